Background: an optimization exercise with open tools, aiming at small area. Do not read the settings as production practice. In this exercise RTL edits were held to simulation tests only and were not proved equivalent to the original. The runs stand in the order in which they began. Some may have run side by side, so a run need not build on the results above it, and the first need not be the original design. Some runs may be left out. An edit can pass the tests and still lose a function that they never use. Power and IR drop assume default switching activity.

File: flow/config.mk
export PLATFORM = sky130hd
export DESIGN_NAME = reg_file_mp
export DESIGN_NICKNAME = reg_file_mp
export VERILOG_FILES = /design/flow/design.v
export SDC_FILE = /design/flow/constraint.sdc
export NUM_CORES = 8
export LEC_CHECK = 0
export CAP_MARGIN = 20
export CORE_MARGIN = 2
export CORE_UTILIZATION = 40
export SLEW_MARGIN = 20
File: flow/constraint.sdc
create_clock -name core_clock -period 7.0 [get_ports {clk}]
set_input_delay 1.4000 -clock core_clock [delete_from_list [all_inputs] [get_ports {clk}]]
set_output_delay 1.4000 -clock core_clock [all_outputs]
set_load 0.01 [all_outputs]
File: flow/design.v
`default_nettype none
package rv_pkg;
    localparam int XLEN   = 32;
    localparam int NREGS  = 32;
    localparam int REG_AW = $clog2(NREGS);
    localparam logic [REG_AW-1:0] ZERO_REG = '0;
endpackage
`default_nettype wire
`default_nettype none
module rf_scoreboard #(
    parameter int NREGS = 32,
    parameter int NWR   = 2,
    parameter int AW    = $clog2(NREGS)
) (
    input  logic              clk,
    input  logic              rstn,
    input  logic [NWR-1:0]    wr_en,
    input  logic [NWR*AW-1:0] wr_addr,
    input  logic              flush,
    input  logic              alloc_en,
    input  logic [AW-1:0]     alloc_addr,
    output logic [NREGS-1:0]  busy,
    output logic [AW:0]       busy_cnt
);
    localparam logic [AW-1:0] ZERO_ADDR = AW'(rv_pkg::ZERO_REG);
    localparam logic [AW:0]   ONE       = (AW+1)'(1);
    logic              alloc_ok;
    logic [NREGS-1:0]  busy_nxt;
    logic [AW:0]       inc;
    logic [AW:0]       dec;
    logic [AW:0]       cnt_nxt;
    always_comb begin
        logic [AW-1:0] addr;
        logic          dup;
        alloc_ok = alloc_en && (alloc_addr != ZERO_ADDR);
        busy_nxt = busy;
        inc      = '0;
        dec      = '0;
        addr     = '0;
        dup      = 1'b0;
        for (int k = 0; k < NWR; k++) begin
            addr = wr_addr[k*AW +: AW];
            if (wr_en[k] && (addr != ZERO_ADDR)) begin
                busy_nxt[addr] = 1'b0;
                dup = 1'b0;
                for (int j = k + 1; j < NWR; j++) begin
                    if (wr_en[j] && (wr_addr[j*AW +: AW] == addr)) begin
                        dup = 1'b1;
                    end
                end
                if (busy[addr] && !dup && !(alloc_ok && (alloc_addr == addr))) begin
                    dec = dec + ONE;
                end
            end
        end
        if (alloc_ok) begin
            if (!busy[alloc_addr]) begin
                inc = ONE;
            end
            busy_nxt[alloc_addr] = 1'b1;
        end
        if (flush) begin
            busy_nxt = '0;
        end
        cnt_nxt = flush ? '0 : (busy_cnt + inc - dec);
    end
    always_ff @(posedge clk or negedge rstn) begin
        if (!rstn) begin
            busy     <= '0;
            busy_cnt <= '0;
        end else begin
            busy     <= busy_nxt;
            busy_cnt <= cnt_nxt;
        end
    end
endmodule
`default_nettype wire
`default_nettype none
module reg_file_mp #(
    parameter int XLEN  = 32,
    parameter int NREGS = 32,
    parameter int NRD   = 2,
    parameter int NWR   = 2,
    parameter int AW    = $clog2(NREGS)
) (
    input  logic                clk,
    input  logic                rstn,
    input  logic [NWR-1:0]      wr_en,
    input  logic [NWR*AW-1:0]   wr_addr,
    input  logic [NWR*XLEN-1:0] wr_data,
    input  logic [NRD-1:0]      rd_en,
    input  logic [NRD*AW-1:0]   rd_addr,
    output logic [NRD*XLEN-1:0] rd_data,
    output logic [NRD-1:0]      rd_busy,
    input  logic                alloc_en,
    input  logic [AW-1:0]       alloc_addr,
    output logic [AW:0]         busy_cnt,
    input  logic                flush
);
    localparam logic [AW-1:0] ZERO_ADDR = AW'(rv_pkg::ZERO_REG);
    logic [XLEN-1:0]  regs [NREGS];
    logic [NREGS-1:0] busy;
    rf_scoreboard #(
        .NREGS (NREGS),
        .NWR   (NWR),
        .AW    (AW)
    ) u_scoreboard (
        .clk        (clk),
        .rstn       (rstn),
        .wr_en      (wr_en),
        .wr_addr    (wr_addr),
        .flush      (flush),
        .alloc_en   (alloc_en),
        .alloc_addr (alloc_addr),
        .busy       (busy),
        .busy_cnt   (busy_cnt)
    );
    always_ff @(posedge clk or negedge rstn) begin
        if (!rstn) begin
            for (int i = 0; i < NREGS; i++) begin
                regs[i] <= '0;
            end
        end else begin
            for (int k = 0; k < NWR; k++) begin
                if (wr_en[k] && (wr_addr[k*AW +: AW] != ZERO_ADDR)) begin
                    regs[wr_addr[k*AW +: AW]] <= wr_data[k*XLEN +: XLEN];
                end
            end
        end
    end
    for (genvar p = 0; p < NRD; p++) begin : g_rd
        logic [AW-1:0]   addr;
        logic [XLEN-1:0] data;
        logic            bsy;
        assign addr = rd_addr[p*AW +: AW];
        always_comb begin
            data = (addr == ZERO_ADDR) ? '0 : regs[addr];
            bsy  = busy[addr];
        end
        assign rd_data[p*XLEN +: XLEN] = (rstn && rd_en[p]) ? data : '0;
        assign rd_busy[p]              = rstn && rd_en[p] && bsy;
    end
endmodule
`default_nettype wire
File: flow/run.sh
#!/bin/bash
# synth_recipe.tcl (not shown) runs the flow's synth.tcl, then flattens the netlist and writes it again
# the make line also repeats each setting of config.mk as NAME=value (left out here)
make -C /OpenROAD-flow-scripts/flow DESIGN_CONFIG=/design/flow/config.mk WORK_HOME=/design/flow/orfs CLKGATE_MAP_FILE= SYNTH_SCRIPT=/design/flow/synth_recipe.tcl finish
==> results.py, run 1 <==
metrics = {
    "outcome": {
        "status": "timing/DRC/antenna clean",
    },
    "setup_path": {
        "cpMostUsedCell": "buf_4",
        "max_stage_delay_ps": 720,
        "rrSetupSlack_ps": 3190,
        "cp.arrival_ps": 5280,
        "cp-end-kind": "output pin",
        "worstPathMaxFanout": 28,
        "cpMaxStageDelayCell": "nor2_4",
        "crit_buf_inv": 4,
        "worstSetupPathType": "primary input to output pin",
        "cp.required_ps": 5600,
        "cp_cell_sequence": "buf_2, buf_4, nand3b_2, nor2_4, buf_4, a222oi_1, nand3_1, nor2_1, a21oi_1, clkdlybuf4s50_1",
        "start_kind": "primary input",
        "crit_family": "buffers and inverters",
    },
    "sta": {
        "hold_violations": 0,
        "relSlewSlack_pct": 11.5,
        "fin_ws_ps": 318,
        "rsz0062_at_grt": "false",
        "period_needed_ps": 6680,
        "finalClockSkew_ps": 11.2,
        "clock.fmax_mhz": 150,
        "tightest_slew_ps": 1330,
        "min_period_over_period_pct": 95.5,
        "slew_violations": 0,
        "setup_viol": 0,
        "timing.setup.tns_ps": 0,
    },
    "routing": {
        "top_layer": "met5",
        "ant_nets": 0,
        "routed_via_density": 7.26,
        "wl_met1_um": 130000,
        "drt_wl_total_um": 368000,
        "met2RoutedLength_um": 140000,
        "route.met3.wl_um": 62100,
        "drc_errors": 0,
        "vias": 65300,
        "drt_pass1_iterations": 13,
        "drt_iter0_markers": 13400,
        "routedWlPerCell_um": 41.0,
    },
    "logic_synthesis": {
        "dominantRegCellSynth": "dfrtp_1",
        "ys_warn_count": 3,
        "synth-edff-count": 0,
        "ys_seq_area_share_pct": 41.0,
        "avgSynthCellArea_um2": 9.04,
        "syn_inst": 6950,
        "ys_ff_latch": 1030,
        "async_flop_share_pct": 100,
        "yosysUniqueCellTypes": 81,
        "synthesis.area_mm2": 0.0628,
    },
    "power": {
        "finalPower_uw": 19700,
        "comb_power_share_pct": 17.9,
        "p_seq_share_pct": 47.8,
        "p_leak_uw": 0.0298,
        "swShare_pct": 34.3,
        "vdd_drop_max_mv": 0.238,
        "clockPowerShare_pct": 34.3,
        "internal_power_uw": 12900,
        "powerDensity_mw_per_mm2": 275,
        "p_switching_uw": 6760,
    },
    "worst_hold_path": {
        "hold_class": "primary input to async pin",
    },
    "grt": {
        "grt_max_degree": 144,
        "track_usage_pct": 44.2,
        "overflow": 0,
        "grt_pass1_wl_um": 499000,
        "antenna_found_initial": 33,
        "grt_pass1_vias": 59700,
    },
    "floorplan": {
        "io_pins": 169,
        "die_area_mm2": 0.160,
        "die_width_um": 400,
        "start_util_pct": 40.3,
        "rows": 145,
        "coreArea_mm2": 0.156,
        "die_y_um": 400,
    },
    "clock_network": {
        "cts_tree": "done",
        "post-cts-setup-buffer-count": 0,
        "insertion_delay_ps": 810,
        "numClockSinks": 1030,
        "cts_buffers": 119,
        "post_cts_resized": 0,
        "postCtsHoldBufs": 0,
        "clk_pin_slew_ps": 60,
        "htreeDepth": 3,
        "clockRootBuffer": "clkbuf_16",
        "clk_path_buf_depth": 3,
    },
    "placed_design": {
        "place_congestion": 1.05,
        "portBuffers": 168,
        "placed_cell_area_mm2": 0.0674,
        "dp.final_hpwl_um": 220000,
        "post-place-ws_ps": 581,
    },
    "final_layout": {
        "design_area_mm2": 0.0716,
        "drive_gt1_share_pct": 10.9,
        "syn_to_final_growth_pct": 14.0,
        "fin_util_pct": 45.9,
        "nets": 6929,
    },
    "flow_run": {
        "cap_violations": 0,
    },
}
[power groups by stage]
stage	Combinational, µW	Clock (µW)	Sequential [µW]
after floorplan	2370	0	8540
after global placement	3290	0	9290
after detailed placement	3420	0	9300
after CTS	3410	6700	9220
after global routing	3830	6940	9430
final	3520	6750	9400
[synth_stat cells (19+ instances only)]
library cell,count,area [µm²]
buf_2,217,1090
nor2b_1,19,119
nand2_1,612,2300
nor2_1,783,2940
a21oi_1,730,3650
a22oi_1,811,6090
a32oi_1,23,201
buf_4,75,563
ha_1,24,300
inv_1,19,71.3
o21ai_0,459,2300
mux2i_1,1015,10200
a22o_1,26,228
mux4_2,42,946
and2_1,19,119
nor3_1,70,350
dfrtp_1,1030,25800
nor2_2,21,131
nand3_1,83,415
clkbuf_1,429,1610
nand4_1,120,751
nor4_1,26,163
a222oi_1,34,340
[cells in the final DEF, fill, tap and decap left out, types with 77 or more instances in the layout]
master / synthesis / routed
dfrtp_1: 1030 / 1030
mux2i_1: 1015 / 1015
a22oi_1: 811 / 811
a21oi_1: 730 / 729
nor2_1: 783 / 728
nand2_1: 612 / 598
o21ai_0: 459 / 459
buf_4: 75 / 268
clkdlybuf4s50_1: 0 / 125
clkbuf_16: 0 / 121
nand4_1: 120 / 120
nor2_4: 1 / 77
[worst paths after layout]
check,startpoint,to,cells past startpoint
min in group core_clock,regs[1][2]$_DFF_PN0_,regs[1][2]$_DFF_PN0_,2
max in group asynchronous,rstn,regs[22][12]$_DFF_PN0_,5
hold reg to reg,regs[1][2]$_DFF_PN0_,regs[1][2]$_DFF_PN0_,2
setup / recovery,rd_addr[6],rd_data[47],10
hold / removal,rstn,regs[20][30]$_DFF_PN0_,1
setup reg to reg,u_scoreboard.busy[17]$_DFF_PN0_,u_scoreboard.busy_cnt[4]$_DFF_PN0_,16
[layer usage]
metal	vias to the layer above	global-route usage [%]
li1	25200	-
met1	31100	54.8
met2	6742	58.9
met3	2212	21.8
met4	30	31.5
met5	-	1.60
[area by class of cell]
| class | instances | area [µm²] |
|---|---|---|
| multi-input cells | 5140 | 34300 |
| inverters | 22 | 82.6 |
| clock inverters | 40 | 542 |
| flip-flops and latches | 1030 | 25800 |
| clock buffers | 182 | 3580 |
| well taps | 2058 | 2570 |
| fillers | 15000 | 84400 |
| repair buffers | 494 | 4660 |
| diodes | 22 | 55.1 |
[flip-flops by register name, indices dropped and copies added, names as in the netlist]
| register | flops |
|---|---|
| u_scoreboard.busy_cnt | 6 |
| u_scoreboard.busy | 32 |
| regs | 992 |
[through the flow]
| stage | hold slack (ps) | cells |
|---|---|---|
| 2_1_floorplan | 544 | 6950 |
| 3_3_place_gp | 577 | 8740 |
| 3_5_place_dp | 590 | 8741 |
| 4_1_cts | 447 | 8963 |
| 5_1_grt | 454 | 8970 |
| 6_report | 449 | 8988 |
[logic make-up (layout without fill, tap and decap cells)]
logic type               after synthesis  after routing  share of synthesized area, %
AO/OA/AOI/OAI                       2179           2179                          21.6
AND/OR/NAND/NOR                     1844           1844                          12.8
multiplexers                        1062           1062                          17.8
flip-flops                          1030           1030                          41.0
buffers and inverters                780            738                          5.78
XOR/XNOR                              30             30                         0.418
adder cells (fa/ha/maj)               25             25                         0.510
other                                  0             22                             0
==> run 2, diff against run 1 <==
==> flow/design.v (replaced) <==
`default_nettype none
package rv_pkg;
    localparam int XLEN   = 32;
    localparam int NREGS  = 32;
    localparam int REG_AW = $clog2(NREGS);
    localparam logic [REG_AW-1:0] ZERO_REG = '0;
endpackage
`default_nettype wire
`default_nettype none
module rf_scoreboard #(
    parameter int NREGS = 32,
    parameter int AW    = $clog2(NREGS)
) (
    input  logic [NREGS-1:1] busy,
    output logic [AW:0]      busy_cnt
);
    logic [AW-1:0] cnt;
    rf_popcnt #(.K(AW)) u_pc (.x(busy), .y(cnt));
    assign busy_cnt = {1'b0, cnt};
endmodule
module rf_popcnt #(
    parameter int K = 5
) (
    input  logic [2**K-2:0] x,
    output logic [K-1:0]    y
);
    if (K == 2) begin : g_leaf
        rf_fa u_fa (.a(x[0]), .b(x[1]), .c(x[2]), .s(y[0]), .co(y[1]));
    end else begin : g_node
        logic [K-2:0] ya, yb;
        logic [K-2:0] c;
        rf_popcnt #(.K(K-1)) u_a (.x(x[2**(K-1)-2:0]),      .y(ya));
        rf_popcnt #(.K(K-1)) u_b (.x(x[2**K-3:2**(K-1)-1]), .y(yb));
        assign c[0] = x[2**K-2];
        for (genvar i = 0; i < K-2; i++) begin : g_fa
            rf_fa u_fa (.a(ya[i]), .b(yb[i]), .c(c[i]), .s(y[i]), .co(c[i+1]));
        end
        rf_fa u_fa_msb (.a(ya[K-2]), .b(yb[K-2]), .c(c[K-2]), .s(y[K-2]), .co(y[K-1]));
    end
endmodule
module rf_fa (
    input  logic a, b, c,
    output logic s, co
);
    assign s  = a ^ b ^ c;
    assign co = (a && b) || (a && c) || (b && c);
endmodule
module rf_inv (
    input  logic a,
    output logic y
);
    assign y = !a;
endmodule
module rf_aoi222 (
    input  logic a1, a2, b1, b2, c1, c2,
    output logic y
);
    assign y = !((a1 && a2) || (b1 && b2) || (c1 && c2));
endmodule
module rf_nand2 (
    input  logic a, b,
    output logic y
);
    assign y = !(a && b);
endmodule
module rf_nand3 (
    input  logic a, b, c,
    output logic y
);
    assign y = !(a && b && c);
endmodule
module rf_nand4 (
    input  logic a, b, c, d,
    output logic y
);
    assign y = !(a && b && c && d);
endmodule
module rf_or3 (
    input  logic a, b, c,
    output logic y
);
    assign y = a || b || c;
endmodule
module rf_nor2 (
    input  logic a, b,
    output logic y
);
    assign y = !(a || b);
endmodule
module rf_aoi221 (
    input  logic a1, a2, b1, b2, c,
    output logic y
);
    assign y = !((a1 && a2) || (b1 && b2) || c);
endmodule
module rf_wbit (
    input  logic w1,
    input  logic d1n,
    input  logic w0,
    input  logic d0n,
    input  logic hit,
    input  logic q,
    output logic d
);
    logic hq;    
    rf_nor2   u_h (.a(hit), .b(q), .y(hq));
    rf_aoi221 u_a (.a1(w1), .a2(d1n), .b1(w0), .b2(d0n), .c(hq), .y(d));
endmodule
module rf_rbit (
    input  logic [31:1] s,
    input  logic [31:1] q,
    output logic        y
);
    logic [10:0] n;    
    logic [2:0]  t;
    for (genvar i = 0; i < 10; i++) begin : g_aoi
        rf_aoi222 u (.a1(s[3*i+1]), .a2(q[3*i+1]), .b1(s[3*i+2]), .b2(q[3*i+2]),
                     .c1(s[3*i+3]), .c2(q[3*i+3]), .y(n[i]));
    end
    rf_nand2 u_n31 (.a(s[31]), .b(q[31]), .y(n[10]));
    rf_nand4 u_t0 (.a(n[0]), .b(n[1]), .c(n[2]),  .d(n[3]), .y(t[0]));
    rf_nand4 u_t1 (.a(n[4]), .b(n[5]), .c(n[6]),  .d(n[7]), .y(t[1]));
    rf_nand3 u_t2 (.a(n[8]), .b(n[9]), .c(n[10]),           .y(t[2]));
    rf_or3   u_y  (.a(t[0]), .b(t[1]), .c(t[2]), .y(y));
endmodule
`default_nettype wire
`default_nettype none
module reg_file_mp #(
    parameter int XLEN  = 32,
    parameter int NREGS = 32,
    parameter int NRD   = 2,
    parameter int NWR   = 2,
    parameter int AW    = $clog2(NREGS)
) (
    input  logic                clk,
    input  logic                rstn,
    input  logic [NWR-1:0]      wr_en,
    input  logic [NWR*AW-1:0]   wr_addr,
    input  logic [NWR*XLEN-1:0] wr_data,
    input  logic [NRD-1:0]      rd_en,
    input  logic [NRD*AW-1:0]   rd_addr,
    output logic [NRD*XLEN-1:0] rd_data,
    output logic [NRD-1:0]      rd_busy,
    input  logic                alloc_en,
    input  logic [AW-1:0]       alloc_addr,
    output logic [AW:0]         busy_cnt,
    input  logic                flush
);
    logic [NREGS-1:1] qt [XLEN];       
    logic [NREGS-1:1] valid;
    logic [NREGS-1:1] busy;
    logic [NREGS-1:1] sel1, sel0;      
    logic [NREGS-1:1] wr_hit;
    logic [XLEN-1:0]  d1n, d0n;
    assign d1n = ~wr_data[XLEN +: XLEN];
    assign d0n = ~wr_data[0 +: XLEN];
    for (genvar r = 1; r < NREGS; r++) begin : g_reg
        logic [XLEN-1:0] q;
        logic [XLEN-1:0] nxt;
        logic            v;
        logic            bsy;
        assign sel1[r]   = wr_en[1] && (wr_addr[AW +: AW] == AW'(r));
        assign sel0[r]   = wr_en[0] && (wr_addr[0 +: AW] == AW'(r)) && !sel1[r];
        assign wr_hit[r] = sel1[r] || sel0[r];
        for (genvar b = 0; b < XLEN; b++) begin : g_bit
            rf_wbit u_w (.w1(sel1[r]), .d1n(d1n[b]), .w0(sel0[r]), .d0n(d0n[b]),
                         .hit(wr_hit[r]), .q(q[b]), .d(nxt[b]));
            assign qt[b][r] = q[b];
        end
        always_ff @(posedge clk) begin
            q <= nxt;
        end
        always_ff @(posedge clk or negedge rstn) begin
            if (!rstn) begin
                v <= 1'b0;
            end else begin
                v <= v || wr_hit[r];
            end
        end
        always_ff @(posedge clk or negedge rstn) begin
            if (!rstn) begin
                bsy <= 1'b0;
            end else begin
                bsy <= !flush && ((alloc_en && (alloc_addr == AW'(r))) || (bsy && !wr_hit[r]));
            end
        end
        assign valid[r] = v;
        assign busy[r]  = bsy;
    end
    rf_scoreboard #(
        .NREGS (NREGS),
        .AW    (AW)
    ) u_scoreboard (
        .busy     (busy),
        .busy_cnt (busy_cnt)
    );
    for (genvar p = 0; p < NRD; p++) begin : g_rd
        logic [AW-1:0]    addr;
        logic [NREGS-1:1] dec;
        logic [NREGS-1:1] s;
        assign addr = rd_addr[p*AW +: AW];
        for (genvar r = 1; r < NREGS; r++) begin : g_dec
            assign dec[r] = rstn && rd_en[p] && (addr == AW'(r));
            assign s[r]   = dec[r] && valid[r];
        end
        for (genvar b = 0; b < XLEN; b++) begin : g_bit
            rf_rbit u_r (.s(s), .q(qt[b]), .y(rd_data[p*XLEN + b]));
        end
        assign rd_busy[p] = |(dec & busy);
    end
endmodule
`default_nettype wire
==> flow/flow/run.sh (new file) <==
#!/bin/bash
# Standard synthesis, then every combinational cell swapped to its smallest
# drive strength, then the standard layout with ABC buffers removed, small
# port buffers and a clock tree of fewer, larger sink clusters without dummy
# loads. Each tool's output goes to its own log here.
set -euo pipefail
R=orfs/results/sky130hd/reg_file_mp/base
bash standard.sh synth > synth.log 2>&1
SYNTH_ODB=$R/1_synth.odb openroad -no_init -exit flow/downsize.tcl > downsize.log 2>&1
touch $R/1_synth.sdc
bash standard.sh REMOVE_ABC_BUFFERS=1 \
  'BUFFER_PORTS_ARGS=-buffer_cell sky130_fd_sc_hd__buf_1' \
  'CTS_ARGS=-sink_clustering_enable -repair_clock_nets -dont_use_dummy_load -buf_list sky130_fd_sc_hd__clkbuf_16 -sink_clustering_size 24 -sink_clustering_max_diameter 100' \
  finish > layout.log 2>&1
==> flow/flow/downsize.tcl (new file) <==
# Swap every combinational cell of the synthesized netlist to the smallest
# drive strength of the same cell (same function and pins). Flip-flops, tie
# cells and everything that is not a plain sky130_fd_sc_hd cell are left alone.
# Later repair steps size up whatever timing, slew or capacitance needs.
set odb $::env(SYNTH_ODB)
read_db $odb
set db [ord::get_db]
set block [ord::get_db_block]

set masters [dict create]
foreach lib [$db getLibs] {
  foreach m [$lib getMasters] {
    if { [regexp {^sky130_fd_sc_hd__(\w+)_(\d+)$} [$m getName] -> base sz] } {
      dict lappend masters $base [list $sz [$m getWidth] $m]
    }
  }
}

proc best_master { variants } {
  set best ""
  foreach v $variants {
    lassign $v sz w m
    if { $best eq "" } { set best $v; continue }
    lassign $best bsz bw bm
    # narrowest first; among equals the strongest
    if { $w < $bw || ($w == $bw && $sz > $bsz) } {
      set best $v
    }
  }
  return [lindex $best 2]
}

set n 0
foreach inst [$block getInsts] {
  set name [[$inst getMaster] getName]
  if { ![regexp {^sky130_fd_sc_hd__(\w+)_(\d+)$} $name -> base sz] } { continue }
  if { [regexp {^(df|sdf|edf|sedf|dl|conb|tap|fill|decap|diode|clk)} $base] } { continue }
  set m [best_master [dict get $masters $base]]
  if { [$m getName] ne $name } {
    $inst swapMaster $m
    incr n
  }
}
puts "downsized $n instances"
write_db $odb
==> flow/standard.sh (new file) <==
#!/bin/bash
# synth_recipe.tcl (not shown) runs the flow's synth.tcl, then flattens the netlist and writes it again
# the make line also repeats each setting of config.mk as NAME=value (left out here)
make -C /OpenROAD-flow-scripts/flow DESIGN_CONFIG=/design/flow/config.mk WORK_HOME=/design/flow/orfs CLKGATE_MAP_FILE= SYNTH_SCRIPT=/design/flow/synth_recipe.tcl "${@:-finish}"
--- a/flow/config.mk
+++ b/flow/config.mk
@@ -7,5 +7,7 @@
 export LEC_CHECK = 0
 export CAP_MARGIN = 20
 export CORE_MARGIN = 2
-export CORE_UTILIZATION = 40
+export CORE_UTILIZATION = 50
+export PLACE_DENSITY = 0.65
 export SLEW_MARGIN = 20
+export SYNTH_HIERARCHICAL = 1
removed: flow/run.sh
==> run 2 against run 1 <==
Routed wire length down 32%. Non-clock buffer count down 204. Sequential power down 2.3%. Core utilization grew 10 points. Synthesized cell count fell by 34%. First-iteration DRC count rose by 8.1%. Die area shrank 42%.
==> results.py, run 2 <==
metrics = {
    "outcome": {
        "status": "timing/DRC/antenna clean",
    },
    "setup_path": {
        "start_kind": "primary input",
        "timing.rr.start": "g_reg[1].bsy$_DFF_PN0_",
        "max_stage_delay_ps": 790,
        "cpMaxStageDelayCell": "nand4_1",
        "r2r-end": "g_reg[1].bsy$_DFF_PN0_",
        "worstPathMaxFanout": 32,
        "cpMostUsedCell": "buf_1",
        "worstSetupPathType": "primary input to output pin",
        "crit_family": "simple AND/OR/NAND/NOR gates",
        "cp_cell_sequence": "buf_1, nor2_1, and3_2, a222oi_1, nand4_1, or3_1, buf_1",
        "cp.required_ps": 5600,
        "cp-end-kind": "output pin",
        "rrSetupSlack_ps": 6070,
        "cp.depth": 7,
        "cp.arrival_ps": 5060,
        "worstSetupEndpoint": "rd_data[24]",
        "crit_buf_inv": 2,
        "startpoint": "rd_addr[3]",
        "reg2reg_depth": 2,
    },
    "final_layout": {
        "final_cell_mix": "1051 x nor2_1, 993 x a221oi_1, 992 x dfxtp_1",
        "largest_reg_flops": 992,
        "reg_top3": "g.q: 992 flops, g.bsy: 31 flops, g.v: 31 flops",
        "syn_to_final_growth_pct": 11.0,
        "nets": 5040,
        "final_common_cell": "nor2_1",
        "drive_gt1_share_pct": 8.34,
        "max_flop_register": "g.q",
        "fill_cells": 8112,
    },
    "power": {
        "vdd_drop_max_mv": 0.243,
        "powerDensity_mw_per_mm2": 303,
        "comb_power_share_pct": 18.3,
        "clockPowerShare_pct": 21.8,
        "p_seq_share_pct": 59.9,
        "p_leak_uw": 0.0184,
        "swShare_pct": 32.4,
        "p_switching_uw": 4970,
        "internal_power_uw": 10400,
    },
    "floorplan": {
        "io_pins": 169,
        "rows": 110,
        "start_util_pct": 50.5,
        "die_y_um": 306,
        "coreArea_mm2": 0.0901,
        "die_width_um": 306,
        "die_area_mm2": 0.0935,
    },
    "clock_network": {
        "cts_tree": "done",
        "postCtsHoldBufs": 0,
        "post_cts_resized": 0,
        "htreeDepth": 2,
        "clockRootBuffer": "clkbuf_16",
        "cts_buffers": 50,
        "clk_pin_slew_ps": 80,
        "numClockSinks": 1054,
        "post-cts-setup-buffer-count": 0,
        "insertion_delay_ps": 650,
        "clk_path_buf_depth": 3,
    },
    "placed_design": {
        "post-place-ws_ps": 1130,
        "dp.final_hpwl_um": 139000,
        "portBuffers": 167,
        "place_congestion": 0.987,
    },
    "routing": {
        "drt_iter0_markers": 14500,
        "drc_errors": 0,
        "route.met3.wl_um": 48300,
        "ant_nets": 0,
        "wl_met1_um": 84900,
        "vias": 53500,
        "routedWlPerCell_um": 41.2,
        "top_layer": "met5",
        "met2RoutedLength_um": 95900,
        "drt_wl_total_um": 251000,
        "drt_pass1_iterations": 17,
        "routed_via_density": 8.77,
    },
    "grt": {
        "track_usage_pct": 50.7,
        "overflow": 0,
        "antenna_found_initial": 17,
        "grt_pass1_wl_um": 349000,
        "grt_pass1_vias": 49500,
        "grt_max_degree": 36,
    },
    "flow_run": {
        "cap_violations": 0,
    },
    "sta": {
        "slew_violations": 0,
        "tightest_slew_ps": 1320,
        "fin_ws_ps": 538,
        "period_needed_ps": 6460,
        "rsz0062_at_grt": "false",
        "clock.fmax_mhz": 155,
        "hold_violations": 0,
        "finalClockSkew_ps": 0,
        "relSlewSlack_pct": 11.9,
        "timing.setup.tns_ps": 0,
        "min_period_over_period_pct": 92.3,
        "setup_viol": 0,
    },
    "logic_synthesis": {
        "avgSynthCellArea_um2": 9.88,
        "ys_warn_count": 9,
        "syn_inst": 4608,
        "synthesis.area_mm2": 0.0455,
    },
    "worst_hold_path": {
        "hold_class": "flop to flop",
        "hold_depth": 1,
    },
}
[run 2: layout make-up]
| class | instances | area [µm²] | area share (%) |
|---|---|---|---|
| well taps | 1176 | 1470 | 2.91 |
| multi-input cells | 3421 | 24200 | 47.8 |
| inverters | 100 | 377 | 0.745 |
| repair buffers | 290 | 1840 | 3.64 |
| flip-flops and latches | 1054 | 21400 | 42.4 |
| diodes | 7 | 17.5 | 0.0346 |
| clock buffers | 50 | 1250 | 2.47 |
[run 2: metrics by stage]
stage	power (µW)	hold WS [ps]	instances	cell area [µm²]	util, %
6_report	15300	482	6098	50600	56.1
5_1_grt	15900	516	6093	50500	56.1
4_1_cts	15000	481	6081	50300	55.8
3_5_place_dp	11800	458	6031	49100	54.4
3_3_place_gp	11700	456	6026	48900	54.3
2_1_floorplan	10900	440	4575	45400	-
[run 2: power by group through the flow]
stage | Clock [µW] | Combinational (µW) | Sequential [µW]
finish | 3340 | 2800 | 9180
global route | 3470 | 3060 | 9340
CTS | 3280 | 2680 | 9080
detailed placement | 0 | 2660 | 9190
global placement | 0 | 2560 | 9170
floorplan | 0 | 2050 | 8820
[run 2: per-layer routing]
| metal | track usage, % | up-vias |
|---|---|---|
| met5 | 2.53 | - |
| met4 | 35.7 | 23 |
| met3 | 26.4 | 1342 |
| met2 | 67.5 | 5918 |
| met1 | 62.0 | 25500 |
| li1 | - | 20700 |
[run 2: worst min path at each step]
stage                     startpoint                     to
2_1_floorplan  g_reg[10].v$_DFF_PN0_  g_reg[10].v$_DFF_PN0_
3_3_place_gp   g_reg[24].v$_DFF_PN0_  g_reg[24].v$_DFF_PN0_
3_5_place_dp   g_reg[24].v$_DFF_PN0_  g_reg[24].v$_DFF_PN0_
4_1_cts        g_reg[24].v$_DFF_PN0_  g_reg[24].v$_DFF_PN0_
5_1_grt        g_reg[24].v$_DFF_PN0_  g_reg[24].v$_DFF_PN0_
6_report       g_reg[24].v$_DFF_PN0_  g_reg[24].v$_DFF_PN0_
==> run 3, diff against run 2 <==
==> flow/design.v (replaced) <==
`default_nettype none
package rv_pkg;
    localparam int XLEN   = 32;
    localparam int NREGS  = 32;
    localparam int REG_AW = $clog2(NREGS);
    localparam logic [REG_AW-1:0] ZERO_REG = '0;
endpackage
`default_nettype wire
`default_nettype none
module rf_scoreboard #(
    parameter int NREGS = 32,
    parameter int AW    = $clog2(NREGS)
) (
    input  logic [NREGS-1:1] busy,
    output logic [AW:0]      busy_cnt
);
    logic [AW-1:0] cnt;
    rf_popcnt #(.K(AW)) u_pc (.x(busy), .y(cnt));
    assign busy_cnt = {1'b0, cnt};
endmodule
module rf_popcnt #(
    parameter int K = 5
) (
    input  logic [2**K-2:0] x,
    output logic [K-1:0]    y
);
    if (K == 2) begin : g_leaf
        rf_fa u_fa (.a(x[0]), .b(x[1]), .c(x[2]), .s(y[0]), .co(y[1]));
    end else begin : g_node
        logic [K-2:0] ya, yb;
        logic [K-2:0] c;
        rf_popcnt #(.K(K-1)) u_a (.x(x[2**(K-1)-2:0]),      .y(ya));
        rf_popcnt #(.K(K-1)) u_b (.x(x[2**K-3:2**(K-1)-1]), .y(yb));
        assign c[0] = x[2**K-2];
        for (genvar i = 0; i < K-2; i++) begin : g_fa
            rf_fa u_fa (.a(ya[i]), .b(yb[i]), .c(c[i]), .s(y[i]), .co(c[i+1]));
        end
        rf_fa u_fa_msb (.a(ya[K-2]), .b(yb[K-2]), .c(c[K-2]), .s(y[K-2]), .co(y[K-1]));
    end
endmodule
module rf_fa (
    input  logic a, b, c,
    output logic s, co
);
    assign s  = a ^ b ^ c;
    assign co = (a && b) || (a && c) || (b && c);
endmodule
module rf_dec (
    input  logic        en,
    input  logic [4:0]  a,
    output logic [31:1] y
);
    logic [4:0] an;
    logic [3:0] lon;
    logic [7:0] hin;
    for (genvar k = 0; k < 5; k++) begin : g_inv
        rf_inv u_i (.a(a[k]), .y(an[k]));
    end
    for (genvar i = 0; i < 4; i++) begin : g_lo
        rf_nand3 u_l (.a(en), .b(((i >> 1) & 1) ? a[1] : an[1]), .c(((i >> 0) & 1) ? a[0] : an[0]), .y(lon[i]));
    end
    for (genvar j = 0; j < 8; j++) begin : g_hi
        rf_nand3 u_h (.a(((j >> 2) & 1) ? a[4] : an[4]), .b(((j >> 1) & 1) ? a[3] : an[3]), .c(((j >> 0) & 1) ? a[2] : an[2]),
                      .y(hin[j]));
    end
    for (genvar r = 1; r < 32; r++) begin : g_y
        rf_nor2 u_y (.a(lon[r % 4]), .b(hin[r / 4]), .y(y[r]));
    end
endmodule
module rf_rdec (
    input  logic        en,
    input  logic [4:0]  a,
    input  logic [31:1] v,
    output logic [31:1] sn
);
    logic       enn;
    logic [4:0] an;
    logic [3:0] lo;
    logic [7:0] hi;
    rf_inv u_e (.a(en), .y(enn));
    for (genvar k = 0; k < 5; k++) begin : g_inv
        rf_inv u_i (.a(a[k]), .y(an[k]));
    end
    for (genvar i = 0; i < 4; i++) begin : g_lo
        rf_nor3 u_l (.a(enn), .b(((i >> 1) & 1) ? an[1] : a[1]), .c(((i >> 0) & 1) ? an[0] : a[0]), .y(lo[i]));
    end
    for (genvar j = 0; j < 8; j++) begin : g_hi
        rf_nor3 u_h (.a(((j >> 2) & 1) ? an[4] : a[4]), .b(((j >> 1) & 1) ? an[3] : a[3]), .c(((j >> 0) & 1) ? an[2] : a[2]),
                     .y(hi[j]));
    end
    for (genvar r = 1; r < 32; r++) begin : g_s
        rf_nand3 u_s (.a(lo[r % 4]), .b(hi[r / 4]), .c(v[r]), .y(sn[r]));
    end
endmodule
module rf_ctl (
    input  logic sel1,
    input  logic hit0,
    input  logic alloc,
    input  logic flush,
    input  logic v,
    input  logic bsy,
    output logic sel0,
    output logic hit,
    output logic v_nxt,
    output logic bsy_nxt
);
    logic hitn, keepn;
    rf_nor2b u_s0 (.a(sel1), .bn(hit0), .y(sel0));
    rf_or2   u_h  (.a(sel1), .b(hit0), .y(hit));
    rf_nor2  u_hn (.a(sel1), .b(hit0), .y(hitn));
    rf_or2   u_v  (.a(v), .b(hit), .y(v_nxt));
    rf_aoi21 u_k  (.a1(bsy), .a2(hitn), .b(alloc), .y(keepn));
    rf_nor2  u_b  (.a(flush), .b(keepn), .y(bsy_nxt));
endmodule
module rf_inv (
    input  logic a,
    output logic y
);
    assign y = !a;
endmodule
module rf_or2 (
    input  logic a, b,
    output logic y
);
    assign y = a || b;
endmodule
module rf_nor2b (
    input  logic a, bn,
    output logic y
);
    assign y = !a && bn;
endmodule
module rf_aoi21 (
    input  logic a1, a2, b,
    output logic y
);
    assign y = !((a1 && a2) || b);
endmodule
module rf_nand3 (
    input  logic a, b, c,
    output logic y
);
    assign y = !(a && b && c);
endmodule
module rf_nor3 (
    input  logic a, b, c,
    output logic y
);
    assign y = !(a || b || c);
endmodule
module rf_nor2 (
    input  logic a, b,
    output logic y
);
    assign y = !(a || b);
endmodule
module rf_nor4 (
    input  logic a, b, c, d,
    output logic y
);
    assign y = !(a || b || c || d);
endmodule
module rf_nand4 (
    input  logic a, b, c, d,
    output logic y
);
    assign y = !(a && b && c && d);
endmodule
module rf_aoi221 (
    input  logic a1, a2, b1, b2, c,
    output logic y
);
    assign y = !((a1 && a2) || (b1 && b2) || c);
endmodule
module rf_oai22 (
    input  logic a1, a2, b1, b2,
    output logic y
);
    assign y = !((a1 || a2) && (b1 || b2));
endmodule
module rf_wbit (
    input  logic w1,
    input  logic d1,
    input  logic w0,
    input  logic d0,
    input  logic hit,
    input  logic qn,
    output logic dn
);
    logic hq;    
    rf_nor2   u_h (.a(hit), .b(qn), .y(hq));
    rf_aoi221 u_a (.a1(w1), .a2(d1), .b1(w0), .b2(d0), .c(hq), .y(dn));
endmodule
module rf_rbit (
    input  logic [31:1] sn,
    input  logic [31:1] qn,
    output logic        y
);
    logic [15:0] t;    
    logic [3:0]  u;    
    for (genvar i = 0; i < 15; i++) begin : g_oai
        rf_oai22 u_o (.a1(sn[2*i+1]), .a2(qn[2*i+1]), .b1(sn[2*i+2]), .b2(qn[2*i+2]), .y(t[i]));
    end
    rf_nor2 u_t31 (.a(sn[31]), .b(qn[31]), .y(t[15]));
    for (genvar j = 0; j < 4; j++) begin : g_nor
        rf_nor4 u_n (.a(t[4*j]), .b(t[4*j+1]), .c(t[4*j+2]), .d(t[4*j+3]), .y(u[j]));
    end
    rf_nand4 u_y (.a(u[0]), .b(u[1]), .c(u[2]), .d(u[3]), .y(y));
endmodule
`default_nettype wire
`default_nettype none
module reg_file_mp #(
    parameter int XLEN  = 32,
    parameter int NREGS = 32,
    parameter int NRD   = 2,
    parameter int NWR   = 2,
    parameter int AW    = $clog2(NREGS)
) (
    input  logic                clk,
    input  logic                rstn,
    input  logic [NWR-1:0]      wr_en,
    input  logic [NWR*AW-1:0]   wr_addr,
    input  logic [NWR*XLEN-1:0] wr_data,
    input  logic [NRD-1:0]      rd_en,
    input  logic [NRD*AW-1:0]   rd_addr,
    output logic [NRD*XLEN-1:0] rd_data,
    output logic [NRD-1:0]      rd_busy,
    input  logic                alloc_en,
    input  logic [AW-1:0]       alloc_addr,
    output logic [AW:0]         busy_cnt,
    input  logic                flush
);
    logic [NREGS-1:1] qt [XLEN];       
    logic [NREGS-1:1] valid;
    logic [NREGS-1:1] busy;
    logic [NREGS-1:1] sel1, hit0;      
    logic [NREGS-1:1] sel0;            
    logic [NREGS-1:1] wr_hit;
    logic [NREGS-1:1] alloc_dec;
    rf_dec u_wdec1 (.en(wr_en[1]), .a(wr_addr[AW +: AW]), .y(sel1));
    rf_dec u_wdec0 (.en(wr_en[0]), .a(wr_addr[0 +: AW]),  .y(hit0));
    rf_dec u_adec  (.en(alloc_en), .a(alloc_addr),        .y(alloc_dec));
    for (genvar r = 1; r < NREGS; r++) begin : g_reg
        logic [XLEN-1:0] qn;
        logic [XLEN-1:0] nxt;
        logic            v;
        logic            bsy;
        logic            v_nxt, bsy_nxt;
        rf_ctl u_ctl (.sel1(sel1[r]), .hit0(hit0[r]), .alloc(alloc_dec[r]), .flush(flush),
                      .v(v), .bsy(bsy), .sel0(sel0[r]), .hit(wr_hit[r]),
                      .v_nxt(v_nxt), .bsy_nxt(bsy_nxt));
        for (genvar b = 0; b < XLEN; b++) begin : g_bit
            rf_wbit u_w (.w1(sel1[r]), .d1(wr_data[XLEN + b]), .w0(sel0[r]), .d0(wr_data[b]),
                         .hit(wr_hit[r]), .qn(qn[b]), .dn(nxt[b]));
            assign qt[b][r] = qn[b];
        end
        always_ff @(posedge clk) begin
            qn <= nxt;
        end
        always_ff @(posedge clk or negedge rstn) begin
            if (!rstn) begin
                v <= 1'b0;
            end else begin
                v <= v_nxt;
            end
        end
        always_ff @(posedge clk or negedge rstn) begin
            if (!rstn) begin
                bsy <= 1'b0;
            end else begin
                bsy <= bsy_nxt;
            end
        end
        assign valid[r] = v;
        assign busy[r]  = bsy;
    end
    rf_scoreboard #(
        .NREGS (NREGS),
        .AW    (AW)
    ) u_scoreboard (
        .busy     (busy),
        .busy_cnt (busy_cnt)
    );
    for (genvar p = 0; p < NRD; p++) begin : g_rd
        logic [AW-1:0]    addr;
        logic [NREGS-1:1] sn;
        logic [NREGS-1:0] bz;
        assign addr = rd_addr[p*AW +: AW];
        rf_rdec u_rdec (.en(rd_en[p]), .a(addr), .v(valid), .sn(sn));
        for (genvar b = 0; b < XLEN; b++) begin : g_bit
            rf_rbit u_r (.sn(sn), .qn(qt[b]), .y(rd_data[p*XLEN + b]));
        end
        assign bz         = {busy, 1'b0};
        assign rd_busy[p] = rd_en[p] && bz[addr];
    end
endmodule
`default_nettype wire
==> run 3 against run 2 <==
Core utilization increased by 1.5 points. Hold slack improved by 38 ps. Clock-buffer cell count unchanged. First-iteration DRC count decreased by 0.23%. Combinational power increased by 8.6%. Final area increased by 2.3%.
==> results.py, run 3 <==
metrics = {
    "outcome": {
        "status": "timing/DRC/antenna clean",
    },
    "power": {
        "vdd_drop_max_mv": 0.193,
        "powerDensity_mw_per_mm2": 301,
        "p_leak_uw": 0.0181,
    },
    "setup_path": {
        "start_kind": "primary input",
        "worstPathMaxFanout": 23,
        "cp.required_ps": 5600,
        "cp_cell_sequence": "buf_1, buf_4, inv_2, nor3_1, nand3_2, buf_4, o22ai_1, nor4_1, nand4_1, buf_1",
        "cpMaxStageDelayCell": "nand3_2",
        "crit_buf_inv": 5,
        "cp.arrival_ps": 5090,
        "max_stage_delay_ps": 1240,
        "cp-end-kind": "output pin",
        "crit_family": "simple AND/OR/NAND/NOR gates",
        "worstSetupPathType": "primary input to output pin",
    },
    "sta": {
        "min_period_over_period_pct": 92.7,
        "timing.setup.tns_ps": 0,
        "relSlewSlack_pct": 4.04,
        "setup_viol": 0,
        "period_needed_ps": 6490,
        "hold_violations": 0,
        "tightest_slew_ps": 1430,
        "rsz0062_at_grt": "false",
        "slew_violations": 0,
        "clock.fmax_mhz": 154,
        "finalClockSkew_ps": 0,
    },
    "final_layout": {
        "nets": 5514,
        "drive_gt1_share_pct": 10.7,
        "fin_util_pct": 57.6,
        "largest_reg_flops": 992,
        "final_cell_mix": "1181 x nor2_1, 993 x a221oi_1, 992 x dfxtp_1",
        "reg_top3": "g.qn: 992 flops, g.bsy: 31 flops, g.v: 31 flops",
        "syn_to_final_growth_pct": 14.5,
        "max_flop_register": "g.qn",
        "final_common_cell": "nor2_1",
    },
    "floorplan": {
        "die_area_mm2": 0.0927,
        "coreArea_mm2": 0.0897,
        "rows": 110,
        "io_pins": 169,
        "die_y_um": 305,
        "die_width_um": 305,
        "start_util_pct": 50.3,
    },
    "routing": {
        "routedWlPerCell_um": 42.3,
        "drt_wl_total_um": 279000,
        "drt_iter0_markers": 14500,
        "routed_via_density": 8.75,
        "vias": 57700,
        "drt_pass1_iterations": 20,
        "drc_errors": 0,
        "ant_nets": 0,
    },
    "clock_network": {
        "clockRootBuffer": "clkbuf_16",
        "clk_path_buf_depth": 3,
        "htreeDepth": 2,
        "clk_pin_slew_ps": 100,
        "post-cts-setup-buffer-count": 0,
        "cts_tree": "done",
        "insertion_delay_ps": 640,
        "cts_buffers": 50,
        "numClockSinks": 1054,
        "post_cts_resized": 0,
        "postCtsHoldBufs": 0,
    },
    "grt": {
        "track_usage_pct": 57.1,
        "overflow": 0,
        "antenna_found_initial": 30,
        "grt_pass1_vias": 52300,
        "grt_max_degree": 63,
        "grt_pass1_wl_um": 381000,
    },
    "logic_synthesis": {
        "syn_inst": 4880,
        "ys_warn_count": 9,
        "avgSynthCellArea_um2": 9.25,
        "synthesis.area_mm2": 0.0452,
    },
    "worst_hold_path": {
        "hold_class": "flop to flop",
    },
    "flow_run": {
        "cap_violations": 0,
    },
    "placed_design": {
        "dp.final_hpwl_um": 163000,
        "portBuffers": 167,
        "place_congestion": 1.09,
    },
}
run 3: report_power, final:
group / internal, µW / total, µW / switching, µW
Sequential: 7760 / 9170 / 1410
Combinational: 1440 / 3040 / 1600
Clock: 1280 / 3360 / 2080
run 3: final timing paths:
kind / cells after the start / end / start / slack (ps)
max: 10 / rd_data[2] / rd_addr[3] / 510
min: 2 / g_reg[1].qn[22]$_DFF_P_ / g_reg[1].qn[22]$_DFF_P_ / 520
max reg2reg: 2 / g_reg[1].qn[6]$_DFF_P_ / g_reg[1].qn[6]$_DFF_P_ / 6100
min reg2reg: 2 / g_reg[1].qn[22]$_DFF_P_ / g_reg[1].qn[22]$_DFF_P_ / 520
max in group asynchronous: 2 / g_reg[19].v$_DFF_PN0_ / rstn / 5470
min in group asynchronous: 2 / g_reg[4].bsy$_DFF_PN0_ / rstn / 890
run 3: worst register-to-register path, stage by stage (launching register included):
cell and delay, ps:
dfxtp_1 380, nor2_1 60, a221oi_1 340
run 3: layer usage:
layer | vias to the layer above | part of all wire (%) | GRT usage [%]
met1 | 26900 | 33 | 66.6
met4 | 52 | 10 | 44.2
li1 | 21600 | - | -
met3 | 2150 | 21 | 39.6
met2 | 7005 | 35 | 70.0
met5 | - | 0.44 | 8.48
run 3: final cells by class:
cell class | instances | area (µm²)
Fill cell | 8042 | 38000
Multi-Input combinational cell | 3795 | 24400
Sequential cell | 1054 | 21400
Timing Repair Buffer | 463 | 3000
Tap cell | 1176 | 1470
Clock buffer | 50 | 1250
Inverter | 27 | 101
Antenna cell | 31 | 77.6
run 3: metrics by stage:
stage | cell area, µm² | total power [µW] | hold slack, ps | std cells | setup slack (ps)
2_1_floorplan | 45100 | 10900 | 461 | 4876 | 1920
3_3_place_gp | 50400 | 12000 | 499 | 6514 | 1130
3_5_place_dp | 50400 | 12100 | 500 | 6514 | 1050
4_1_cts | 51600 | 15300 | 519 | 6564 | 935
5_1_grt | 51700 | 16100 | 533 | 6580 | 693
6_report | 51700 | 15600 | 520 | 6596 | 509
==> run 4, diff against run 3 <==
--- a/flow/design.v
+++ b/flow/design.v
@@ -45,73 +45,89 @@
     assign s  = a ^ b ^ c;
     assign co = (a && b) || (a && c) || (b && c);
 endmodule
-module rf_dec (
-    input  logic        en,
-    input  logic [4:0]  a,
-    output logic [31:1] y
+module rf_predec_n (
+    input  logic       en,
+    input  logic [4:0] a,
+    output logic [3:0] lon,
+    output logic [7:0] hin
 );
     logic [4:0] an;
-    logic [3:0] lon;
-    logic [7:0] hin;
     for (genvar k = 0; k < 5; k++) begin : g_inv
         rf_inv u_i (.a(a[k]), .y(an[k]));
     end
     for (genvar i = 0; i < 4; i++) begin : g_lo
-        rf_nand3 u_l (.a(en), .b(((i >> 1) & 1) ? a[1] : an[1]), .c(((i >> 0) & 1) ? a[0] : an[0]), .y(lon[i]));
+        rf_nand3 u_l (.a(en), .b(((i >> 1) & 1) ? a[1] : an[1]), .c((i & 1) ? a[0] : an[0]),
+                      .y(lon[i]));
     end
     for (genvar j = 0; j < 8; j++) begin : g_hi
-        rf_nand3 u_h (.a(((j >> 2) & 1) ? a[4] : an[4]), .b(((j >> 1) & 1) ? a[3] : an[3]), .c(((j >> 0) & 1) ? a[2] : an[2]),
-                      .y(hin[j]));
-    end
-    for (genvar r = 1; r < 32; r++) begin : g_y
-        rf_nor2 u_y (.a(lon[r % 4]), .b(hin[r / 4]), .y(y[r]));
+        rf_nand3 u_h (.a(((j >> 2) & 1) ? a[4] : an[4]), .b(((j >> 1) & 1) ? a[3] : an[3]),
+                      .c((j & 1) ? a[2] : an[2]), .y(hin[j]));
     end
 endmodule
-module rf_rdec (
-    input  logic        en,
-    input  logic [4:0]  a,
-    input  logic [31:1] v,
-    output logic [31:1] sn
+module rf_predec (
+    input  logic       en,
+    input  logic [4:0] a,
+    output logic [3:0] lo,
+    output logic [7:0] hi
 );
-    logic       enn;
-    logic [4:0] an;
-    logic [3:0] lo;
-    logic [7:0] hi;
-    rf_inv u_e (.a(en), .y(enn));
-    for (genvar k = 0; k < 5; k++) begin : g_inv
-        rf_inv u_i (.a(a[k]), .y(an[k]));
-    end
+    logic [3:0] lon;
+    logic [7:0] hin;
+    rf_predec_n u_n (.en(en), .a(a), .lon(lon), .hin(hin));
     for (genvar i = 0; i < 4; i++) begin : g_lo
-        rf_nor3 u_l (.a(enn), .b(((i >> 1) & 1) ? an[1] : a[1]), .c(((i >> 0) & 1) ? an[0] : a[0]), .y(lo[i]));
+        rf_inv u_b (.a(lon[i]), .y(lo[i]));
     end
     for (genvar j = 0; j < 8; j++) begin : g_hi
-        rf_nor3 u_h (.a(((j >> 2) & 1) ? an[4] : a[4]), .b(((j >> 1) & 1) ? an[3] : a[3]), .c(((j >> 0) & 1) ? an[2] : a[2]),
-                     .y(hi[j]));
-    end
-    for (genvar r = 1; r < 32; r++) begin : g_s
-        rf_nand3 u_s (.a(lo[r % 4]), .b(hi[r / 4]), .c(v[r]), .y(sn[r]));
+        rf_inv u_b (.a(hin[j]), .y(hi[j]));
     end
 endmodule
+module rf_rsel (
+    input  logic lo,
+    input  logic hi,
+    input  logic v,
+    output logic sn
+);
+    logic s;
+    rf_and3 u_a (.a(lo), .b(hi), .c(v), .y(s));
+    rf_inv  u_i (.a(s), .y(sn));
+endmodule
 module rf_ctl (
-    input  logic sel1,
-    input  logic hit0,
+    input  logic lo1,
+    input  logic hi1,
+    input  logic lo0,
+    input  logic hi0,
     input  logic alloc,
     input  logic flush,
     input  logic v,
     input  logic bsy,
-    output logic sel0,
+    output logic w1,
+    output logic w0,
     output logic hit,
     output logic v_nxt,
     output logic bsy_nxt
 );
-    logic hitn, keepn;
-    rf_nor2b u_s0 (.a(sel1), .bn(hit0), .y(sel0));
-    rf_or2   u_h  (.a(sel1), .b(hit0), .y(hit));
-    rf_nor2  u_hn (.a(sel1), .b(hit0), .y(hitn));
+    logic w1n, w0n, hitn, keepn;
+    rf_nand2 u_d1 (.a(lo1), .b(hi1), .y(w1n));
+    rf_inv   u_w1 (.a(w1n), .y(w1));
+    rf_nand3 u_d0 (.a(lo0), .b(hi0), .c(w1n), .y(w0n));
+    rf_inv   u_w0 (.a(w0n), .y(w0));
+    rf_nor2  u_hn (.a(w1), .b(w0), .y(hitn));
+    rf_inv   u_h  (.a(hitn), .y(hit));
     rf_or2   u_v  (.a(v), .b(hit), .y(v_nxt));
     rf_aoi21 u_k  (.a1(bsy), .a2(hitn), .b(alloc), .y(keepn));
     rf_nor2  u_b  (.a(flush), .b(keepn), .y(bsy_nxt));
 endmodule
+module rf_nand2 (
+    input  logic a, b,
+    output logic y
+);
+    assign y = !(a && b);
+endmodule
+module rf_and3 (
+    input  logic a, b, c,
+    output logic y
+);
+    assign y = a && b && c;
+endmodule
 module rf_inv (
     input  logic a,
     output logic y
@@ -124,12 +140,6 @@
 );
     assign y = a || b;
 endmodule
-module rf_nor2b (
-    input  logic a, bn,
-    output logic y
-);
-    assign y = !a && bn;
-endmodule
 module rf_aoi21 (
     input  logic a1, a2, b,
     output logic y
@@ -142,12 +152,6 @@
 );
     assign y = !(a && b && c);
 endmodule
-module rf_nor3 (
-    input  logic a, b, c,
-    output logic y
-);
-    assign y = !(a || b || c);
-endmodule
 module rf_nor2 (
     input  logic a, b,
     output logic y
@@ -233,21 +237,24 @@
     logic [NREGS-1:1] qt [XLEN];       
     logic [NREGS-1:1] valid;
     logic [NREGS-1:1] busy;
-    logic [NREGS-1:1] sel1, hit0;      
-    logic [NREGS-1:1] sel0;            
+    logic [NREGS-1:1] sel1, sel0;      
     logic [NREGS-1:1] wr_hit;
     logic [NREGS-1:1] alloc_dec;
-    rf_dec u_wdec1 (.en(wr_en[1]), .a(wr_addr[AW +: AW]), .y(sel1));
-    rf_dec u_wdec0 (.en(wr_en[0]), .a(wr_addr[0 +: AW]),  .y(hit0));
-    rf_dec u_adec  (.en(alloc_en), .a(alloc_addr),        .y(alloc_dec));
+    logic [3:0]       wlo1, wlo0, alon;
+    logic [7:0]       whi1, whi0, ahin;
+    rf_predec u_wpd1 (.en(wr_en[1]), .a(wr_addr[AW +: AW]), .lo(wlo1), .hi(whi1));
+    rf_predec u_wpd0 (.en(wr_en[0]), .a(wr_addr[0 +: AW]),  .lo(wlo0), .hi(whi0));
+    rf_predec_n u_apd (.en(alloc_en), .a(alloc_addr),      .lon(alon), .hin(ahin));
     for (genvar r = 1; r < NREGS; r++) begin : g_reg
         logic [XLEN-1:0] qn;
         logic [XLEN-1:0] nxt;
         logic            v;
         logic            bsy;
         logic            v_nxt, bsy_nxt;
-        rf_ctl u_ctl (.sel1(sel1[r]), .hit0(hit0[r]), .alloc(alloc_dec[r]), .flush(flush),
-                      .v(v), .bsy(bsy), .sel0(sel0[r]), .hit(wr_hit[r]),
+        rf_nor2 u_adec (.a(alon[r % 4]), .b(ahin[r / 4]), .y(alloc_dec[r]));
+        rf_ctl u_ctl (.lo1(wlo1[r % 4]), .hi1(whi1[r / 4]), .lo0(wlo0[r % 4]), .hi0(whi0[r / 4]),
+                      .alloc(alloc_dec[r]), .flush(flush), .v(v), .bsy(bsy),
+                      .w1(sel1[r]), .w0(sel0[r]), .hit(wr_hit[r]),
                       .v_nxt(v_nxt), .bsy_nxt(bsy_nxt));
         for (genvar b = 0; b < XLEN; b++) begin : g_bit
             rf_wbit u_w (.w1(sel1[r]), .d1(wr_data[XLEN + b]), .w0(sel0[r]), .d0(wr_data[b]),
@@ -286,7 +293,12 @@
         logic [NREGS-1:1] sn;
         logic [NREGS-1:0] bz;
         assign addr = rd_addr[p*AW +: AW];
-        rf_rdec u_rdec (.en(rd_en[p]), .a(addr), .v(valid), .sn(sn));
+        logic [3:0]       lo;
+        logic [7:0]       hi;
+        rf_predec u_pd (.en(rd_en[p]), .a(addr), .lo(lo), .hi(hi));
+        for (genvar r = 1; r < NREGS; r++) begin : g_sel
+            rf_rsel u_s (.lo(lo[r % 4]), .hi(hi[r / 4]), .v(valid[r]), .sn(sn[r]));
+        end
         for (genvar b = 0; b < XLEN; b++) begin : g_bit
             rf_rbit u_r (.sn(sn), .qn(qt[b]), .y(rd_data[p*XLEN + b]));
         end
==> flow/flow/run.sh (replaced) <==
#!/bin/bash
# Standard synthesis, then every combinational cell swapped to its smallest
# drive strength, then the standard layout with ABC buffers removed, the port
# buffers of flow/ports.tcl and a clock tree of fewer, larger sink clusters
# without dummy loads. Each tool's output goes to its own log here.
set -euo pipefail
R=orfs/results/sky130hd/reg_file_mp/base
bash standard.sh synth > synth.log 2>&1
SYNTH_ODB=$R/1_synth.odb openroad -no_init -exit flow/downsize.tcl > downsize.log 2>&1
touch $R/1_synth.sdc
bash standard.sh REMOVE_ABC_BUFFERS=1 DONT_BUFFER_PORTS=1 \
  "PRE_GLOBAL_PLACE_TCL=$PWD/flow/ports.tcl" \
  'CTS_ARGS=-sink_clustering_enable -repair_clock_nets -dont_use_dummy_load -buf_list sky130_fd_sc_hd__clkbuf_16 -sink_clustering_size 24 -sink_clustering_max_diameter 100' \
  finish > layout.log 2>&1
==> flow/flow/ports.tcl (new file) <==
# Hook run before global placement (PRE_GLOBAL_PLACE_TCL): buffer every input
# and output port with the smallest buffer, as the standard flow would with its
# own choice of cell; the write-data inputs, which each drive a 31-register
# column, get a buf_2 instead.
buffer_ports -inputs -buffer_cell sky130_fd_sc_hd__buf_1
buffer_ports -outputs -buffer_cell sky130_fd_sc_hd__buf_1
set buf2 [[ord::get_db] findMaster sky130_fd_sc_hd__buf_2]
foreach bterm [[ord::get_db_block] getBTerms] {
  if { ![string match {wr_data*} [$bterm getName]] } { continue }
  foreach iterm [[$bterm getNet] getITerms] {
    [$iterm getInst] swapMaster $buf2
  }
}
--- a/flow/config.mk
+++ b/flow/config.mk
@@ -8,6 +8,7 @@
 export CAP_MARGIN = 20
 export CORE_MARGIN = 2
 export CORE_UTILIZATION = 50
+export GPL_TIMING_DRIVEN = 0
 export PLACE_DENSITY = 0.65
 export SLEW_MARGIN = 20
 export SYNTH_HIERARCHICAL = 1
==> run 4 against run 3 <==
Clock-buffer cell count did not move. Fmax fell by 3.3%. Critical path depth did not move. First-iteration DRC count fell by 13%. Routed wire length fell by 8.8%. Global-route usage fell by 5.4 points.
==> results.py, run 4 <==
metrics = {
    "worst_hold_path": {
        "hold_class": "flop to flop",
        "hold_depth": 1,
        "min_from": "g_reg[2].v$_DFF_PN0_",
    },
    "logic_synthesis": {
        "syn_inst": 5019,
        "synthesis.area_mm2": 0.0456,
        "avgSynthCellArea_um2": 9.09,
        "ys_warn_count": 9,
    },
    "grt": {
        "antenna_found_initial": 25,
        "grt_pass1_vias": 49500,
        "grt_max_degree": 34,
        "overflow": 0,
        "track_usage_pct": 51.7,
        "grt_pass1_wl_um": 352000,
    },
    "floorplan": {
        "rows": 110,
        "coreArea_mm2": 0.0903,
        "die_y_um": 306,
        "die_area_mm2": 0.0937,
        "start_util_pct": 50.5,
        "die_width_um": 306,
        "io_pins": 169,
    },
    "sta": {
        "slew_violations": 0,
        "min_period_over_period_pct": 95.9,
        "hold_violations": 0,
        "fin_ws_ps": 285,
        "finalClockSkew_ps": 0,
        "relSlewSlack_pct": 9.96,
        "tightest_slew_ps": 1350,
        "period_needed_ps": 6710,
        "rsz0062_at_grt": "false",
        "timing.setup.tns_ps": 0,
        "clock.fmax_mhz": 149,
        "setup_viol": 0,
    },
    "final_layout": {
        "largest_reg_flops": 992,
        "max_flop_register": "g.qn",
        "final_common_cell": "nor2_1",
        "final_cell_mix": "1150 x nor2_1, 993 x a221oi_1, 992 x dfxtp_1",
        "reg_top3": "g.qn: 992 flops, g.bsy: 31 flops, g.v: 31 flops",
        "syn_to_final_growth_pct": 8.20,
        "drive_gt1_share_pct": 7.67,
        "nets": 5368,
    },
    "routing": {
        "drt_pass1_iterations": 20,
        "vias": 54600,
        "routedWlPerCell_um": 39.6,
        "drt_iter0_markers": 12600,
        "ant_nets": 0,
        "drt_wl_total_um": 255000,
        "routed_via_density": 8.49,
        "drc_errors": 0,
    },
    "clock_network": {
        "numClockSinks": 1054,
        "htreeDepth": 2,
        "post_cts_resized": 0,
        "clk_pin_slew_ps": 90,
        "cts_tree": "done",
        "clk_path_buf_depth": 3,
        "postCtsHoldBufs": 0,
        "cts_buffers": 50,
        "post-cts-setup-buffer-count": 0,
        "clockRootBuffer": "clkbuf_16",
        "insertion_delay_ps": 640,
    },
    "setup_path": {
        "start_kind": "primary input",
        "startpoint": "rd_addr[0]",
        "worstSetupPathType": "primary input to output pin",
        "cp.required_ps": 5600,
        "cp-end-kind": "output pin",
        "cp.arrival_ps": 5310,
        "timing.rr.start": "g_reg[2].qn[30]$_DFF_P_",
        "reg2reg_depth": 2,
        "worstPathMaxFanout": 32,
    },
    "power": {
        "powerDensity_mw_per_mm2": 312,
        "p_leak_uw": 0.0180,
        "vdd_drop_max_mv": 0.204,
    },
    "flow_run": {
        "cap_violations": 0,
    },
    "placed_design": {
        "portBuffers": 167,
        "dp.final_hpwl_um": 127000,
        "post-place-ws_ps": 503,
        "place_congestion": 0.955,
    },
    "outcome": {
        "status": "timing/DRC/antenna clean",
    },
}
[run 4: through the flow]
step	area [µm²]	util [%]	power [µW]	cells	hold slack, ps
3_3_place_gp	47800	52.9	11800	6358	456
4_1_cts	49100	54.4	15100	6412	488
6_report	49400	54.7	15400	6437	494
5_1_grt	49400	54.7	16000	6430	507
2_1_floorplan	45600	-	10900	5015	445
3_5_place_dp	47900	53.0	12000	6362	465
[run 4: final cells by class]
cell class,count,area (µm²)
Fill cell,8411,40900
Multi-Input combinational cell,3733,23400
Sequential cell,1054,21400
Tap cell,1176,1470
Clock buffer,50,1250
Timing Repair Buffer,178,945
Inverter,228,898
Antenna cell,18,45.0
[run 4: final timing paths]
check                                          endpoint  slack [ps]
min in group asynchronous       g_reg[22].bsy$_DFF_PN0_         560
worst min-delay path               g_reg[2].v$_DFF_PN0_         490
worst max-delay path                         rd_data[5]         290
worst min register to register     g_reg[2].v$_DFF_PN0_         490
max in group asynchronous       g_reg[18].bsy$_DFF_PN0_        6040
worst max register to register  g_reg[2].qn[30]$_DFF_P_        6110
[run 4: metal layers]
metal / global-route usage, % / routed length (µm) / vias up
met5: 0.362 / 196 / -
met4: 38.2 / 23400 / 16
met3: 25.3 / 48600 / 1575
met2: 67.4 / 95200 / 6086
met1: 65.0 / 87200 / 25700
li1: - / - / 21300
[run 4: critical path, stage by stage]
cell     delay [ps]
buf_1           690
inv_2            60
nand3_1         130
inv_2           110
and3_1          190
inv_2           860
o22ai_1         170
nor4_1          960
nand4_1         470
buf_1           260
[run 4: power by group]
group	leakage [µW]	internal [µW]	total, µW	switching [µW]
sequential	0.00912	7770	9090	1320
clock	0.000616	1280	3340	2060
combinational	0.00824	1400	2980	1570
==> run 5, diff against run 4 <==
--- a/flow/flow/run.sh
+++ b/flow/flow/run.sh
@@ -10,5 +10,5 @@
 touch $R/1_synth.sdc
 bash standard.sh REMOVE_ABC_BUFFERS=1 DONT_BUFFER_PORTS=1 \
   "PRE_GLOBAL_PLACE_TCL=$PWD/flow/ports.tcl" \
-  'CTS_ARGS=-sink_clustering_enable -repair_clock_nets -dont_use_dummy_load -buf_list sky130_fd_sc_hd__clkbuf_16 -sink_clustering_size 24 -sink_clustering_max_diameter 100' \
+  'CTS_ARGS=-sink_clustering_enable -repair_clock_nets -dont_use_dummy_load -buf_list sky130_fd_sc_hd__clkbuf_8 -sink_clustering_size 15 -sink_clustering_max_diameter 100' \
   finish > layout.log 2>&1
--- a/flow/config.mk
+++ b/flow/config.mk
@@ -5,10 +5,10 @@
 export SDC_FILE = /design/flow/constraint.sdc
 export NUM_CORES = 8
 export LEC_CHECK = 0
-export CAP_MARGIN = 20
+export CAP_MARGIN = 10
 export CORE_MARGIN = 2
 export CORE_UTILIZATION = 50
 export GPL_TIMING_DRIVEN = 0
 export PLACE_DENSITY = 0.65
-export SLEW_MARGIN = 20
+export SLEW_MARGIN = 10
 export SYNTH_HIERARCHICAL = 1
==> run 5 against run 4 <==
Die area stayed put. Global-route usage is 0.23 points higher. Synthesized cell count stayed put. Routed wire length is 0.11% lower. Clock skew stayed put. Register-to-register slack hardly changed. Fmax is 0.98% lower. Critical endpoint unchanged.
==> results.py, run 5 <==
metrics = {
    "sta": {
        "setup_viol": 0,
        "period_needed_ps": 6780,
        "clock.fmax_mhz": 147,
        "relSlewSlack_pct": 4.38,
        "fin_ws_ps": 219,
        "finalClockSkew_ps": 0,
        "rsz0062_at_grt": "false",
        "hold_ws_ps": 490,
        "hold_violations": 0,
        "slew_violations": 0,
        "tightest_slew_ps": 1430,
        "timing.setup.tns_ps": 0,
        "min_period_over_period_pct": 96.9,
    },
    "setup_path": {
        "r2r-end": "g_reg[11].qn[25]$_DFF_P_",
        "start_kind": "primary input",
        "worstSetupPathType": "primary input to output pin",
        "reg2reg_depth": 2,
        "cp_cell_sequence": "buf_1, inv_2, nand3_1, inv_2, and3_1, inv_2, o22ai_1, nor4_1, nand4_1, buf_1",
        "cp-end-kind": "output pin",
        "timing.rr.start": "g_reg[11].qn[25]$_DFF_P_",
        "worstPathMaxFanout": 32,
        "cp.required_ps": 5600,
        "cp.arrival_ps": 5380,
        "cpMaxStageDelayCell": "nor4_1",
        "rrSetupSlack_ps": 6110,
        "max_stage_delay_ps": 980,
        "cpMostUsedCell": "inv_2",
    },
    "grt": {
        "grt_pass1_wl_um": 353000,
        "grt_pass1_vias": 49500,
        "grt_max_degree": 34,
        "overflow": 0,
        "track_usage_pct": 51.9,
        "antenna_found_initial": 29,
    },
    "clock_network": {
        "htreeDepth": 3,
        "post_cts_resized": 0,
        "clk_path_buf_depth": 3,
        "clockRootBuffer": "clkbuf_8",
        "numClockSinks": 1054,
        "insertion_delay_ps": 740,
        "postCtsHoldBufs": 0,
        "cts_tree": "done",
        "cts_buffers": 80,
        "clk_pin_slew_ps": 100,
        "post-cts-setup-buffer-count": 0,
    },
    "routing": {
        "ant_nets": 0,
        "routedWlPerCell_um": 39.4,
        "routed_via_density": 8.41,
        "drt_wl_total_um": 254000,
        "drt_iter0_markers": 12500,
        "drc_errors": 0,
        "vias": 54300,
        "drt_pass1_iterations": 10,
    },
    "placed_design": {
        "place_congestion": 0.955,
        "portBuffers": 167,
        "dp.final_hpwl_um": 126000,
        "placed_cell_area_mm2": 0.0478,
        "post-place-ws_ps": 492,
    },
    "final_layout": {
        "syn_to_final_growth_pct": 7.36,
        "largest_reg_flops": 992,
        "final_common_cell": "nor2_1",
        "drive_gt1_share_pct": 8.04,
        "nets": 5389,
        "reg_top3": "g.qn: 992 flops, g.bsy: 31 flops, g.v: 31 flops",
        "design_area_mm2": 0.0490,
        "final_cell_mix": "1150 x nor2_1, 993 x a221oi_1, 992 x dfxtp_1",
        "fin_util_pct": 54.3,
        "max_flop_register": "g.qn",
    },
    "power": {
        "powerDensity_mw_per_mm2": 310,
        "vdd_drop_max_mv": 0.184,
        "p_leak_uw": 0.0179,
    },
    "floorplan": {
        "die_width_um": 306,
        "die_y_um": 306,
        "io_pins": 169,
        "die_area_mm2": 0.0937,
        "rows": 110,
        "start_util_pct": 50.5,
        "coreArea_mm2": 0.0903,
    },
    "worst_hold_path": {
        "min_from": "g_reg[8].v$_DFF_PN0_",
        "hold_end": "g_reg[8].v$_DFF_PN0_",
        "hold_class": "flop to flop",
        "hold_depth": 1,
    },
    "flow_run": {
        "cap_violations": 0,
    },
    "outcome": {
        "status": "timing/DRC/antenna clean",
    },
    "logic_synthesis": {
        "synthesis.area_mm2": 0.0456,
        "avgSynthCellArea_um2": 9.09,
        "syn_inst": 5019,
        "ys_warn_count": 9,
    },
}
[run 5: how the worst max path moves through the flow]
stage                             end                   start  slack (ps)
after floorplan           busy_cnt[3]  g_reg[1].bsy$_DFF_PN0_        1920
after global placement     rd_data[5]              rd_addr[0]         500
after detailed placement   rd_data[5]              rd_addr[0]         490
after CTS                  rd_data[5]              rd_addr[0]         480
after global routing       rd_data[5]              rd_addr[0]         260
final                      rd_data[5]              rd_addr[0]         220
[run 5: through the flow]
stage	power (µW)	instances
after global routing	15800	6451
after floorplan	10900	5015
after CTS	14900	6439
after global placement	11800	6358
after detailed placement	11900	6359
final	15200	6461
[run 5: final cells by class]
cell class,count,area [µm²]
fillers,8392,41300
multi-input cells,3733,23400
flip-flops and latches,1054,21400
well taps,1176,1470
clock buffers,80,1100
inverters,228,857
repair buffers,169,749
diodes,21,52.6
[run 5: where the power goes]
part / switching [µW] / leakage, µW / total [µW] / internal (µW)
logic: 1560 / 0.00817 / 2960 / 1400
registers: 1320 / 0.00912 / 9090 / 7770
clock network: 2090 / 0.000575 / 3110 / 1030
total: 4970 / 0.0179 / 15200 / 10200
[run 5: metal layers]
layer / wire length [µm] / global-route usage [%]
met1: 87000 / 65.2
met2: 94800 / 67.6
met3: 49000 / 26.1
met4: 23400 / 37.7
met5: 105 / 0.362
[run 5: worst max-delay path: cells and delay by family]
family / cells / cell delay, ps
AND/OR/NAND/NOR: 4 / 1790
buffers and inverters: 5 / 2010
AO/OA/AOI/OAI: 1 / 150
==> run 6, diff against run 5 <==
--- a/flow/design.v
+++ b/flow/design.v
@@ -90,6 +90,34 @@
     rf_and3 u_a (.a(lo), .b(hi), .c(v), .y(s));
     rf_inv  u_i (.a(s), .y(sn));
 endmodule
+module rf_rbusy (
+    input  logic [3:0]  lo,
+    input  logic [7:0]  hi,
+    input  logic [31:1] b,
+    output logic        y
+);
+    logic [31:0] bz;
+    logic [7:0]  g;     
+    logic [7:0]  gn;
+    logic [3:0]  n;
+    assign bz = {b, 1'b0};
+    for (genvar j = 0; j < 8; j++) begin : g_grp
+        logic [1:0] p;
+        rf_aoi22 u_p0 (.a1(lo[0]), .a2(bz[4*j]),   .b1(lo[1]), .b2(bz[4*j+1]), .y(p[0]));
+        rf_aoi22 u_p1 (.a1(lo[2]), .a2(bz[4*j+2]), .b1(lo[3]), .b2(bz[4*j+3]), .y(p[1]));
+        rf_nand2 u_g  (.a(p[0]), .b(p[1]), .y(g[j]));
+    end
+    for (genvar k = 0; k < 4; k++) begin : g_hi
+        rf_aoi22 u_h (.a1(hi[2*k]), .a2(g[2*k]), .b1(hi[2*k+1]), .b2(g[2*k+1]), .y(n[k]));
+    end
+    rf_nand4 u_y (.a(n[0]), .b(n[1]), .c(n[2]), .d(n[3]), .y(y));
+endmodule
+module rf_aoi22 (
+    input  logic a1, a2, b1, b2,
+    output logic y
+);
+    assign y = !((a1 && a2) || (b1 && b2));
+endmodule
 module rf_ctl (
     input  logic lo1,
     input  logic hi1,
@@ -291,7 +319,6 @@
     for (genvar p = 0; p < NRD; p++) begin : g_rd
         logic [AW-1:0]    addr;
         logic [NREGS-1:1] sn;
-        logic [NREGS-1:0] bz;
         assign addr = rd_addr[p*AW +: AW];
         logic [3:0]       lo;
         logic [7:0]       hi;
@@ -302,8 +329,7 @@
         for (genvar b = 0; b < XLEN; b++) begin : g_bit
             rf_rbit u_r (.sn(sn), .qn(qt[b]), .y(rd_data[p*XLEN + b]));
         end
-        assign bz         = {busy, 1'b0};
-        assign rd_busy[p] = rd_en[p] && bz[addr];
+        rf_rbusy u_rb (.lo(lo), .hi(hi), .b(busy), .y(rd_busy[p]));
     end
 endmodule
 `default_nettype wire
==> run 6 against run 5 <==
Final area is 0.17% lower. Sequential share of layout area rose by 0.073 points. Fmax increased by 7.6%. Largest cell class unchanged. Die area decreased by 0.31%. Highest routed layer unchanged. Core utilization barely moved. Power increased by 0.34%. First-iteration DRC count grew 6.5%. Sequential power hardly changed. Clock power up 2%.
==> results.py, run 6 <==
metrics = {
    "logic_synthesis": {
        "avgSynthCellArea_um2": 9.03,
        "syn_inst": 5037,
        "ys_warn_count": 9,
        "synthesis.area_mm2": 0.0455,
    },
    "clock_network": {
        "clk_path_buf_depth": 3,
        "post-cts-setup-buffer-count": 0,
        "htreeDepth": 3,
        "postCtsHoldBufs": 0,
        "cts_tree": "done",
        "numClockSinks": 1054,
        "insertion_delay_ps": 750,
        "clk_pin_slew_ps": 100,
        "clockRootBuffer": "clkbuf_8",
        "post_cts_resized": 0,
        "cts_buffers": 80,
    },
    "sta": {
        "finalClockSkew_ps": 0,
        "timing.setup.tns_ps": 0,
        "relSlewSlack_pct": 2.90,
        "min_period_over_period_pct": 90.0,
        "period_needed_ps": 6300,
        "tightest_slew_ps": 1450,
        "slew_violations": 0,
        "hold_violations": 0,
        "clock.fmax_mhz": 159,
        "rsz0062_at_grt": "false",
        "setup_viol": 0,
    },
    "setup_path": {
        "rrSetupSlack_ps": 6120,
        "startpoint": "rd_addr[0]",
        "start_kind": "primary input",
        "reg2reg_depth": 2,
        "cpMostUsedCell": "inv_2",
        "cp.arrival_ps": 4900,
        "r2r-end": "g_reg[10].qn[22]$_DFF_P_",
        "cpMaxStageDelayCell": "nor4_1",
        "max_stage_delay_ps": 940,
        "cp_cell_sequence": "buf_1, inv_2, nand3_1, inv_2, and3_1, inv_2, o22ai_1, nor4_1, nand4_1, buf_1",
        "worstSetupPathType": "primary input to output pin",
        "crit_buf_inv": 5,
        "cp-end-kind": "output pin",
        "crit_family": "simple AND/OR/NAND/NOR gates",
        "timing.rr.start": "g_reg[10].qn[22]$_DFF_P_",
        "worstPathMaxFanout": 32,
        "cp.required_ps": 5600,
    },
    "grt": {
        "grt_pass1_vias": 50300,
        "track_usage_pct": 52.7,
        "overflow": 0,
        "grt_pass1_wl_um": 358000,
        "grt_max_degree": 34,
        "antenna_found_initial": 23,
    },
    "worst_hold_path": {
        "hold_end": "g_reg[7].v$_DFF_PN0_",
        "hold_class": "flop to flop",
        "hold_depth": 1,
        "min_from": "g_reg[7].v$_DFF_PN0_",
    },
    "floorplan": {
        "die_area_mm2": 0.0934,
        "io_pins": 169,
        "start_util_pct": 50.5,
        "coreArea_mm2": 0.0901,
        "rows": 110,
        "die_y_um": 306,
        "die_width_um": 306,
    },
    "routing": {
        "ant_nets": 0,
        "drt_wl_total_um": 258000,
        "routed_via_density": 8.50,
        "drt_pass1_iterations": 11,
        "routedWlPerCell_um": 39.9,
        "vias": 55100,
        "drc_errors": 0,
        "drt_iter0_markers": 13300,
    },
    "placed_design": {
        "place_congestion": 0.958,
        "dp.final_hpwl_um": 126000,
        "portBuffers": 167,
    },
    "final_layout": {
        "nets": 5413,
        "final_common_cell": "nor2_1",
        "seq_area_mm2": 0.0214,
        "multi_input_area_mm2": 0.0232,
        "fill_cells": 8461,
        "max_flop_register": "g.qn",
        "fin_util_pct": 54.3,
        "largest_reg_flops": 992,
        "final_cell_mix": "1149 x nor2_1, 992 x a221oi_1, 992 x dfxtp_1",
        "drive_gt1_share_pct": 7.75,
        "reg_top3": "g.qn: 992 flops, g.bsy: 31 flops, g.v: 31 flops",
        "syn_to_final_growth_pct": 7.52,
    },
    "power": {
        "vdd_drop_max_mv": 0.169,
        "p_leak_uw": 0.0179,
        "finalPower_uw": 15200,
        "powerDensity_mw_per_mm2": 311,
    },
    "outcome": {
        "status": "timing/DRC/antenna clean",
    },
    "flow_run": {
        "cap_violations": 0,
    },
}
-- run 6: worst max path at each step --
stage	endpoint	slack [ps]	cells past startpoint
2_1_floorplan	busy_cnt[3]	1920	7
3_3_place_gp	rd_data[13]	1220	10
3_5_place_dp	rd_data[45]	1190	10
4_1_cts	busy_cnt[3]	870	8
5_1_grt	rd_data[49]	680	10
6_report	rd_data[16]	700	10
-- run 6: power breakdown --
group	switching, µW	total [µW]	internal, µW
clock network	2130	3160	1030
registers	1310	9080	7770
logic	1580	2970	1400
total	5020	15200	10200
-- run 6: per-stage QoR --
stage	hold slack, ps	cells	setup WS (ps)	cell area [µm²]
finish	496	6479	697	48900
global route	513	6472	678	48900
CTS	490	6461	868	48800
detailed placement	463	6381	1190	47700
global placement	456	6379	1220	47700
floorplan	445	5036	1920	45500
-- run 6: per-layer routing --
metal | global-route usage (%) | vias up | routed length, µm
li1 | - | 21400 | -
met1 | 63.6 | 25700 | 85400
met2 | 69.7 | 6264 | 97900
met3 | 28.4 | 1748 | 50000
met4 | 38.8 | 33 | 24400
met5 | 2.79 | - | 596
-- run 6: layout make-up --
cell class	instances	area share (%)
multi-input cells	3754	47.5
flip-flops and latches	1054	43.8
well taps	1176	3.01
clock buffers	80	2.25
inverters	228	1.76
repair buffers	172	1.65
diodes	15	0.0767
==> run 7, diff against run 6 <==
--- a/flow/design.v
+++ b/flow/design.v
@@ -96,15 +96,16 @@
     input  logic [31:1] b,
     output logic        y
 );
-    logic [31:0] bz;
-    logic [7:0]  g;     
-    logic [7:0]  gn;
-    logic [3:0]  n;
-    assign bz = {b, 1'b0};
-    for (genvar j = 0; j < 8; j++) begin : g_grp
+    logic [7:0] g;     
+    logic [3:0] n;
+    logic [1:0] p0;
+    rf_nand2 u_p00 (.a(lo[1]), .b(b[1]), .y(p0[0]));
+    rf_aoi22 u_p01 (.a1(lo[2]), .a2(b[2]), .b1(lo[3]), .b2(b[3]), .y(p0[1]));
+    rf_nand2 u_g0  (.a(p0[0]), .b(p0[1]), .y(g[0]));
+    for (genvar j = 1; j < 8; j++) begin : g_grp
         logic [1:0] p;
-        rf_aoi22 u_p0 (.a1(lo[0]), .a2(bz[4*j]),   .b1(lo[1]), .b2(bz[4*j+1]), .y(p[0]));
-        rf_aoi22 u_p1 (.a1(lo[2]), .a2(bz[4*j+2]), .b1(lo[3]), .b2(bz[4*j+3]), .y(p[1]));
+        rf_aoi22 u_p0 (.a1(lo[0]), .a2(b[4*j]),   .b1(lo[1]), .b2(b[4*j+1]), .y(p[0]));
+        rf_aoi22 u_p1 (.a1(lo[2]), .a2(b[4*j+2]), .b1(lo[3]), .b2(b[4*j+3]), .y(p[1]));
         rf_nand2 u_g  (.a(p[0]), .b(p[1]), .y(g[j]));
     end
     for (genvar k = 0; k < 4; k++) begin : g_hi
--- a/flow/flow/run.sh
+++ b/flow/flow/run.sh
@@ -10,5 +10,5 @@
 touch $R/1_synth.sdc
 bash standard.sh REMOVE_ABC_BUFFERS=1 DONT_BUFFER_PORTS=1 \
   "PRE_GLOBAL_PLACE_TCL=$PWD/flow/ports.tcl" \
-  'CTS_ARGS=-sink_clustering_enable -repair_clock_nets -dont_use_dummy_load -buf_list sky130_fd_sc_hd__clkbuf_8 -sink_clustering_size 15 -sink_clustering_max_diameter 100' \
+  'CTS_ARGS=-sink_clustering_enable -repair_clock_nets -dont_use_dummy_load -buf_list sky130_fd_sc_hd__clkbuf_8 -sink_clustering_size 16 -sink_clustering_max_diameter 80' \
   finish > layout.log 2>&1
==> run 7 against run 6 <==
The layout now fails its checks (capacitance limit, slew limit). Fmax is 5.1% lower. Final area decreased by 0.12%. Die area hardly changed. Register-to-register slack got worse by 20 ps. Power shrank 0.45%. Hold slack got worse by 9.7 ps. Cell count hardly changed. Critical path type unchanged. Critical endpoint is now rd_data[35]. Highest routed layer unchanged.
==> results.py, run 7 <==
metrics = {
    "placed_design": {
        "place_congestion": 0.969,
        "dp.final_hpwl_um": 128000,
        "portBuffers": 167,
        "dp_cells": 6378,
    },
    "clock_network": {
        "htreeDepth": 3,
        "numClockSinks": 1054,
        "post_cts_resized": 0,
        "clk_path_buf_depth": 3,
        "insertion_delay_ps": 760,
        "clk_pin_slew_ps": 90,
        "cts_tree": "done",
        "clockRootBuffer": "clkbuf_8",
        "post-cts-setup-buffer-count": 0,
        "postCtsHoldBufs": 0,
        "cts_buffers": 76,
    },
    "setup_path": {
        "start_kind": "primary input",
        "cp-end-kind": "output pin",
        "cp.arrival_ps": 5240,
        "reg2reg_depth": 2,
        "cp.required_ps": 5600,
        "worstSetupPathType": "primary input to output pin",
        "worstPathMaxFanout": 32,
    },
    "routing": {
        "wl_met1_um": 87900,
        "drt_wl_total_um": 260000,
        "drt_iter0_markers": 13700,
        "route.met3.wl_um": 51600,
        "met2RoutedLength_um": 96000,
        "vias": 55500,
        "ant_nets": 0,
        "routedWlPerCell_um": 40.2,
        "drc_errors": 0,
        "routed_via_density": 8.57,
        "top_layer": "met5",
        "drt_pass1_iterations": 16,
    },
    "grt": {
        "antenna_found_initial": 23,
        "grt_pass1_wl_um": 358000,
        "grt_max_degree": 36,
        "grt_pass1_vias": 49900,
        "track_usage_pct": 52.8,
        "overflow": 0,
    },
    "sta": {
        "tightest_slew_ps": 1650,
        "rsz0062_at_grt": "false",
        "period_needed_ps": 6640,
        "min_period_over_period_pct": 94.9,
        "clock.fmax_mhz": 151,
        "hold_violations": 0,
        "relSlewSlack_pct": -10.8,
        "setup_viol": 0,
        "timing.setup.tns_ps": 0,
        "slew_violations": 7,
        "finalClockSkew_ps": 0,
    },
    "power": {
        "powerDensity_mw_per_mm2": 310,
        "vdd_drop_max_mv": 0.194,
        "finalPower_uw": 15100,
        "p_leak_uw": 0.0178,
    },
    "final_layout": {
        "syn_to_final_growth_pct": 7.43,
        "layoutNonFillerInstCount": 6477,
        "max_flop_register": "g.qn",
        "reg_top3": "g.qn: 992 flops, g.bsy: 31 flops, g.v: 31 flops",
        "final_common_cell": "nor2_1",
        "drive_gt1_share_pct": 7.69,
        "largest_reg_flops": 992,
        "final_cell_mix": "1149 x nor2_1, 992 x a221oi_1, 992 x dfxtp_1",
        "fin_util_pct": 54.3,
        "nets": 5407,
    },
    "floorplan": {
        "rows": 110,
        "die_y_um": 306,
        "coreArea_mm2": 0.0900,
        "die_area_mm2": 0.0934,
        "io_pins": 169,
        "start_util_pct": 50.5,
        "die_width_um": 306,
    },
    "logic_synthesis": {
        "synthesis.area_mm2": 0.0455,
        "avgSynthCellArea_um2": 9.03,
        "syn_inst": 5035,
        "ys_warn_count": 9,
    },
    "worst_hold_path": {
        "hold_class": "flop to flop",
        "hold_depth": 1,
    },
    "outcome": {
        "status": "failed layout checks",
        "failed_checks": "capacitance limit, slew limit",
    },
    "flow_run": {
        "cap_violations": 3,
    },
}
run 7: final timing paths:
kind,from,to,slack [ps]
worst max-delay path,rd_addr[7],rd_data[35],360
worst min-delay path,g_reg[22].v$_DFF_PN0_,g_reg[22].v$_DFF_PN0_,490
worst max register to register,g_reg[17].qn[17]$_DFF_P_,g_reg[17].qn[17]$_DFF_P_,6100
worst min register to register,g_reg[22].v$_DFF_PN0_,g_reg[22].v$_DFF_PN0_,490
max in group asynchronous,rstn,g_reg[8].bsy$_DFF_PN0_,5650
min in group asynchronous,rstn,g_reg[23].bsy$_DFF_PN0_,680
run 7: power breakdown:
part | internal, µW | switching [µW] | leakage [µW]
Combinational | 1400 | 1590 | 0.00817
Clock | 979 | 2100 | 0.000547
Sequential | 7770 | 1310 | 0.00912
run 7: metrics by stage:
stage          area [µm²]  hold WS (ps)  setup slack, ps
6_report            48900           486              360
5_1_grt             48800           500              649
4_1_cts             48700           487              810
3_5_place_dp        47700           461             1010
3_3_place_gp        47700           455              986
2_1_floorplan       45500           445             1920
run 7: area by class of cell:
| type | instances | area, µm² |
|---|---|---|
| diodes | 19 | 47.5 |
| clock buffers | 76 | 1050 |
| fillers | 8512 | 41200 |
| inverters | 228 | 857 |
| multi-input cells | 3752 | 23200 |
| flip-flops and latches | 1054 | 21400 |
| well taps | 1176 | 1470 |
| repair buffers | 172 | 817 |
run 7: routing by layer:
metal / up-vias / global-route usage [%]
li1: 21400 / -
met1: 25900 / 65.4
met2: 6437 / 68.2
met3: 1771 / 28.4
met4: 16 / 38.3
met5: - / 1.96
run 7: critical path, cell delays in order:
cell and delay, ps:
buf_1 310, inv_2 100, nand3_1 110, inv_2 80
and3_1 150, inv_2 960, o22ai_1 220, nor4_1 1390
nand4_1 230, buf_1 230
==> run 8, diff against run 7 <==
--- a/flow/design.v
+++ b/flow/design.v
@@ -96,16 +96,15 @@
     input  logic [31:1] b,
     output logic        y
 );
-    logic [7:0] g;     
-    logic [3:0] n;
-    logic [1:0] p0;
-    rf_nand2 u_p00 (.a(lo[1]), .b(b[1]), .y(p0[0]));
-    rf_aoi22 u_p01 (.a1(lo[2]), .a2(b[2]), .b1(lo[3]), .b2(b[3]), .y(p0[1]));
-    rf_nand2 u_g0  (.a(p0[0]), .b(p0[1]), .y(g[0]));
-    for (genvar j = 1; j < 8; j++) begin : g_grp
+    logic [31:0] bz;
+    logic [7:0]  g;     
+    logic [7:0]  gn;
+    logic [3:0]  n;
+    assign bz = {b, 1'b0};
+    for (genvar j = 0; j < 8; j++) begin : g_grp
         logic [1:0] p;
-        rf_aoi22 u_p0 (.a1(lo[0]), .a2(b[4*j]),   .b1(lo[1]), .b2(b[4*j+1]), .y(p[0]));
-        rf_aoi22 u_p1 (.a1(lo[2]), .a2(b[4*j+2]), .b1(lo[3]), .b2(b[4*j+3]), .y(p[1]));
+        rf_aoi22 u_p0 (.a1(lo[0]), .a2(bz[4*j]),   .b1(lo[1]), .b2(bz[4*j+1]), .y(p[0]));
+        rf_aoi22 u_p1 (.a1(lo[2]), .a2(bz[4*j+2]), .b1(lo[3]), .b2(bz[4*j+3]), .y(p[1]));
         rf_nand2 u_g  (.a(p[0]), .b(p[1]), .y(g[j]));
     end
     for (genvar k = 0; k < 4; k++) begin : g_hi
@@ -266,6 +265,8 @@
     logic [NREGS-1:1] qt [XLEN];       
     logic [NREGS-1:1] valid;
     logic [NREGS-1:1] busy;
+    logic [NREGS-1:1] busy_nxt;
+    logic [AW:0]      cnt_nxt;
     logic [NREGS-1:1] sel1, sel0;      
     logic [NREGS-1:1] wr_hit;
     logic [NREGS-1:1] alloc_dec;
@@ -307,16 +308,24 @@
                 bsy <= bsy_nxt;
             end
         end
-        assign valid[r] = v;
-        assign busy[r]  = bsy;
+        assign valid[r]    = v;
+        assign busy[r]     = bsy;
+        assign busy_nxt[r] = bsy_nxt;
     end
     rf_scoreboard #(
         .NREGS (NREGS),
         .AW    (AW)
     ) u_scoreboard (
-        .busy     (busy),
-        .busy_cnt (busy_cnt)
+        .busy     (busy_nxt),
+        .busy_cnt (cnt_nxt)
     );
+    always_ff @(posedge clk or negedge rstn) begin
+        if (!rstn) begin
+            busy_cnt <= '0;
+        end else begin
+            busy_cnt <= cnt_nxt;
+        end
+    end
     for (genvar p = 0; p < NRD; p++) begin : g_rd
         logic [AW-1:0]    addr;
         logic [NREGS-1:1] sn;
--- a/flow/flow/run.sh
+++ b/flow/flow/run.sh
@@ -10,5 +10,5 @@
 touch $R/1_synth.sdc
 bash standard.sh REMOVE_ABC_BUFFERS=1 DONT_BUFFER_PORTS=1 \
   "PRE_GLOBAL_PLACE_TCL=$PWD/flow/ports.tcl" \
-  'CTS_ARGS=-sink_clustering_enable -repair_clock_nets -dont_use_dummy_load -buf_list sky130_fd_sc_hd__clkbuf_8 -sink_clustering_size 16 -sink_clustering_max_diameter 80' \
+  'CTS_ARGS=-sink_clustering_enable -repair_clock_nets -dont_use_dummy_load -buf_list sky130_fd_sc_hd__clkbuf_8 -sink_clustering_size 15 -sink_clustering_max_diameter 100' \
   finish > layout.log 2>&1
==> run 8 against run 7 <==
The layout still fails its checks (capacitance limit, slew limit). Routed wire length grew 3.5%. Hold slack better by 3.3 ps. Fmax fell by 0.35%. Power rose by 1.0%. Via count rose by 1.8%. Setup slack got worse by 24 ps. Combinational power hardly changed. Clock power increased by 3%. Clock-buffer cell count increased by 4. Clock skew grew 12 ps. Synthesized cell count grew 0.16%. Final area rose by 0.62%. Critical endpoint is now busy_cnt[3]$_DFF_PN0_. Highest routed layer unchanged.
==> results.py, run 8 <==
metrics = {
    "outcome": {
        "status": "failed layout checks",
        "failed_checks": "capacitance limit, slew limit",
    },
    "flow_run": {
        "cap_violations": 7,
    },
    "logic_synthesis": {
        "avgSynthCellArea_um2": 9.05,
        "syn_inst": 5043,
        "ys_warn_count": 9,
        "synthesis.area_mm2": 0.0456,
    },
    "placed_design": {
        "place_congestion": 0.943,
        "dp_cells": 6388,
        "dp.final_hpwl_um": 127000,
        "post-place-ws_ps": -33.7,
        "portBuffers": 168,
    },
    "sta": {
        "finalClockSkew_ps": 12.3,
        "relSlewSlack_pct": -3.43,
        "period_needed_ps": 6660,
        "hold_violations": 0,
        "slew_violations": 113,
        "fin_ws_ps": 336,
        "setup_viol": 0,
        "tightest_slew_ps": 1550,
        "rsz0062_at_grt": "false",
        "min_period_over_period_pct": 95.2,
        "clock.fmax_mhz": 150,
    },
    "grt": {
        "grt_pass1_wl_um": 368000,
        "grt_max_degree": 34,
        "antenna_found_initial": 34,
        "grt_pass1_vias": 50700,
        "track_usage_pct": 54.7,
        "overflow": 0,
    },
    "final_layout": {
        "final_common_cell": "nor2_1",
        "final_cell_mix": "1149 x nor2_1, 992 x a221oi_1, 992 x dfxtp_1",
        "drive_gt1_share_pct": 7.76,
        "layoutNonFillerInstCount": 6508,
        "reg_top3": "g.qn: 992 flops, g.bsy: 31 flops, g.v: 31 flops",
        "syn_to_final_growth_pct": 7.70,
        "nets": 5421,
        "fill_cells": 8447,
        "largest_reg_flops": 992,
        "max_flop_register": "g.qn",
    },
    "setup_path": {
        "cp.required_ps": 7640,
        "startpoint": "wr_addr[0]",
        "timing.rr.start": "g_reg[8].bsy$_DFF_PN0_",
        "cp-end-kind": "flop",
        "worstSetupPathType": "primary input to flop",
        "start_kind": "primary input",
        "cp.arrival_ps": 7310,
        "worstPathMaxFanout": 33,
    },
    "routing": {
        "routed_via_density": 8.68,
        "drt_wl_total_um": 269000,
        "drt_iter0_markers": 13500,
        "drc_errors": 0,
        "ant_nets": 0,
        "routedWlPerCell_um": 41.4,
        "vias": 56500,
        "drt_pass1_iterations": 12,
    },
    "clock_network": {
        "clk_path_buf_depth": 3,
        "insertion_delay_ps": 760,
        "postCtsHoldBufs": 0,
        "post-cts-setup-buffer-count": 0,
        "numClockSinks": 1060,
        "cts_tree": "done",
        "htreeDepth": 3,
        "cts_buffers": 80,
        "clockRootBuffer": "clkbuf_8",
        "clk_pin_slew_ps": 110,
        "post_cts_resized": 0,
    },
    "worst_hold_path": {
        "min_from": "g_reg[25].v$_DFF_PN0_",
        "hold_class": "flop to flop",
    },
    "power": {
        "powerDensity_mw_per_mm2": 311,
        "vdd_drop_max_mv": 0.236,
        "finalPower_uw": 15300,
        "p_leak_uw": 0.0180,
    },
    "floorplan": {
        "coreArea_mm2": 0.0903,
        "die_width_um": 306,
        "start_util_pct": 50.6,
        "die_area_mm2": 0.0937,
        "io_pins": 169,
        "rows": 110,
        "die_y_um": 306,
    },
}
==> run 8: changes by cell type in the layout (fill, tap and decap cells not counted) <==
| cell | previous run | this run |
|---|---|---|
| inv_2 | 227 | 215 |
| dfrtp_1 | 62 | 68 |
| buf_12 | 4 | 5 |
| clkbuf_8 | 76 | 80 |
| clkinv_2 | 1 | 13 |
| a22oi_1 | 38 | 40 |
| diode_2 | 19 | 36 |
| buf_1 | 101 | 102 |
| conb_1 | 1 | 3 |
| nand2_1 | 49 | 47 |
==> run 8: layout make-up <==
class                   instances  area (µm²)  area share, %
multi-input cells            3754       23200           47.2
well taps                    1176        1470           2.99
repair buffers                174         841           1.71
flip-flops and latches       1060       21600           43.9
diodes                         36        90.1          0.183
inverters                     228         872           1.77
clock buffers                  80        1100           2.24
==> run 8: path summary, 6_finish.rpt <==
kind,slack [ps],to,depth (start not counted)
setup / recovery,340,busy_cnt[3]$_DFF_PN0_,15
hold / removal,490,g_reg[25].v$_DFF_PN0_,1
setup reg to reg,2820,busy_cnt[3]$_DFF_PN0_,9
hold reg to reg,490,g_reg[25].v$_DFF_PN0_,1
max in group asynchronous,5870,g_reg[8].v$_DFF_PN0_,2
min in group asynchronous,570,g_reg[20].bsy$_DFF_PN0_,1
==> run 8: routing by layer <==
layer	vias to the layer above	track usage, %	wire length (µm)
met3	1902	32.8	54000
met2	6842	68.9	97200
met5	-	3.93	372
li1	21400	-	-
met4	27	41.4	27500
met1	26300	66.4	90400
==> run 8: power by group <==
group	switching, µW	internal [µW]	leakage [µW]
registers	1320	7810	0.00920
logic	1600	1400	0.00820
clock network	2150	1030	0.000575
==> run 8: per-stage QoR <==
stage	setup TNS [ps]	cell area (µm²)	hold slack, ps	utilization [%]
floorplan	0	45600	445	-
global placement	-35.4	47800	454	53.0
detailed placement	-33.7	47900	463	53.0
CTS	0	49000	488	54.2
global route	0	49100	509	54.4
finish	0	49200	489	54.4
==> run 8: worst max-delay path: stages <==
cell and delay, ps:
buf_1 400, nand3_1 180, inv_2 190, nand3_1 110, inv_2 1050, nor2_1 260, a21oi_1 220, nor2_1 90
fa_1 540, fa_1 450, fa_1 560, fa_1 510, fa_1 480, fa_1 390, fa_1 460
==> run 9, diff against run 8 <==
--- a/flow/config.mk
+++ b/flow/config.mk
@@ -5,10 +5,10 @@
 export SDC_FILE = /design/flow/constraint.sdc
 export NUM_CORES = 8
 export LEC_CHECK = 0
-export CAP_MARGIN = 10
+export CAP_MARGIN = 20
 export CORE_MARGIN = 2
 export CORE_UTILIZATION = 50
 export GPL_TIMING_DRIVEN = 0
 export PLACE_DENSITY = 0.65
-export SLEW_MARGIN = 10
+export SLEW_MARGIN = 20
 export SYNTH_HIERARCHICAL = 1
==> run 9 against run 8 <==
Global-route usage is 0.081 points higher. Highest routed layer unchanged. Setup slack got worse by 63 ps. Largest power group unchanged. Non-clock buffer count increased by 18. Now clean on timing, DRC and antenna. Routed wire length grew 0.15%. Clock skew down 2.5 ps. Sequential power barely moved. Register-to-register slack gained 20 ps. Die area unchanged. Critical path depth is 1 higher. Combinational power barely moved.
==> results.py, run 9 <==
metrics = {
    "power": {
        "vdd_drop_max_mv": 0.234,
        "powerDensity_mw_per_mm2": 308,
        "p_leak_uw": 0.0181,
        "finalPower_uw": 15300,
    },
    "sta": {
        "setup_viol": 0,
        "period_needed_ps": 6730,
        "finalClockSkew_ps": 9.86,
        "fin_ws_ps": 273,
        "tightest_slew_ps": 1420,
        "min_period_over_period_pct": 96.1,
        "rsz0062_at_grt": "false",
        "slew_violations": 0,
        "clock.fmax_mhz": 149,
        "hold_ws_ps": 490,
        "hold_violations": 0,
        "relSlewSlack_pct": 5.18,
    },
    "setup_path": {
        "startpoint": "wr_addr[5]",
        "timing.rr.start": "g_reg[8].bsy$_DFF_PN0_",
        "cpMaxStageDelayCell": "clkinv_2",
        "worstPathMaxFanout": 33,
        "cpMostUsedCell": "fa_1",
        "start_kind": "primary input",
        "cp-end-kind": "flop",
        "worstSetupPathType": "primary input to flop",
        "cp_cell_sequence": "buf_1, nand3_1, inv_2, nand2_1, nand3_1, clkinv_2, nor2_1, a21oi_1, nor2_1, fa_1, fa_1, fa_1, fa_1, fa_1, fa_1, fa_1",
        "cp.arrival_ps": 7380,
        "crit_family": "adder cells",
        "crit_buf_inv": 3,
        "cp.required_ps": 7650,
        "rrSetupSlack_ps": 2840,
        "max_stage_delay_ps": 870,
    },
    "final_layout": {
        "drive_gt1_share_pct": 8.07,
        "nets": 5439,
        "largest_reg_flops": 992,
        "max_flop_register": "g.qn",
        "final_common_cell": "nor2_1",
        "reg_top3": "g.qn: 992 flops, g.bsy: 31 flops, g.v: 31 flops",
        "fin_util_pct": 55.0,
        "layoutNonFillerInstCount": 6542,
        "final_cell_mix": "1149 x nor2_1, 992 x a221oi_1, 992 x dfxtp_1",
        "fill_cells": 8412,
        "syn_to_final_growth_pct": 8.87,
    },
    "placed_design": {
        "post-place-ws_ps": -31.2,
        "portBuffers": 168,
        "dp_cells": 6399,
        "place_congestion": 0.943,
        "dp.final_hpwl_um": 130000,
    },
    "floorplan": {
        "start_util_pct": 50.6,
        "die_width_um": 306,
        "coreArea_mm2": 0.0903,
        "die_area_mm2": 0.0937,
        "die_y_um": 306,
        "rows": 110,
        "io_pins": 169,
    },
    "clock_network": {
        "post-cts-setup-buffer-count": 0,
        "postCtsHoldBufs": 0,
        "post_cts_resized": 0,
        "cts_tree": "done",
        "clockRootBuffer": "clkbuf_8",
        "numClockSinks": 1060,
        "insertion_delay_ps": 770,
        "clk_pin_slew_ps": 110,
        "htreeDepth": 3,
        "cts_buffers": 80,
        "clk_path_buf_depth": 3,
    },
    "logic_synthesis": {
        "ys_warn_count": 9,
        "syn_inst": 5043,
        "avgSynthCellArea_um2": 9.05,
        "synthesis.area_mm2": 0.0456,
    },
    "routing": {
        "drt_wl_total_um": 270000,
        "ant_nets": 0,
        "drt_pass1_iterations": 22,
        "drc_errors": 0,
        "routedWlPerCell_um": 41.3,
        "drt_iter0_markers": 14000,
        "vias": 56800,
        "routed_via_density": 8.68,
    },
    "grt": {
        "grt_pass1_vias": 50900,
        "grt_pass1_wl_um": 368000,
        "grt_max_degree": 34,
        "track_usage_pct": 54.8,
        "overflow": 0,
        "antenna_found_initial": 31,
    },
    "flow_run": {
        "cap_violations": 0,
    },
    "worst_hold_path": {
        "hold_class": "flop to flop",
        "min_from": "g_reg[8].v$_DFF_PN0_",
    },
    "outcome": {
        "status": "timing/DRC/antenna clean",
    },
}
[run 9: path summary, 6_finish.rpt]
| kind | end | cells past startpoint |
|---|---|---|
| max | busy_cnt[3]$_DFF_PN0_ | 16 |
| min | g_reg[8].v$_DFF_PN0_ | 1 |
| max reg2reg | busy_cnt[3]$_DFF_PN0_ | 9 |
| min reg2reg | g_reg[8].v$_DFF_PN0_ | 1 |
| max in group asynchronous | g_reg[25].v$_DFF_PN0_ | 3 |
| min in group asynchronous | g_reg[21].bsy$_DFF_PN0_ | 1 |
[run 9: cell type report]
class | instances | area [µm²] | area share [%]
clock buffers | 80 | 1100 | 2.22
repair buffers | 192 | 1240 | 2.49
well taps | 1176 | 1470 | 2.96
multi-input cells | 3754 | 23200 | 46.7
diodes | 52 | 130 | 0.262
inverters | 228 | 965 | 1.94
flip-flops and latches | 1060 | 21600 | 43.4
[run 9: where the power goes]
group | internal (µW) | total [µW] | switching [µW] | leakage (µW)
Sequential | 7810 | 9130 | 1320 | 0.00920
Combinational | 1400 | 3010 | 1600 | 0.00834
Clock | 1030 | 3180 | 2150 | 0.000575
Total | 10200 | 15300 | 5080 | 0.0181
[run 9: stage by stage]
stage	setup TNS (ps)	instance area, µm²
3_5_place_dp	-31.2	48200
2_1_floorplan	0	45600
5_1_grt	0	49600
4_1_cts	0	49300
3_3_place_gp	-35.4	47800
6_report	0	49700
[run 9: metal layers]
layer  wire (µm)  share of wire [%]  global-route usage [%]  vias to the layer above
li1            -                  -                       -                    21500
met1       90700                 34                    66.9                    26400
met2       98100                 36                    69.2                     6852
met3       53100                 20                    31.9                     1940
met4       27600                 10                    41.4                       17
met5         448               0.17                    4.70                        -
[run 9: worst register-to-register path, stage by stage (launching register included)]
cell     delay [ps]
dfrtp_1         420
a21oi_1         150
nor2_1           90
fa_1            560
fa_1            620
fa_1            500
fa_1            460
fa_1            400
fa_1            390
fa_1            450

-- static timing again, ports no longer ideal --
No port has a modelled driver above. Below, the same layouts with a new extraction and two added sets of constraints. Step 1 sets driving cells, clkbuf_16 on the clock port and buf_2 on the other inputs (assumed; they add their load-dependent delay and slew). Step 2 adds t to the input delays and takes it off the output delays; t is the mean of the earliest and latest rising clock arrival at the registers after step 1. Input paths then give back, and output paths get back, about the clock's delay inside the block. a / b / c = ideal ports / drivers / drivers and shift; a / b = the first two.
| run | t, ns | slack for setup (ns) | slew at the worst register clock pin (ns) | worst data-port slew with drivers (ns) |
|---|---|---|---|---|
| run 1 | 0.877 | 0.318 / 0.296 / 0.296 | 0.07 / 0.07 | 0.23 |
| run 2 | 0.745 | 0.538 / 0.511 / 0.511 | 0.11 / 0.11 | 0.05 |
| run 3 | 0.748 | 0.509 / 0.480 / 0.480 | 0.11 / 0.11 | 0.33 |
| run 4 | 0.739 | 0.285 / 0.253 / 0.253 | 0.11 / 0.11 | 0.20 |
| run 5 | 0.836 | 0.219 / 0.184 / 0.184 | 0.11 / 0.11 | 0.22 |
| run 6 | 0.837 | 0.697 / 0.672 / 0.672 | 0.11 / 0.11 | 0.28 |
| run 7 | 0.839 | 0.360 / 0.324 / 0.324 | 0.12 / 0.12 | 0.22 |
| run 8 | 0.854 | 0.336 / 0.379 / -0.475 | 0.11 / 0.11 | 0.20 |
| run 9 | 0.857 | 0.273 / 0.318 / -0.539 | 0.11 / 0.11 | 0.22 |
For run 9, which loses most, drivers alone change the setup slack by +0.045 ns; drivers and shift together by -0.812 ns.
